Context: an optimization exercise on an open-source flow, tuned for small area. The choices shown serve that exercise and are no tape-out recipe. Only simulation tests tie the RTL to the original design; equivalence was not proved. Order is by start time. A run may have started before the one above it ended, and the first run may already hold edits. The series may have gaps, and a smaller design here may also do less where the tests do not look. Power figures rest on the tool's default switching activity, not on a simulated workload.

### design/flow/run.sh
#!/bin/bash
# synth_recipe.tcl (not shown) runs the flow's synth.tcl, then flattens the netlist and writes it again
# the make line also repeats each setting of config.mk as NAME=value (left out here)
make -C /OpenROAD-flow-scripts/flow DESIGN_CONFIG=/design/flow/config.mk WORK_HOME=/design/flow/orfs CLKGATE_MAP_FILE= SYNTH_SCRIPT=/design/flow/synth_recipe.tcl finish
### design/flow/config.mk
export PLATFORM = sky130hd
export DESIGN_NAME = sha_mmio_controller
export DESIGN_NICKNAME = sha_mmio_controller
export VERILOG_FILES = /design/flow/design.v
export SDC_FILE = /design/flow/constraint.sdc
export NUM_CORES = 4
export LEC_CHECK = 0
export CAP_MARGIN = 20
export CORE_MARGIN = 2
export CORE_UTILIZATION = 40
export SLEW_MARGIN = 20
### design/flow/constraint.sdc
create_clock -name core_clock -period 10.0 [get_ports {clk}]
set_input_delay 2.0000 -clock core_clock [delete_from_list [all_inputs] [get_ports {clk}]]
set_output_delay 2.0000 -clock core_clock [all_outputs]
set_load 0.01 [all_outputs]
### design/flow/design.v
module sha_mmio_controller #(
   parameter logic [11:0] BASE_ADDR = 12'h030,
   parameter int unsigned DATA_W    = 16,
   parameter int unsigned BLOCK_W   = 512,
   parameter int unsigned HASH_W    = 256
) (
   input  logic                 clk,
   input  logic                 reset_n,
   input  logic [15:0]          address,
   input  logic                 rw,
   input  logic                 strobe,
   input  logic [DATA_W-1:0]    datain,
   output logic [DATA_W-1:0]    dataout,
   input  logic [HASH_W-1:0]    hash,
   input  logic                 done,
   output logic [BLOCK_W-1:0]   block,
   output logic                 start,
   output logic                 core_reset,
   output logic                 irq
);
   localparam int unsigned MAX_WORDS = (BLOCK_W - 64 - DATA_W) / DATA_W;
   localparam int unsigned CNT_W     = $clog2(MAX_WORDS + 1);
   localparam int unsigned HWORDS    = HASH_W / DATA_W;
   localparam int unsigned HIDX_W    = $clog2(HWORDS);
   localparam logic [3:0] OFF_CTRL = 4'd0;
   localparam logic [3:0] OFF_MSG  = 4'd1;
   localparam logic [3:0] OFF_HASH = 4'd2;
   localparam logic [3:0] OFF_PTR  = 4'd3;
   logic                st_idle, st_load, st_fire, st_wait, st_capt;
   logic                nx_idle, nx_load, nx_fire, nx_wait, nx_capt;
   logic [CNT_W-1:0]    count, count_d;
   logic [HIDX_W-1:0]   hidx, hidx_d;
   logic                ovf, ovf_d;
   logic                busy;
   logic                done_flag, done_flag_d;
   logic                done_q;
   logic                dvalid;
   logic [HASH_W-1:0]   digest;
   logic [DATA_W-1:0]   dataout_d;
   logic                hit, rd, wr;
   logic [3:0]          offset;
   logic                soft_rst, go, rise, msg_wr, ptr_wr, hold_blk;
   logic [DATA_W-1:0]   status, hash_word;
   logic [MAX_WORDS:0]  at;           
   logic                buf_keep;
   logic [DATA_W-1:0]   msg_buf [MAX_WORDS];
   assign hit    = strobe && (address[15:4] == BASE_ADDR);
   assign rd     = hit && rw;
   assign wr     = hit && !rw;
   assign offset = address[3:0];
   assign busy     = st_fire | st_wait | st_capt;
   assign irq      = done_flag;
   assign soft_rst = wr && offset == OFF_CTRL && datain == DATA_W'(1);
   assign go       = st_idle && wr && offset == OFF_CTRL && datain == DATA_W'(2) && !ovf;
   assign rise     = st_wait && done && !done_q;
   assign msg_wr   = st_idle && wr && offset == OFF_MSG;
   assign ptr_wr   = st_idle && wr && offset == OFF_PTR;
   assign hold_blk = st_idle | st_fire | st_wait | st_capt;
   always_comb begin
      for (int i = 0; i <= int'(MAX_WORDS); i++) at[i] = (count == CNT_W'(i));
   end
   assign status    = DATA_W'({5'(count), 5'b0, ovf, busy, done_flag});
   assign hash_word = dvalid ? digest[HASH_W-1-DATA_W*int'(hidx) -: DATA_W] : '0;
   assign buf_keep = !at[0];
   always_ff @(posedge clk) begin
      for (int i = 0; i < int'(MAX_WORDS); i++)
         msg_buf[i] <= (msg_buf[i] & {DATA_W{buf_keep}}) |
                       (datain & {DATA_W{msg_wr && at[i]}});
   end
   always_ff @(posedge clk or negedge reset_n) begin
      if (!reset_n) begin
         block <= '0;
      end else begin
         for (int i = 0; i < int'(MAX_WORDS); i++)
            block[BLOCK_W-1-DATA_W*i -: DATA_W] <=
               (block[BLOCK_W-1-DATA_W*i -: DATA_W] & {DATA_W{hold_blk}}) |
               ((msg_buf[i] | {at[i], {(DATA_W-1){1'b0}}}) & {DATA_W{st_load}});
         block[BLOCK_W-1-DATA_W*MAX_WORDS] <=
            (block[BLOCK_W-1-DATA_W*MAX_WORDS] & hold_blk) | (at[MAX_WORDS] & st_load);
         block[8:4] <= (block[8:4] & {5{hold_blk}}) | (count & {5{st_load}});
      end
   end
   always_ff @(posedge clk) begin
      digest <= (digest & {HASH_W{st_idle | st_load | st_fire | st_wait}}) | (hash & {HASH_W{st_capt}});
   end
   always_ff @(posedge clk or negedge reset_n) begin
      if (!reset_n) begin
         st_idle    <= 1'b1;
         st_load    <= 1'b0;
         st_fire    <= 1'b0;
         st_wait    <= 1'b0;
         st_capt    <= 1'b0;
         count      <= '0;
         hidx       <= '0;
         ovf        <= 1'b0;
         done_flag  <= 1'b0;
         done_q     <= 1'b0;
         dvalid     <= 1'b0;
         dataout    <= '0;
         start      <= 1'b0;
         core_reset <= 1'b0;
      end else begin
         st_idle    <= nx_idle;
         st_load    <= nx_load;
         st_fire    <= nx_fire;
         st_wait    <= nx_wait;
         st_capt    <= nx_capt;
         count      <= count_d;
         hidx       <= hidx_d;
         ovf        <= ovf_d;
         done_flag  <= done_flag_d;
         done_q     <= done;
         dvalid     <= dvalid | st_capt;
         dataout    <= dataout_d;
         start      <= st_fire && !soft_rst;
         core_reset <= soft_rst;
      end
   end
   always_comb begin
      nx_idle = soft_rst || (st_idle && !go) || st_capt;
      nx_load = !soft_rst && go;
      nx_fire = !soft_rst && st_load;
      nx_wait = !soft_rst && (st_fire || (st_wait && !rise));
      nx_capt = !soft_rst && rise;
      dataout_d = dataout;
      hidx_d    = hidx;
      if (rd) begin
         case (offset)
            OFF_CTRL: dataout_d = status;
            OFF_HASH: begin
               if (busy) begin
                  dataout_d = '0;
               end else begin
                  dataout_d = hash_word;
                  hidx_d    = hidx + HIDX_W'(1);
               end
            end
            default:  dataout_d = '0;
         endcase
      end
      if (soft_rst || st_capt || ptr_wr) hidx_d = '0;
      count_d = count;
      ovf_d   = ovf;
      if (msg_wr) begin
         if (at[MAX_WORDS]) ovf_d = 1'b1;
         else               count_d = count + CNT_W'(1);
      end
      if (soft_rst || ptr_wr) begin
         count_d = '0;
         ovf_d   = 1'b0;
      end
      done_flag_d = done_flag;
      if (msg_wr) done_flag_d = 1'b0;
      if (st_capt) done_flag_d = 1'b1;
      if (soft_rst) done_flag_d = 1'b0;
   end
endmodule
==> metrics.yaml, run 1 <==
finish:
  nets: 4059
  stdcell_count: 5246
  fillCellCount: 8717
  fin_util_pct: 52.2
  mostFrequentLayoutCells: "a22o_1, clkdlybuf4s50_1, dfxtp_1"
  layout_commonest_cell: "a22o_1"
  drive_gt1_share_pct: 9.48
  areaGrowthSynthToFinish_pct: 29.4
placement:
  port-buffer-count: 749
  dpl.hpwl_mm: 91.2
  pre_cts_ws_ns: 4.85
  routabilityCongestion: 0.849
  place_inst: 5006
floorplanning:
  coreArea_um2: 102000
  dieArea_um2: 105000
  rows: 117
  chipWidth_um: 324
  die_h_um: 324
  pin_count: 824
  initial_utilization_pct: 40.3
cts:
  cts_tree: "built"
  cts.sinks: 1162
  clock_latency_ns: 0.72
  cts.clk_slew.worst_paths_ns: 0.06
  cts_inserted_buffers: 118
  ctsLongestPathBuffers: 3
  clockRootBuffer: "clkbuf_16"
  cts-resized-gates: 0
  cts_setup_buffers: 0
  htree_levels: 3
  cts_hold_buf: 0
timing:
  fin_ws_ns: 5.44
  tns_ns: 0
  skew_ns: 0.0296
  fmax_mhz: 219
  relSlewSlack_pct: 25.2
  min_period_over_period_pct: 45.6
  drv_slew: 0
  max_slew.worst_pin.slew_ns: 1.12
  final_hold_viol_count: 0
  period_needed_ns: 4.56
  rsz0062_at_grt: "no"
  setup_viol: 0
worst_hold_path:
  worstHoldStart: "msg_buf[0][5]$_DFF_P_"
  hold_depth: 2
  whs_endpoint: "msg_buf[0][5]$_DFF_P_"
  hp-class: "reg2reg"
synth:
  async_flop_share_pct: 40.8
  avgSynthCellArea_um2: 12.9
  synthDistinctLibCells: 61
  synth_warnings: 2
  ys_ff_latch: 1162
  netlist_area_um2: 41000
  synth.yosys.seq_area_share_pct: 62.5
  synth_top_flop_cell: "dfxtp_1"
  synthCells: 3171
  synth-edff-count: 0
setup_path:
  worstReg2RegEnd: "msg_buf[7][9]$_DFF_P_"
  critPathLaunchType: "flop"
  worstPathRequired_ns: 10.65
  crit-reg2reg-launch: "count[0]$_DFFE_PN0P_"
  worst_r2r_path_depth: 7
  cp_data_arrival_time_ns: 5.21
  critPathKind: "reg2reg"
  end_kind: "flop"
  cp_max_fo: 185
  ff2ff_setup_slack_ns: 5.44
grt:
  grt_pass1_wl_mm: 209
  antenna_found_initial: 32
  overflow: 0
  track_usage_pct: 26.4
  grt_pass1_vias: 29200
  grt_max_degree: 209
power:
  powerDensity_nw_per_um2: 185
  peakVddDrop_mv: 0.136
  power_mw: 9.85
  p_leak_nw: 22.4
drt:
  ant_nets: 0
  drt_iter0_markers: 2716
  drt_wl_total_mm: 144
  post_drt_wl_per_cell_um: 27.4
  route.detailed.drc: 0
  drt_pass1_iterations: 5
  vias: 30000
  vias_per_cell: 5.72
run:
  drv_cap: 0
run_status:
  status: "no timing/DRC/antenna violations"
[critical path, cell delays in order, from the launching register on]
cell	delay [ns]
dfrtp_1	0.59
inv_1	0.14
ha_1	0.23
nand2_1	0.56
or2_4	0.85
buf_4	0.87
buf_12	0.63
a22o_1	0.27
[per-stage QoR]
| stage | hold slack [ns] | area (um2) |
|---|---|---|
| final | 0.436 | 53100 |
| after floorplan | 0.410 | 41300 |
| after detailed placement | 0.425 | 48900 |
| after CTS | 0.435 | 53000 |
| after global placement | 0.419 | 48900 |
| after global routing | 0.460 | 53100 |
[registers in the layout, summed over array words and instances, names as in the netlist]
register and cells:
done_q 1, st_fire 1, start 1, block 438, dvalid 1, hidx 4
core_reset 1, st_capt 1, digest 256, msg_buf 432, st_load 1, st_wait 1
ovf 1, dataout 16, count 5, st_idle 1, done_flag 1
[where the power goes]
| group | internal [mW] | total [mW] | switching [mW] |
|---|---|---|---|
| registers | 4.66 | 4.66 | 0.00174 |
| logic | 0.131 | 0.508 | 0.377 |
| clock network | 2.77 | 4.68 | 1.92 |
[logic make-up (layout without fill, tap and decap cells)]
family	count (synthesis)	in the layout	synth area share [%]
compound gates	1204	1204	25.0
xor+xnor	6	6	0.128
fa+ha+maj	7	7	0.213
buf+inv	407	1024	4.90
flops	1162	1162	62.5
mux	68	68	3.16
other cells	1	91	0.00914
simple gates	316	316	4.16
[synthesized netlist by cell type, drive strengths merged (5+ instances only)]
cell type  instances  area, um2
a211oi            14        105
a21oi             27        135
a221oi             9       78.8
a22o            1084       9490
a22oi              7       52.6
buf              145       1030
clkbuf           254        955
dfrtp            473      11800
dfxtp            688      13800
ha                 7       87.6
inv                8       30.0
mux2              14        158
mux2i              6       60.1
mux4              48       1080
nand2            143        537
nand3             25        125
nor2              59        221
nor2b              6       37.5
nor3              41        487
nor4               9       56.3
o21ai             42        210
or2                5       31.3
xnor2              5       43.8
[worst max-delay path by stage]
stage                                    start                      end  cells after the start
final                     count[0]$_DFFE_PN0P_    msg_buf[7][9]$_DFF_P_                      7
after global routing      count[0]$_DFFE_PN0P_   msg_buf[13][0]$_DFF_P_                      7
after CTS                  hidx[0]$_DFFE_PN0P_   dataout[9]$_DFFE_PN0P_                      8
after detailed placement           address[11]   msg_buf[7][10]$_DFF_P_                      6
after global placement             address[11]   msg_buf[7][13]$_DFF_P_                      6
after floorplan                    address[11]  msg_buf[21][10]$_DFF_P_                      8
[routing by layer]
metal	vias up	track usage (%)	wire length [um]	part of all wire [%]
met1	15500	35.3	60900	42
li1	13100	-	-	-
met2	1154	42.1	68000	47
met5	-	0	196	0.14
met4	28	8.77	4080	2.8
met3	203	6.44	10800	7.5
[layout make-up]
cell class | instances | area (um2) | share of cell area, %
Antenna cell | 17 | 42.5 | 0.0801
Clock inverter | 49 | 683 | 1.29
Clock buffer | 173 | 3460 | 6.52
Inverter | 8 | 30.0 | 0.0565
Timing Repair Buffer | 794 | 7830 | 14.7
Multi-Input combinational cell | 1675 | 13700 | 25.8
Sequential cell | 1162 | 25600 | 48.3
Tap cell | 1368 | 1710 | 3.22
==> inputs of run 2 (changes only) <==
==> design/flow/flow/run.sh (new file) <==
#!/bin/bash
# Standard ORFS layout with two area-oriented changes:
#  - ports are buffered with the smallest buffer (buf_1) instead of the default pick;
#  - CTS uses small clock buffers and no dummy loads.
set -euo pipefail
export BUFFER_PORTS_ARGS="-buffer_cell sky130_fd_sc_hd__buf_1"
export CTS_ARGS="-sink_clustering_enable -repair_clock_nets -dont_use_dummy_load -buf_list {sky130_fd_sc_hd__clkbuf_4 sky130_fd_sc_hd__clkbuf_8}"
bash standard.sh > standard.log 2>&1
==> design/flow/standard.sh (new file) <==
#!/bin/bash
# synth_recipe.tcl (not shown) runs the flow's synth.tcl, then flattens the netlist and writes it again
# the make line also repeats each setting of config.mk as NAME=value (left out here)
make -C /OpenROAD-flow-scripts/flow DESIGN_CONFIG=/design/flow/config.mk WORK_HOME=/design/flow/orfs CLKGATE_MAP_FILE= SYNTH_SCRIPT=/design/flow/synth_recipe.tcl "${@:-finish}"
removed: design/flow/run.sh
==> run 2 against run 1 <==
  * Sequential share of layout area is 6.4 points higher
  * Setup slack better by 0.42 ns
  * Synthesized area stayed put
  * Critical path depth is 1 higher
  * Total power is 15% lower
  * Register-to-register slack better by 0.42 ns
  * Wire length is 4.1% lower
  * First-iteration DRC count is 1.6% higher
  * Clock power is 29% lower
  * Global-route usage is 0.92 points lower
  * Die area stayed put
  * Sequential cell count stayed put
==> metrics.yaml, run 2 <==
run_status:
  status: "no timing/DRC/antenna violations"
finish:
  top_regs: "block: 438 flops, msg_buf: 432 flops, digest: 256 flops"
  top_register: "block"
  mostFrequentLayoutCells: "a22o_1, buf_1, dfxtp_1"
  nets: 4127
  layout_commonest_cell: "a22o_1"
  largest_register_ffs: 438
  areaGrowthSynthToFinish_pct: 14.4
  drive_gt1_share_pct: 9.28
  finalInstanceArea_um2: 46900
timing:
  final_hold_viol_count: 0
  period_needed_ns: 4.14
  rsz0062_at_grt: "no"
  fin_ws_ns: 5.86
  tns_ns: 0
  drv_slew: 0
  max_slew.worst_pin.slew_ns: 1.21
  skew_ns: 0.104
  fmax_mhz: 242
  relSlewSlack_pct: 19.6
  min_period_over_period_pct: 41.4
  setup_viol: 0
drt:
  drt_pass1_iterations: 5
  post_drt_wl_per_cell_um: 26.5
  drt_iter0_markers: 2759
  vias: 29900
  ant_nets: 0
  drt_wl_total_mm: 138
  vias_per_cell: 5.74
  route.detailed.drc: 0
cts:
  cts_hold_buf: 0
  cts_inserted_buffers: 185
  cts_tree: "built"
  ctsLongestPathBuffers: 3
  clockRootBuffer: "clkbuf_8"
  cts-resized-gates: 0
  cts_setup_buffers: 0
  cts.sinks: 1162
  htree_levels: 4
  cts.clk_slew.worst_paths_ns: 0.06
  clock_latency_ns: 0.88
setup_path:
  cp_data_arrival_time_ns: 4.82
  worstPathRequired_ns: 10.68
  critPathLaunchType: "flop"
  critPathKind: "reg2reg"
  cp_max_fo: 46
  end_kind: "flop"
power:
  powerDensity_nw_per_um2: 179
  power_mw: 8.42
  peakVddDrop_mv: 0.109
  p_clk_share_pct: 39.3
  p_switching_mw: 2.07
  seqPwrFrac_pct: 55.4
  pwr-share-comb_pct: 5.3
  swShare_pct: 24.6
  p_int_mw: 6.35
  p_leak_nw: 20.0
synth:
  synthCells: 3171
  avgSynthCellArea_um2: 12.9
  synth_area_leaders: "dfxtp_1, dfrtp_1, a22o_1"
  ys_ff_latch: 1162
  yosys-top-cells-count: "a22o_1, dfxtp_1, dfrtp_1"
  synth_most_common_cell: "a22o_1"
  yosys.area.top_type_share_pct: 33.6
  synth_area_leader_cell: "dfxtp_1"
  synth.yosys.seq_area_share_pct: 62.5
  synth-edff-count: 0
  async_flop_share_pct: 40.8
  synth_top_flop_cell: "dfxtp_1"
  synthDistinctLibCells: 61
  synth_warnings: 2
  netlist_area_um2: 41000
floorplanning:
  initial_utilization_pct: 40.3
  chipWidth_um: 324
  pin_count: 824
  die_h_um: 324
  coreArea_um2: 102000
  dieArea_um2: 105000
  rows: 117
grt:
  grt_pass1_vias: 28800
  grt_pass1_wl_mm: 203
  track_usage_pct: 25.5
  grt_max_degree: 220
  antenna_found_initial: 22
  overflow: 0
placement:
  port-buffer-count: 749
  routabilityCongestion: 0.863
  dpl.hpwl_mm: 86.1
  pre_cts_ws_ns: 5.10
  placed_area_um2: 44300
worst_hold_path:
  hp-class: "reg2reg"
run:
  drv_cap: 0
[run 2: changes by cell type in the layout (fill, tap and decap cells not counted), moves of 5 or more]
cell	before	now
buf_1	0	732
buf_2	16	0
bufinv_16	14	0
clkbuf_1	28	0
clkbuf_16	121	0
clkbuf_2	0	16
clkbuf_8	24	185
clkdlybuf4s50_1	732	0
clkinv_2	20	0
inv_6	5	0
[run 2: worst max-delay path, stage by stage (launching register included)]
cell and delay [ns]:
dfrtp_4 0.75, inv_1 0.23, ha_2 0.83, buf_4 0.73, mux2_2 0.50, a221oi_1 0.51
nor3_1 0.10, a211oi_1 0.21, o21ai_0 0.11
[run 2: metrics by stage]
step	hold slack, ns	std cells	util [%]
6_report	0.421	5206	46.1
5_1_grt	0.434	5206	46.1
4_1_cts	0.428	5192	46.1
3_5_place_dp	0.426	5007	43.6
3_3_place_gp	0.417	5007	43.6
2_1_floorplan	0.410	3244	-
[run 2: final timing paths]
kind | start | endpoint | slack (ns) | cells past startpoint
max | hidx[0]$_DFFE_PN0P_ | dataout[14]$_DFFE_PN0P_ | 5.86 | 8
min | msg_buf[17][9]$_DFF_P_ | block[233]$_DFF_PN0_ | 0.42 | 1
max reg2reg | hidx[0]$_DFFE_PN0P_ | dataout[14]$_DFFE_PN0P_ | 5.86 | 8
min reg2reg | msg_buf[17][9]$_DFF_P_ | block[233]$_DFF_PN0_ | 0.42 | 1
max in group asynchronous | reset_n | st_capt$_DFF_PN0_ | 6.67 | 3
min in group asynchronous | reset_n | block[483]$_DFF_PN0_ | 1.21 | 1
[run 2: logic make-up after synthesis]
group           synth area share, %
xor+xnor                      0.128
flops                          62.5
compound gates                 25.0
buf+inv                        4.90
fa+ha+maj                     0.213
other cells                 0.00914
simple gates                   4.16
mux                            3.16
[run 2: area by class of cell]
class                      count  area, um2
inverter                       8       30.0
timing repair buffer         795       3260
multi-input combinational   1675      13700
clock buffer                 185       2550
fill                        9416      54800
tap                         1368       1710
sequential                  1162      25600
antenna                       13       32.5
[run 2: power groups by stage]
stage | Combinational, mW | Sequential [mW] | Clock (mW)
floorplan | 0.253 | 4.76 | 0
global placement | 0.438 | 4.76 | 0
detailed placement | 0.436 | 4.76 | 0
CTS | 0.436 | 4.67 | 3.39
global route | 0.474 | 4.66 | 3.59
finish | 0.443 | 4.67 | 3.31
[run 2: per-layer routing]
layer  wire, um  GRT usage, %
met5         91             0
met2      63600          39.1
met1      59400          35.3
met4       3960          8.85
met3      10900          6.11
==> inputs of run 3 (changes only) <==
==> design/flow/flow/run.sh (replaced) <==
#!/bin/bash
# Standard ORFS layout (standard.sh) with two area-oriented changes:
#  - ports are buffered with the smallest buffer (buf_1) instead of the default pick;
#  - CTS uses small clock buffers (clkbuf_4) in clusters of up to 10 sinks, no dummy loads.
# make's full output goes to standard.log; ORFS keeps each step's log under orfs/logs/.
set -euo pipefail
export BUFFER_PORTS_ARGS="-buffer_cell sky130_fd_sc_hd__buf_1"
export CTS_ARGS="-sink_clustering_enable -repair_clock_nets -dont_use_dummy_load -buf_list {sky130_fd_sc_hd__clkbuf_4} -sink_clustering_size 10 -sink_clustering_max_diameter 50"
bash standard.sh > standard.log 2>&1
==> run 3 against run 2 <==
  * Still clean
  * Total power down 14%
  * First-iteration DRC count up 3.1%
  * Sequential share of layout area up 1.7 points
  * Global-route usage down 0.16 points
  * Utilization down 1.4 points
  * Count of clock-buffer cells in the layout down 40
  * Clock skew up 0.032 ns
  * Synthesized area unchanged
  * Setup slack better by 0.076 ns
  * Maximum frequency up 1.9%
  * Critical endpoint unchanged
  * Largest power group unchanged
==> metrics.yaml, run 3 <==
cts:
  cts-resized-gates: 0
  ctsLongestPathBuffers: 3
  cts.clk_slew.worst_paths_ns: 0.11
  htree_levels: 4
  cts_setup_buffers: 0
  cts.sinks: 1162
  cts_inserted_buffers: 145
  clock_latency_ns: 1.09
  cts_tree: "built"
  clockRootBuffer: "clkbuf_4"
  cts_hold_buf: 0
setup_path:
  path_cells: "inv_1 -> ha_2 -> buf_4 -> mux2_2 -> a221oi_1 -> nor3_1 -> a211oi_1 -> o21ai_0"
  worstPathRequired_ns: 10.94
  cp_max_fo: 46
  worstReg2RegEnd: "dataout[14]$_DFFE_PN0P_"
  crit_start: "hidx[0]$_DFFE_PN0P_"
  critPathKind: "reg2reg"
  crit-reg2reg-launch: "hidx[0]$_DFFE_PN0P_"
  cp_data_arrival_time_ns: 5.00
  worst_r2r_path_depth: 8
  end_kind: "flop"
  slowest_delay_ns: 0.81
  cp_slowest_cell: "ha_2"
  critPathLaunchType: "flop"
  endpoint: "dataout[14]$_DFFE_PN0P_"
  ff2ff_setup_slack_ns: 5.94
synth:
  avgSynthCellArea_um2: 12.9
  synthCells: 3171
  synth-edff-count: 0
  ys_ff_latch: 1162
  async_flop_share_pct: 40.8
  synth_warnings: 2
  netlist_area_um2: 41000
  yosys-top-cells-count: "a22o_1, dfxtp_1, dfrtp_1"
  synthDistinctLibCells: 61
  synth_area_leaders: "dfxtp_1, dfrtp_1, a22o_1"
  synth.yosys.seq_area_share_pct: 62.5
  synth_area_leader_cell: "dfxtp_1"
  synth_most_common_cell: "a22o_1"
  synth_top_flop_cell: "dfxtp_1"
  yosys.area.top_type_share_pct: 33.6
drt:
  ant_nets: 0
  wl_met2_mm: 63.6
  vias: 29700
  post_drt_wl_per_cell_um: 26.4
  vias_per_cell: 5.73
  drt_wl_total_mm: 137
  met3_length_mm: 9.36
  drt_pass1_iterations: 5
  dr.max_layer_used: "met5"
  route.detailed.drc: 0
  wl_met1_mm: 60.4
  drt_iter0_markers: 2845
finish:
  drive_gt1_share_pct: 8.32
  layout_commonest_cell: "a22o_1"
  largest_register_ffs: 438
  areaGrowthSynthToFinish_pct: 10.9
  top_regs: "block: 438 flops, msg_buf: 432 flops, digest: 256 flops"
  nets: 4087
  fin_util_pct: 44.7
  mostFrequentLayoutCells: "a22o_1, buf_1, dfxtp_1"
  top_register: "block"
grt:
  antenna_found_initial: 27
  grt_pass1_wl_mm: 201
  grt_max_degree: 220
  overflow: 0
  grt_pass1_vias: 28300
  track_usage_pct: 25.4
timing:
  relSlewSlack_pct: 21.7
  drv_slew: 0
  rsz0062_at_grt: "no"
  period_needed_ns: 4.06
  tns_ns: 0
  min_period_over_period_pct: 40.6
  skew_ns: 0.136
  max_slew.worst_pin.slew_ns: 1.17
  final_hold_viol_count: 0
  fmax_mhz: 246
  setup_viol: 0
floorplanning:
  dieArea_um2: 105000
  die_h_um: 324
  rows: 117
  coreArea_um2: 102000
  initial_utilization_pct: 40.3
  pin_count: 824
  chipWidth_um: 324
power:
  pwr-share-comb_pct: 6.1
  peakVddDrop_mv: 0.0823
  seqPwrFrac_pct: 64.0
  p_int_mw: 5.39
  swShare_pct: 26.0
  p_leak_nw: 19.3
  powerDensity_nw_per_um2: 160
  p_switching_mw: 1.89
  p_clk_share_pct: 29.9
placement:
  routabilityCongestion: 0.863
  port-buffer-count: 749
  dpl.hpwl_mm: 86.1
run_status:
  status: "no timing/DRC/antenna violations"
run:
  drv_cap: 0
worst_hold_path:
  hp-class: "reg2reg"
run 3: stage by stage:
step	instance area, um2	power (mW)	setup WS (ns)	instances	hold WS, ns
after detailed placement	44300	5.19	5.10	5007	0.426
after CTS	45400	7.35	5.91	5152	0.398
final	45500	7.28	5.94	5176	0.378
after floorplan	41300	5.01	6.26	3244	0.410
after global placement	44300	5.20	5.17	5007	0.417
after global routing	45500	7.57	5.71	5175	0.412
run 3: logic make-up (layout without fill, tap and decap cells):
logic type | Yosys count | in the layout | share of synthesized area [%]
compound gates | 1204 | 1204 | 25.0
other cells | 1 | 97 | 0.00914
mux | 68 | 68 | 3.16
xor+xnor | 6 | 6 | 0.128
simple gates | 316 | 316 | 4.16
fa+ha+maj | 7 | 7 | 0.213
flops | 1162 | 1162 | 62.5
buf+inv | 407 | 948 | 4.90
run 3: area by class of cell:
type	count	area, um2
Fill cell	9570	56200
Sequential cell	1162	25600
Multi-Input combinational cell	1675	13700
Timing Repair Buffer	795	3260
Tap cell	1368	1710
Clock buffer	145	1090
Antenna cell	23	57.6
Inverter	8	30.0
run 3: critical path, delay by kind of cell (launching register included):
family / cells / cell delay [ns]
flops: 1 / 0.76
mux: 1 / 0.49
compound gates: 3 / 0.82
simple gates: 1 / 0.10
buf+inv: 2 / 0.96
fa+ha+maj: 1 / 0.81
run 3: layer usage:
layer  GRT usage, %  vias up
li1               -    13100
met1           35.8    15100
met2           38.7     1217
met3           5.47      204
met4           8.36       16
met5              0        -
run 3: worst min-delay path by stage:
stage | from | end | slack, ns | depth (start not counted)
floorplan | msg_buf[0][15]$_DFF_P_ | msg_buf[0][15]$_DFF_P_ | 0.41 | 2
global placement | msg_buf[0][15]$_DFF_P_ | msg_buf[0][15]$_DFF_P_ | 0.42 | 2
detailed placement | msg_buf[0][15]$_DFF_P_ | msg_buf[0][15]$_DFF_P_ | 0.43 | 2
CTS | msg_buf[3][12]$_DFF_P_ | block[460]$_DFF_PN0_ | 0.40 | 1
global route | msg_buf[17][6]$_DFF_P_ | block[230]$_DFF_PN0_ | 0.41 | 1
finish | msg_buf[7][14]$_DFF_P_ | block[398]$_DFF_PN0_ | 0.38 | 1
run 3: power groups by stage:
stage	Combinational, mW	Sequential, mW	Clock (mW)
6_report	0.442	4.66	2.18
5_1_grt	0.474	4.66	2.44
4_1_cts	0.436	4.66	2.25
3_5_place_dp	0.436	4.76	0
3_3_place_gp	0.438	4.76	0
2_1_floorplan	0.253	4.76	0
==> inputs of run 4 (changes only) <==
--- a/design/flow/config.mk
+++ b/design/flow/config.mk
@@ -7,5 +7,5 @@
 export LEC_CHECK = 0
 export CAP_MARGIN = 20
 export CORE_MARGIN = 2
-export CORE_UTILIZATION = 40
+export CORE_UTILIZATION = 60
 export SLEW_MARGIN = 20
==> run 4 against run 3 <==
  * Die area shrank 33%
  * Total power decreased by 1.5%
  * Clock skew shrank 0.040 ns
  * Critical path depth decreased by 2
  * Non-clock buffer count is 7 lower
  * Combinational power fell by 2%
  * Utilization up 22 points
  * Critical endpoint is now msg_buf[15][14]$_DFF_P_
  * Largest power group unchanged
==> metrics.yaml, run 4 <==
power:
  powerDensity_nw_per_um2: 160
  p_leak_nw: 19.2
  power_mw: 7.17
  peakVddDrop_mv: 0.143
cts:
  cts_setup_buffers: 0
  htree_levels: 4
  cts.sinks: 1162
  cts.clk_slew.worst_paths_ns: 0.10
  cts-resized-gates: 0
  clock_latency_ns: 1.04
  cts_hold_buf: 0
  clockRootBuffer: "clkbuf_4"
  ctsLongestPathBuffers: 3
  cts_tree: "built"
  cts_inserted_buffers: 136
grt:
  antenna_found_initial: 39
  grt_max_degree: 248
  grt_pass1_wl_mm: 197
  track_usage_pct: 37.3
  overflow: 0
  grt_pass1_vias: 29700
synth:
  synth-edff-count: 0
  netlist_area_um2: 41000
  avgSynthCellArea_um2: 12.9
  synthCells: 3171
  synth_top_flop_cell: "dfxtp_1"
  async_flop_share_pct: 40.8
  synthDistinctLibCells: 61
  yosys.area.top_type_share_pct: 33.6
  yosys-top-cells-count: "a22o_1, dfxtp_1, dfrtp_1"
  synth.yosys.seq_area_share_pct: 62.5
  synth_area_leaders: "dfxtp_1, dfrtp_1, a22o_1"
  ys_ff_latch: 1162
  synth_area_leader_cell: "dfxtp_1"
  synth_warnings: 2
  synth_most_common_cell: "a22o_1"
run_status:
  status: "no timing/DRC/antenna violations"
timing:
  hold_ws_ns: 0.449
  final_hold_viol_count: 0
  tns_ns: 0
  skew_ns: 0.0965
  setup_viol: 0
  min_period_over_period_pct: 40.0
  period_needed_ns: 4.00
  rsz0062_at_grt: "no"
  fmax_mhz: 250
  drv_slew: 0
  max_slew.worst_pin.slew_ns: 1.26
  relSlewSlack_pct: 15.9
drt:
  vias: 30800
  drt_iter0_markers: 3210
  post_drt_wl_per_cell_um: 28.7
  vias_per_cell: 6.58
  drt_wl_total_mm: 134
  ant_nets: 0
  route.detailed.drc: 0
  drt_pass1_iterations: 6
placement:
  routabilityCongestion: 0.912
  port-buffer-count: 749
  placed_area_um2: 43700
  dpl.hpwl_mm: 86.3
floorplanning:
  rows: 95
  pin_count: 824
  initial_utilization_pct: 60.9
  coreArea_um2: 67400
  chipWidth_um: 266
  dieArea_um2: 70500
  die_h_um: 266
finish:
  layout_commonest_cell: "a22o_1"
  fin_util_pct: 66.5
  mostFrequentLayoutCells: "a22o_1, buf_1, dfxtp_1"
  top_regs: "block: 438 flops, msg_buf: 432 flops, digest: 256 flops"
  areaGrowthSynthToFinish_pct: 9.17
  drive_gt1_share_pct: 7.99
  largest_register_ffs: 438
  finalInstanceArea_um2: 44800
  nets: 4071
  fillCellCount: 5308
  top_register: "block"
setup_path:
  critPathLaunchType: "input port"
  worstPathRequired_ns: 10.94
  cp_data_arrival_time_ns: 4.94
  cp_max_fo: 19
  end_kind: "flop"
  critPathKind: "in2reg"
worst_hold_path:
  hp-class: "reg2reg"
run:
  drv_cap: 0
run 4: cell types whose count changed in the layout (fill, tap and decap cells not counted), sizes merged:
cell / before / now
buf: 778 / 771
clkbuf: 162 / 153
diode: 23 / 31
run 4: cell families after synthesis:
logic type,Yosys count,synth area share (%)
muxes,68,3.16
buffers and inverters,407,4.90
DFF,1162,62.5
xor gates and xnor gates,6,0.128
adders and majority gates,7,0.213
other,1,0.00914
AOI/OAI and AO/OA,1204,25.0
and+or+nand+nor,316,4.16
run 4: layout make-up:
type,count,area (um2),area share [%]
tap,873,1090,2.44
sequential,1162,25600,57.2
clock buffer,136,1020,2.28
multi-input combinational,1675,13700,30.6
timing repair buffer,788,3210,7.17
antenna,31,77.6,0.173
inverter,8,30.0,0.0670
run 4: worst paths after layout:
check                                        from                       to  slack [ns]  depth (start not counted)
setup / recovery                       address[5]  msg_buf[15][14]$_DFF_P_        6.00                          6
hold / removal             msg_buf[0][11]$_DFF_P_   msg_buf[0][11]$_DFF_P_        0.45                          2
setup reg to reg                st_load$_DFF_PN0_      digest[168]$_DFF_P_        6.01                          4
hold reg to reg            msg_buf[0][11]$_DFF_P_   msg_buf[0][11]$_DFF_P_        0.45                          2
max in group asynchronous                 reset_n     block[248]$_DFF_PN0_        7.54                          2
min in group asynchronous                 reset_n     block[470]$_DFF_PN0_        1.05                          1
run 4: per-stage QoR:
step | worst slack, ns | std cells
floorplan | 6.26 | 3244
global placement | 5.06 | 4505
detailed placement | 5.04 | 4505
CTS | 6.02 | 4641
global route | 5.77 | 4666
finish | 6.00 | 4673
run 4: critical path, stage by stage:
cell and delay (ns):
buf_1 0.07, nor4_1 0.74, nand4_1 0.38, nor2_2 0.78, and2_1 0.73, a22o_1 0.22
run 4: report_power, final:
part | switching, mW | leakage, nW | total (mW) | internal [mW]
clock | 1.45 | 0.626 | 2.08 | 0.629
combinational | 0.369 | 6.48 | 0.431 | 0.0611
sequential | 0.00193 | 12.1 | 4.66 | 4.66
run 4: metal layers:
layer  vias up  part of all wire [%]  global-route usage (%)
met4        22                   4.5                    16.7
li1      13100                     -                       -
met3       299                   9.9                    10.4
met1     15600                    39                    49.7
met2      1732                    46                    57.2
met5         -                  0.11                       0
==> inputs of run 5 (changes only) <==
--- a/design/flow/design.v
+++ b/design/flow/design.v
@@ -39,7 +39,7 @@
    logic [DATA_W-1:0]   dataout_d;
    logic                hit, rd, wr;
    logic [3:0]          offset;
-   logic                soft_rst, go, rise, msg_wr, ptr_wr, hold_blk;
+   logic                rd_hash, soft_rst, go, rise, msg_wr, ptr_wr, hold_blk;
    logic [DATA_W-1:0]   status, hash_word;
    logic [MAX_WORDS:0]  at;           
    logic                buf_keep;
@@ -60,7 +60,13 @@
       for (int i = 0; i <= int'(MAX_WORDS); i++) at[i] = (count == CNT_W'(i));
    end
    assign status    = DATA_W'({5'(count), 5'b0, ovf, busy, done_flag});
-   assign hash_word = dvalid ? digest[HASH_W-1-DATA_W*int'(hidx) -: DATA_W] : '0;
+   assign rd_hash = rd && offset == OFF_HASH && !busy;
+   always_comb begin
+      hash_word = '0;
+      for (int k = 0; k < int'(HWORDS); k++)
+         hash_word = hash_word |
+            (digest[HASH_W-1-DATA_W*k -: DATA_W] & {DATA_W{rd_hash && dvalid && hidx == HIDX_W'(k)}});
+   end
    assign buf_keep = !at[0];
    always_ff @(posedge clk) begin
       for (int i = 0; i < int'(MAX_WORDS); i++)
@@ -122,22 +128,9 @@
       nx_fire = !soft_rst && st_load;
       nx_wait = !soft_rst && (st_fire || (st_wait && !rise));
       nx_capt = !soft_rst && rise;
-      dataout_d = dataout;
-      hidx_d    = hidx;
-      if (rd) begin
-         case (offset)
-            OFF_CTRL: dataout_d = status;
-            OFF_HASH: begin
-               if (busy) begin
-                  dataout_d = '0;
-               end else begin
-                  dataout_d = hash_word;
-                  hidx_d    = hidx + HIDX_W'(1);
-               end
-            end
-            default:  dataout_d = '0;
-         endcase
-      end
+      dataout_d = (dataout & {DATA_W{!rd}}) |
+                  (status & {DATA_W{rd && offset == OFF_CTRL}}) | hash_word;
+      hidx_d    = rd_hash ? hidx + HIDX_W'(1) : hidx;
       if (soft_rst || st_capt || ptr_wr) hidx_d = '0;
       count_d = count;
       ovf_d   = ovf;
--- a/design/flow/config.mk
+++ b/design/flow/config.mk
@@ -7,5 +7,5 @@
 export LEC_CHECK = 0
 export CAP_MARGIN = 20
 export CORE_MARGIN = 2
-export CORE_UTILIZATION = 60
+export CORE_UTILIZATION = 40
 export SLEW_MARGIN = 20
==> run 5 against run 4 <==
  * The layout now fails its checks (max-slew violations)
  * Register-to-register slack lost 0.37 ns
  * Synthesized cell count is 9.1% higher
  * Critical path depth did not move
  * Largest power group unchanged
==> metrics.yaml, run 5 <==
run_status:
  status: "complete, but fails checks"
  so.violations: "max-slew violations"
finish:
  top_regs: "block: 438 flops, msg_buf: 432 flops, digest: 256 flops"
  finalInstanceArea_um2: 45000
  top_register: "block"
  areaGrowthSynthToFinish_pct: 11.5
  mostFrequentLayoutCells: "a22o_1, buf_1, dfxtp_1"
  largest_register_ffs: 438
  nets: 4393
  drive_gt1_share_pct: 6.04
  fin_util_pct: 45.0
  layout_commonest_cell: "a22o_1"
setup_path:
  crit-reg2reg-launch: "st_capt$_DFF_PN0_"
  crit_buf_inv: 0
  critPathKind: "reg2reg"
  cpMostUsedCell: "nor3_1"
  worst_r2r_path_depth: 6
  critPathLaunchType: "flop"
  crit_start: "st_capt$_DFF_PN0_"
  crit_cells: 6
  cp_slowest_cell: "nor3_1"
  ff2ff_setup_slack_ns: 5.64
  cp_data_arrival_time_ns: 5.36
  cp_max_fo: 81
  crit_family: "simple AND/OR/NAND/NOR gates"
  worstReg2RegEnd: "dataout[6]$_DFF_PN0_"
  slowest_delay_ns: 1.03
  worstPathRequired_ns: 11.00
  end_kind: "flop"
  path_cells: "nor3_1 -> nand4b_1 -> nor3_1 -> and3_1 -> a222oi_1 -> nand3_1"
  endpoint: "dataout[6]$_DFF_PN0_"
drt:
  drt_iter0_markers: 3444
  vias: 31500
  drt_wl_total_mm: 148
  ant_nets: 0
  drt_pass1_iterations: 8
  vias_per_cell: 5.82
  post_drt_wl_per_cell_um: 27.3
  route.detailed.drc: 0
grt:
  grt_pass1_vias: 29200
  use_met2_pct: 41.9
  overflow: 0
  grt_max_degree: 229
  grt.busiest_layer: "met2"
  met1_usage_pct: 37.9
  track_usage_pct: 27.7
  antenna_found_initial: 31
  met3_usage_pct: 6.64
  grt_pass1_wl_mm: 210
synth:
  synth_warnings: 2
  synthDistinctLibCells: 74
  yosys.area.top_type_share_pct: 34.1
  synth_area_leaders: "dfxtp_1, dfrtp_1, a22o_1"
  synth-edff-count: 0
  synth_area_leader_cell: "dfxtp_1"
  netlist_area_um2: 40400
  synthCells: 3458
  yosys-top-cells-count: "a22o_1, dfxtp_1, dfrtp_1"
  avgSynthCellArea_um2: 11.7
  async_flop_share_pct: 40.8
  synth_most_common_cell: "a22o_1"
  synth.yosys.seq_area_share_pct: 63.4
  synth_top_flop_cell: "dfxtp_1"
  ys_ff_latch: 1162
floorplanning:
  coreArea_um2: 100000
  dieArea_um2: 104000
  die_h_um: 322
  chipWidth_um: 322
  initial_utilization_pct: 40.4
  rows: 116
  pin_count: 824
timing:
  rsz0062_at_grt: "no"
  hold_ws_ns: 0.424
  period_needed_ns: 4.36
  tns_ns: 0
  relSlewSlack_pct: -1.24
  final_hold_viol_count: 0
  min_period_over_period_pct: 43.6
  setup_viol: 0
  skew_ns: 0.106
  drv_slew: 47
  fmax_mhz: 229
  max_slew.worst_pin.slew_ns: 1.52
power:
  p_leak_nw: 20.4
  peakVddDrop_mv: 0.0939
  power_mw: 7.20
  powerDensity_nw_per_um2: 160
cts:
  cts_inserted_buffers: 147
  cts_setup_buffers: 0
  clock_latency_ns: 1.06
  cts_tree: "built"
  htree_levels: 4
  clockRootBuffer: "clkbuf_4"
  cts_hold_buf: 0
  ctsLongestPathBuffers: 3
  cts-resized-gates: 0
  cts.sinks: 1162
  cts.clk_slew.worst_paths_ns: 0.11
run:
  drv_cap: 0
placement:
  placed_area_um2: 43900
  routabilityCongestion: 0.960
  dpl.hpwl_mm: 96.8
  port-buffer-count: 749
worst_hold_path:
  hp-class: "reg2reg"
run 5: cell types whose count changed after synthesis, sizes merged, moves of 14 or more:
cell,delta
nor3,-29
a22o,-248
nand2,+259
a22oi,+41
clkbuf,+38
and3,+14
a222oi,+18
o21ai,+268
mux4,-48
buf,-52
nor2,-16
run 5: layout make-up:
| type | count | area [um2] |
|---|---|---|
| clock buffer | 147 | 1100 |
| timing repair buffer | 796 | 3250 |
| tap | 1298 | 1620 |
| fill | 9538 | 55100 |
| sequential | 1162 | 25600 |
| antenna | 23 | 57.6 |
| inverter | 7 | 26.3 |
| multi-input combinational | 1977 | 13300 |
run 5: worst min path at each step:
| stage | end | startpoint | depth (start not counted) |
|---|---|---|---|
| after floorplan | msg_buf[0][15]$_DFF_P_ | msg_buf[0][15]$_DFF_P_ | 2 |
| after global placement | msg_buf[18][15]$_DFF_P_ | msg_buf[18][15]$_DFF_P_ | 2 |
| after detailed placement | msg_buf[0][15]$_DFF_P_ | msg_buf[0][15]$_DFF_P_ | 2 |
| after CTS | block[208]$_DFF_PN0_ | msg_buf[18][0]$_DFF_P_ | 1 |
| after global routing | block[108]$_DFF_PN0_ | msg_buf[25][12]$_DFF_P_ | 1 |
| final | block[208]$_DFF_PN0_ | msg_buf[18][0]$_DFF_P_ | 1 |
run 5: worst register-to-register path: stages, from the launching register on:
cell and delay [ns]:
dfrtp_4 0.80, nor3_1 0.90, nand4b_1 0.87, nor3_1 1.03, and3_1 0.43, a222oi_1 0.16, nand3_1 0.12
run 5: cell families after synthesis:
group | after synthesis | synth area share [%]
fa+ha+maj | 9 | 0.279
compound gates | 1302 | 24.9
other cells | 1 | 0.00928
buf+inv | 392 | 4.39
mux | 23 | 0.604
simple gates | 564 | 6.23
xor+xnor | 5 | 0.108
flops | 1162 | 63.4
run 5: layer usage:
metal / up-vias / part of all wire (%)
met3: 304 / 8.3
li1: 13900 / -
met1: 15700 / 42
met5: - / 0.078
met2: 1558 / 45
met4: 18 / 4.1
run 5: stage by stage:
step,setup WS [ns],cells
finish,5.64,5410
CTS,5.88,5387
floorplan,6.03,3531
global route,5.63,5408
detailed placement,4.89,5240
global placement,4.87,5239
run 5: power breakdown:
| part | switching (mW) | total [mW] | internal (mW) |
|---|---|---|---|
| clock network | 1.52 | 2.19 | 0.677 |
| registers | 0.00262 | 4.66 | 4.66 |
| logic | 0.294 | 0.346 | 0.0528 |
| total | 1.81 | 7.20 | 5.38 |
==> inputs of run 6 (changes only) <==
--- a/design/flow/design.v
+++ b/design/flow/design.v
@@ -40,7 +40,9 @@
    logic                hit, rd, wr;
    logic [3:0]          offset;
    logic                rd_hash, soft_rst, go, rise, msg_wr, ptr_wr, hold_blk;
-   logic [DATA_W-1:0]   status, hash_word;
+   logic [DATA_W-1:0]   status;
+   logic [HWORDS-1:0]   hsel;
+   logic                rd_stat;
    logic [MAX_WORDS:0]  at;           
    logic                buf_keep;
    logic [DATA_W-1:0]   msg_buf [MAX_WORDS];
@@ -62,10 +64,41 @@
    assign status    = DATA_W'({5'(count), 5'b0, ovf, busy, done_flag});
    assign rd_hash = rd && offset == OFF_HASH && !busy;
    always_comb begin
-      hash_word = '0;
-      for (int k = 0; k < int'(HWORDS); k++)
-         hash_word = hash_word |
-            (digest[HASH_W-1-DATA_W*k -: DATA_W] & {DATA_W{rd_hash && dvalid && hidx == HIDX_W'(k)}});
+      for (int k = 0; k < int'(HWORDS); k++) hsel[k] = rd_hash && dvalid && hidx == HIDX_W'(k);
+   end
+   assign rd_stat = rd && offset == OFF_CTRL;
+   for (genvar b = 0; b < int'(DATA_W); b++) begin : g_rd
+      localparam bit HAS_ST = (b <= 2) || (b >= 8 && b <= 12);
+      localparam int NP = int'(HWORDS) + 1 + (HAS_ST ? 1 : 0);
+      localparam int NG = (NP + 2) / 3;
+      logic [3*NG-1:0] pa, pb;
+      logic [NG-1:0]   y;
+      always_comb begin
+         pa = '0;
+         pb = '0;
+         for (int k = 0; k < int'(HWORDS); k++) begin
+            pa[k] = hsel[k];
+            pb[k] = digest[HASH_W-1-DATA_W*k-(DATA_W-1-b)];
+         end
+         pa[HWORDS] = !rd;
+         pb[HWORDS] = dataout[b];
+         if (HAS_ST) begin
+            pa[HWORDS+1] = rd_stat;
+            pb[HWORDS+1] = status[b];
+         end
+      end
+      for (genvar g = 0; g < NG; g++) begin : g_grp
+         if (3*g + 2 < NP) begin : g3
+            sha_aoi222 u_aoi (.a1(pa[3*g]), .b1(pb[3*g]), .a2(pa[3*g+1]), .b2(pb[3*g+1]),
+                              .a3(pa[3*g+2]), .b3(pb[3*g+2]), .y(y[g]));
+         end else begin : g2
+            logic x;
+            sha_ao22 u_ao (.a1(pa[3*g]), .b1(pb[3*g]), .a2(pa[3*g+1]), .b2(pb[3*g+1]),
+                           .x(x));
+            assign y[g] = !x;
+         end
+      end
+      assign dataout_d[b] = !(&y);
    end
    assign buf_keep = !at[0];
    always_ff @(posedge clk) begin
@@ -128,8 +161,6 @@
       nx_fire = !soft_rst && st_load;
       nx_wait = !soft_rst && (st_fire || (st_wait && !rise));
       nx_capt = !soft_rst && rise;
-      dataout_d = (dataout & {DATA_W{!rd}}) |
-                  (status & {DATA_W{rd && offset == OFF_CTRL}}) | hash_word;
       hidx_d    = rd_hash ? hidx + HIDX_W'(1) : hidx;
       if (soft_rst || st_capt || ptr_wr) hidx_d = '0;
       count_d = count;
@@ -148,3 +179,15 @@
       if (soft_rst) done_flag_d = 1'b0;
    end
 endmodule
+module sha_aoi222 (
+   input  logic a1, b1, a2, b2, a3, b3,
+   output logic y
+);
+   assign y = !((a1 & b1) | (a2 & b2) | (a3 & b3));
+endmodule
+module sha_ao22 (
+   input  logic a1, b1, a2, b2,
+   output logic x
+);
+   assign x = (a1 & b1) | (a2 & b2);
+endmodule
--- a/design/flow/config.mk
+++ b/design/flow/config.mk
@@ -9,3 +9,5 @@
 export CORE_MARGIN = 2
 export CORE_UTILIZATION = 40
 export SLEW_MARGIN = 20
+export SYNTH_HIERARCHICAL = 1
+export SYNTH_MINIMUM_KEEP_SIZE = 0
==> run 6 against run 5 <==
  * Now clean on timing, DRC and antenna
  * Setup slack worse by 0.56 ns
  * Total power is 1.2% higher
  * Sequential cell count stayed put
  * Synthesized cell count is 5.0% lower
  * First-iteration DRC count is 7.9% higher
  * Non-clock buffer count is 4 higher
  * Largest cell class unchanged
  * Count of clock-buffer cells in the layout stayed put
==> metrics.yaml, run 6 <==
drt:
  drt_iter0_markers: 3717
  drt_wl_total_mm: 144
  post_drt_wl_per_cell_um: 27.3
  route.detailed.drc: 0
  vias_per_cell: 5.77
  vias: 30300
  ant_nets: 0
  drt_pass1_iterations: 8
timing:
  rsz0062_at_grt: "no"
  tns_ns: 0
  hold_ws_ns: 0.405
  max_slew.worst_pin.slew_ns: 1.12
  final_hold_viol_count: 0
  min_period_over_period_pct: 49.2
  drv_slew: 0
  skew_ns: 0.135
  period_needed_ns: 4.92
  relSlewSlack_pct: 25.5
  setup_viol: 0
  fmax_mhz: 203
finish:
  stdcell_count: 5254
  top_register: "block"
  drive_gt1_share_pct: 5.87
  nets: 4258
  largest_register_ffs: 438
  areaGrowthSynthToFinish_pct: 12.0
  finalInstanceArea_um2: 44500
  top_regs: "block: 438 flops, msg_buf: 432 flops, digest: 256 flops"
  mostFrequentLayoutCells: "a22o_1, buf_1, dfxtp_1"
  layout_commonest_cell: "a22o_1"
floorplanning:
  initial_utilization_pct: 40.4
  chipWidth_um: 319
  pin_count: 824
  coreArea_um2: 98400
  dieArea_um2: 102000
  rows: 115
  die_h_um: 319
power:
  seqPwrFrac_pct: 63.9
  p_clk_share_pct: 30.0
  peakVddDrop_mv: 0.0824
  p_leak_nw: 18.1
  p_int_mw: 5.39
  p_switching_mw: 1.89
  swShare_pct: 26.0
  pwr-share-comb_pct: 6.0
  powerDensity_nw_per_um2: 164
placement:
  dpl.hpwl_mm: 96.6
  place_inst: 5094
  port-buffer-count: 749
  routabilityCongestion: 0.873
  placed_area_um2: 43300
cts:
  cts_setup_buffers: 0
  ctsLongestPathBuffers: 3
  clockRootBuffer: "clkbuf_4"
  cts_inserted_buffers: 147
  htree_levels: 4
  cts.clk_slew.worst_paths_ns: 0.11
  cts-resized-gates: 0
  cts.sinks: 1162
  cts_hold_buf: 0
  clock_latency_ns: 1.13
  cts_tree: "built"
synth:
  synthAdderAreaFrac_pct: 0.283
  synth_compound_area_share_pct: 25.0
  synth_area_leaders: "dfxtp_1, dfrtp_1, a22o_1"
  ys_ff_latch: 1162
  yosys.area.top_type_share_pct: 34.7
  synth_top_flop_cell: "dfxtp_1"
  netlist_area_um2: 39700
  synth.yosys.seq_area_share_pct: 64.5
  yosys-top-cells-count: "a22o_1, dfxtp_1, dfrtp_1"
  synth_warnings: 8
  synthDistinctLibCells: 50
  muxShareOfSynthArea_pct: 0.0504
  synth_area_leader_cell: "dfxtp_1"
  synthCells: 3285
  async_flop_share_pct: 40.8
  yosys.area_share.simple_pct: 5.84
  synth_most_common_cell: "a22o_1"
  synth_comb_area_leader: "compound AO/OA/AOI/OAI gates"
  avgSynthCellArea_um2: 12.1
  synthXorXnorAreaFrac_pct: 0.0661
  synth-edff-count: 0
grt:
  grt_max_degree: 220
  grt_pass1_wl_mm: 207
  track_usage_pct: 27.5
  overflow: 0
  antenna_found_initial: 14
  grt_pass1_vias: 28700
setup_path:
  cpMostUsedCell: "nand3_1"
  path_cells: "clkbuf_2 -> buf_4 -> inv_1 -> nor4b_1 -> nor2b_1 -> nand3_1 -> nor2_1 -> a222oi_1 -> and4_1 -> nand3_1"
  critPathLaunchType: "input port"
  worstPathRequired_ns: 10.98
  end_kind: "flop"
  cp_slowest_cell: "nor2_1"
  cp_max_fo: 19
  crit_buf_inv: 3
  crit_family: "simple AND/OR/NAND/NOR gates"
  cp_data_arrival_time_ns: 5.90
  critPathKind: "in2reg"
  slowest_delay_ns: 0.90
run_status:
  status: "no timing/DRC/antenna violations"
run:
  drv_cap: 0
worst_hold_path:
  hp-class: "reg2reg"
-- run 6: cell type report --
type | instances | area, um2
multi-input combinational | 1837 | 12800
antenna | 13 | 32.5
fill | 9413 | 53900
clock buffer | 147 | 1100
sequential | 1162 | 25600
tap | 1287 | 1610
timing repair buffer | 800 | 3270
inverter | 8 | 30.0
-- run 6: routing by layer --
layer  wire length (um)  part of all wire (%)  global-route usage (%)
met4               4820                   3.4                    10.3
met1              60700                    42                    36.8
met3              10600                   7.4                    6.24
met2              67500                    47                    43.3
met5                 26                 0.018                       0
-- run 6: worst paths after layout --
check                                       start                    to  slack [ns]  cells after the start
min                        msg_buf[7][13]$_DFF_P_  block[397]$_DFF_PN0_        0.40                      1
max                                    address[1]  dataout[0]$_DFF_PN0_        5.08                     10
min reg2reg                msg_buf[7][13]$_DFF_P_  block[397]$_DFF_PN0_        0.40                      1
max reg2reg                     st_capt$_DFF_PN0_  dataout[0]$_DFF_PN0_        5.37                      8
max in group asynchronous                 reset_n  block[262]$_DFF_PN0_        6.83                      3
min in group asynchronous                 reset_n  block[491]$_DFF_PN0_        1.00                      1
-- run 6: metrics by stage --
step	setup slack (ns)	util [%]	total power, mW
final	5.08	45.2	7.29
after detailed placement	4.02	44.0	5.20
after global placement	4.14	44.0	5.20
after global routing	4.93	45.2	7.58
after floorplan	5.38	-	5.00
after CTS	5.22	45.2	7.36
-- run 6: modules after synthesis, one instance, submodules excluded --
| module | flip-flops and latches | cells | area (um2) |
|---|---|---|---|
| sha_aoi222 | 0 | 1 | 10.0 |
| sha_mmio_controller | 1162 | 3189 | 38800 |
| sha_ao22 | 0 | 1 | 8.76 |
-- run 6: cells by family after synthesis --
logic type | count (synthesis)
multiplexers | 2
other | 1
AO/OA/AOI/OAI | 1250
AND/OR/NAND/NOR | 499
adder cells (fa/ha/maj) | 9
flip-flops | 1162
buffers and inverters | 359
XOR/XNOR | 3
-- run 6: power groups by stage --
stage / clock (mW) / combinational, mW / sequential, mW
final: 2.19 / 0.439 / 4.66
after global routing: 2.45 / 0.471 / 4.66
after CTS: 2.26 / 0.441 / 4.66
after detailed placement: 0 / 0.440 / 4.76
after global placement: 0 / 0.443 / 4.76
after floorplan: 0 / 0.246 / 4.76
==> inputs of run 7 (changes only) <==
--- a/design/flow/config.mk
+++ b/design/flow/config.mk
@@ -8,6 +8,6 @@
 export CAP_MARGIN = 20
 export CORE_MARGIN = 2
 export CORE_UTILIZATION = 40
-export SLEW_MARGIN = 20
+export SLEW_MARGIN = 30
 export SYNTH_HIERARCHICAL = 1
 export SYNTH_MINIMUM_KEEP_SIZE = 0
==> run 7 against run 6 <==
  * Register-to-register slack better by 0.53 ns
  * Global-route usage down 0.077 points
  * Combinational power up 3%
  * Synthesized cell count unchanged
  * Die area unchanged
  * Final cell count about the same
  * Sequential share of layout area down 0.19 points
  * Sequential power about the same
  * Hold slack better by 0.013 ns
  * Critical endpoint is now dataout[15]$_DFF_PN0_
==> metrics.yaml, run 7 <==
setup_path:
  cpMostUsedCell: "nand3_1"
  critPathKind: "in2reg"
  crit_cells: 10
  crit_family: "simple AND/OR/NAND/NOR gates"
  cp_data_arrival_time_ns: 5.59
  crit_buf_inv: 3
  worstReg2RegEnd: "dataout[15]$_DFF_PN0_"
  worst_r2r_path_depth: 8
  endpoint: "dataout[15]$_DFF_PN0_"
  slowest_delay_ns: 0.72
  cp_max_fo: 19
  cp_slowest_cell: "nor2_2"
  end_kind: "flop"
  crit-reg2reg-launch: "st_capt$_DFF_PN0_"
  path_cells: "clkbuf_2 -> buf_4 -> inv_1 -> nor4b_1 -> nor2b_1 -> nand3_1 -> nor2_2 -> a222oi_1 -> and4b_1 -> nand3_1"
  ff2ff_setup_slack_ns: 5.90
  crit_start: "address[1]"
  critPathLaunchType: "input port"
  worstPathRequired_ns: 10.93
synth:
  avgSynthCellArea_um2: 12.1
  ys_ff_latch: 1162
  yosys.area.top_type_share_pct: 34.7
  synth_top_flop_cell: "dfxtp_1"
  synth_most_common_cell: "a22o_1"
  netlist_area_um2: 39700
  synth_area_leaders: "dfxtp_1, dfrtp_1, a22o_1"
  synth.yosys.seq_area_share_pct: 64.5
  synth-edff-count: 0
  yosys-top-cells-count: "a22o_1, dfxtp_1, dfrtp_1"
  synth_area_leader_cell: "dfxtp_1"
  synth_warnings: 8
  synthDistinctLibCells: 50
  synthCells: 3285
  async_flop_share_pct: 40.8
timing:
  drv_slew: 0
  rsz0062_at_grt: "no"
  final_hold_viol_count: 0
  skew_ns: 0.143
  relSlewSlack_pct: 14.8
  min_period_over_period_pct: 46.6
  fmax_mhz: 214
  setup_viol: 0
  max_slew.worst_pin.slew_ns: 1.28
  period_needed_ns: 4.66
  tns_ns: 0
worst_hold_path:
  hp-class: "reg2reg"
finish:
  mostFrequentLayoutCells: "a22o_1, buf_1, dfxtp_1"
  top_regs: "block: 438 flops, msg_buf: 432 flops, digest: 256 flops"
  largest_register_ffs: 438
  nets: 4264
  areaGrowthSynthToFinish_pct: 12.3
  drive_gt1_share_pct: 6.16
  layout_commonest_cell: "a22o_1"
  top_register: "block"
  stdcell_count: 5252
floorplanning:
  dieArea_um2: 102000
  chipWidth_um: 319
  rows: 115
  die_h_um: 319
  pin_count: 824
  coreArea_um2: 98400
  initial_utilization_pct: 40.4
grt:
  track_usage_pct: 27.4
  antenna_found_initial: 12
  grt_pass1_vias: 28600
  grt_max_degree: 220
  grt_pass1_wl_mm: 206
  overflow: 0
placement:
  dpl.hpwl_mm: 96.6
  port-buffer-count: 749
  place_inst: 5094
  routabilityCongestion: 0.873
run:
  drv_cap: 0
power:
  peakVddDrop_mv: 0.0831
  powerDensity_nw_per_um2: 164
  p_leak_nw: 18.2
drt:
  vias: 30200
  route.detailed.drc: 0
  drt_pass1_iterations: 8
  post_drt_wl_per_cell_um: 27.3
  vias_per_cell: 5.75
  ant_nets: 0
  drt_wl_total_mm: 144
  drt_iter0_markers: 3448
run_status:
  status: "no timing/DRC/antenna violations"
cts:
  clock_latency_ns: 1.11
  cts_hold_buf: 0
  clockRootBuffer: "clkbuf_4"
  htree_levels: 4
  cts_tree: "built"
  cts-resized-gates: 0
  cts_setup_buffers: 0
  cts.clk_slew.worst_paths_ns: 0.11
  cts.sinks: 1162
  cts_inserted_buffers: 146
  ctsLongestPathBuffers: 3
## run 7: cell counts after synthesis
No cell type changed its count.
## run 7: worst min-delay path by stage
stage | end | startpoint | slack [ns] | depth (start not counted)
floorplan | msg_buf[17][15]$_DFF_P_ | msg_buf[17][15]$_DFF_P_ | 0.42 | 2
global placement | msg_buf[10][15]$_DFF_P_ | msg_buf[10][15]$_DFF_P_ | 0.43 | 2
detailed placement | msg_buf[18][15]$_DFF_P_ | msg_buf[18][15]$_DFF_P_ | 0.44 | 2
CTS | block[413]$_DFF_PN0_ | msg_buf[6][13]$_DFF_P_ | 0.42 | 1
global route | block[413]$_DFF_PN0_ | msg_buf[6][13]$_DFF_P_ | 0.43 | 1
finish | block[413]$_DFF_PN0_ | msg_buf[6][13]$_DFF_P_ | 0.42 | 1
## run 7: final cells by class
type | instances | area [um2]
diodes | 5 | 12.5
clock buffers | 146 | 1100
fillers | 9315 | 53800
inverters | 8 | 30.0
multi-input cells | 1837 | 12800
flip-flops and latches | 1162 | 25600
well taps | 1287 | 1610
repair buffers | 807 | 3430
## run 7: kinds of logic (layout without fill, tap and decap cells)
family	after synthesis	after routing	share of synthesized area (%)
buffers and inverters	359	961	4.22
and+or+nand+nor	499	499	5.84
AOI/OAI and AO/OA	1250	1250	25.0
adders and majority gates	9	9	0.283
xor gates and xnor gates	3	3	0.0661
muxes	2	2	0.0504
DFF	1162	1162	64.5
other	1	79	0.00944
## run 7: metal layers
layer	GRT usage, %	routed length, um	vias up
li1	-	-	13500
met5	0	26	-
met4	11.4	5570	4
met2	42.6	66800	1363
met3	6.49	11100	245
met1	36.6	60100	15100
## run 7: stage by stage
stage | instance area, um2 | utilization, % | power, mW | worst slack [ns] | hold slack (ns)
6_report | 44600 | 45.3 | 7.30 | 5.34 | 0.418
5_1_grt | 44600 | 45.3 | 7.59 | 5.14 | 0.435
4_1_cts | 44500 | 45.2 | 7.36 | 5.20 | 0.416
3_5_place_dp | 43400 | 44.1 | 5.20 | 4.02 | 0.437
3_3_place_gp | 43300 | 44.0 | 5.20 | 4.14 | 0.428
2_1_floorplan | 40000 | - | 5.00 | 5.38 | 0.419
## run 7: report_power, final
part           switching, mW  internal (mW)
Clock                   1.52          0.672
Combinational          0.379         0.0728
Sequential           0.00248           4.66
Total                   1.90           5.40
## run 7: modules after synthesis (local to each module, per instance)
module | copies in the design | cells inside
sha_ao22 | 8 | 1
sha_aoi222 | 88 | 1
sha_mmio_controller | 1 | 3189
==> inputs of run 8 (changes only) <==
--- a/design/flow/flow/run.sh
+++ b/design/flow/flow/run.sh
@@ -5,5 +5,6 @@
 # make's full output goes to standard.log; ORFS keeps each step's log under orfs/logs/.
 set -euo pipefail
 export BUFFER_PORTS_ARGS="-buffer_cell sky130_fd_sc_hd__buf_1"
+export SKIP_REPAIR_TIE_FANOUT=1
 export CTS_ARGS="-sink_clustering_enable -repair_clock_nets -dont_use_dummy_load -buf_list {sky130_fd_sc_hd__clkbuf_4} -sink_clustering_size 10 -sink_clustering_max_diameter 50"
 bash standard.sh > standard.log 2>&1
--- a/design/flow/config.mk
+++ b/design/flow/config.mk
@@ -8,6 +8,6 @@
 export CAP_MARGIN = 20
 export CORE_MARGIN = 2
 export CORE_UTILIZATION = 40
-export SLEW_MARGIN = 30
+export SLEW_MARGIN = 20
 export SYNTH_HIERARCHICAL = 1
 export SYNTH_MINIMUM_KEEP_SIZE = 0
==> run 8 against run 7 <==
  * Still clean
  * Register-to-register slack worse by 0.44 ns
  * First-iteration DRC count down 0.49%
  * Clock skew down 0.0053 ns
  * Count of clock-buffer cells in the layout down 2
  * Utilization down 0.43 points
  * Sequential power about the same
  * Total power down 0.41%
  * Global-route usage up 1.4 points
  * Hold slack worse by 0.044 ns
  * Critical endpoint is now dataout[3]$_DFF_PN0_
  * Highest routed layer unchanged
==> metrics.yaml, run 8 <==
drt:
  drt_iter0_markers: 3431
  vias_per_cell: 5.90
  drt_wl_total_mm: 150
  drt_pass1_iterations: 9
  post_drt_wl_per_cell_um: 29.0
  route.detailed.drc: 0
  vias: 30500
  ant_nets: 0
timing:
  hold_ws_ns: 0.373
  setup_viol: 0
  min_period_over_period_pct: 47.5
  relSlewSlack_pct: 13.7
  final_hold_viol_count: 0
  tns_ns: 0
  drv_slew: 0
  period_needed_ns: 4.75
  fin_ws_ns: 5.25
  rsz0062_at_grt: "no"
  fmax_mhz: 210
  skew_ns: 0.138
  max_slew.worst_pin.slew_ns: 1.29
setup_path:
  worstReg2RegEnd: "dataout[3]$_DFF_PN0_"
  critPathLaunchType: "input port"
  cp_slowest_cell: "nor2_2"
  crit_start: "address[1]"
  path_cells: "clkbuf_2 -> buf_4 -> inv_1 -> nor4b_1 -> nor2b_1 -> nand3_1 -> nor2_2 -> a222oi_1 -> and4b_1 -> nand3_1"
  cp_data_arrival_time_ns: 5.69
  worstPathRequired_ns: 10.93
  ff2ff_setup_slack_ns: 5.46
  cpMostUsedCell: "nand3_1"
  end_kind: "flop"
  slowest_delay_ns: 0.79
  endpoint: "dataout[3]$_DFF_PN0_"
  critPathKind: "in2reg"
  worst_r2r_path_depth: 8
  crit-reg2reg-launch: "st_capt$_DFF_PN0_"
  cp_max_fo: 19
cts:
  cts-resized-gates: 0
  clock_latency_ns: 1.10
  ctsLongestPathBuffers: 3
  cts_hold_buf: 0
  cts_inserted_buffers: 144
  cts.clk_slew.worst_paths_ns: 0.11
  htree_levels: 4
  cts.sinks: 1162
  cts_setup_buffers: 0
  cts_tree: "built"
  clockRootBuffer: "clkbuf_4"
placement:
  placed_area_um2: 43100
  place_inst: 5025
  routabilityCongestion: 0.923
  dpl.hpwl_mm: 103
  port-buffer-count: 749
  pre_cts_ws_ns: 4.37
power:
  swShare_pct: 25.9
  p_clk_share_pct: 29.7
  powerDensity_nw_per_um2: 164
  power_mw: 7.27
  p_leak_nw: 17.9
  peakVddDrop_mv: 0.0945
  p_switching_mw: 1.88
  seqPwrFrac_pct: 64.1
  p_int_mw: 5.39
  pwr-share-comb_pct: 6.2
finish:
  finalInstanceArea_um2: 44200
  mostFrequentLayoutCells: "a22o_1, buf_1, dfxtp_1"
  fin_util_pct: 44.9
  fillCellCount: 9205
  largest_register_ffs: 438
  top_register: "block"
  areaGrowthSynthToFinish_pct: 11.3
  drive_gt1_share_pct: 6.05
  layout_commonest_cell: "a22o_1"
  stdcell_count: 5173
  top_regs: "block: 438 flops, msg_buf: 432 flops, digest: 256 flops"
  nets: 4188
run:
  drv_cap: 0
floorplanning:
  pin_count: 824
  initial_utilization_pct: 40.4
  die_h_um: 319
  chipWidth_um: 319
  rows: 115
  dieArea_um2: 102000
  coreArea_um2: 98400
synth:
  synth-edff-count: 0
  yosys-top-cells-count: "a22o_1, dfxtp_1, dfrtp_1"
  synthCells: 3285
  synth_most_common_cell: "a22o_1"
  synth_warnings: 8
  async_flop_share_pct: 40.8
  synth_area_leaders: "dfxtp_1, dfrtp_1, a22o_1"
  synth.yosys.seq_area_share_pct: 64.5
  yosys.area.top_type_share_pct: 34.7
  synthDistinctLibCells: 50
  avgSynthCellArea_um2: 12.1
  netlist_area_um2: 39700
  ys_ff_latch: 1162
  synth_top_flop_cell: "dfxtp_1"
  synth_area_leader_cell: "dfxtp_1"
grt:
  grt_pass1_wl_mm: 214
  grt_max_degree: 185
  track_usage_pct: 28.7
  antenna_found_initial: 14
  grt_pass1_vias: 28800
  overflow: 0
worst_hold_path:
  hp-class: "reg2reg"
run_status:
  status: "no timing/DRC/antenna violations"
[run 8: cell counts after synthesis]
No cell type changed its count.
[run 8: routing by layer]
metal | vias to the layer above | wire length, um | track usage, %
li1 | 13400 | - | -
met3 | 251 | 11700 | 6.44
met1 | 15300 | 63600 | 39.3
met5 | - | 52 | 0
met4 | 8 | 5470 | 10.5
met2 | 1519 | 69400 | 44.8
[run 8: power by group through the flow]
stage	clock (mW)	combinational, mW	sequential [mW]
detailed placement	0	0.441	4.76
finish	2.16	0.449	4.66
CTS	2.24	0.442	4.66
global route	2.41	0.477	4.66
floorplan	0	0.246	4.76
global placement	0	0.444	4.76
[run 8: cells by family after synthesis]
kind of cell | count (synthesis) | share of synthesized area (%)
compound gates | 1250 | 25.0
xor+xnor | 3 | 0.0661
fa+ha+maj | 9 | 0.283
buf+inv | 359 | 4.22
flops | 1162 | 64.5
mux | 2 | 0.0504
other cells | 1 | 0.00944
simple gates | 499 | 5.84
[run 8: area by class of cell]
type                    count  area (um2)  share of cell area [%]
repair buffers            806        3350                    7.58
well taps                1287        1610                    3.64
inverters                   8        30.0                  0.0679
flip-flops and latches   1162       25600                    58.0
diodes                      2        5.00                  0.0113
clock buffers             144        1080                    2.45
multi-input cells        1764       12500                    28.2
[run 8: per-module statistics from Yosys, one instance, submodules excluded]
module / copies in the design / cell area, um2 / cells / flip-flops and latches
sha_mmio_controller: 1 / 38800 / 3189 / 1162
sha_aoi222: 88 / 10.0 / 1 / 0
sha_ao22: 8 / 8.76 / 1 / 0
[run 8: worst max-delay path, delay by kind of cell]
| family | cells | cell delay (ns) |
|---|---|---|
| AO/OA/AOI/OAI | 1 | 0.26 |
| buffers and inverters | 3 | 0.70 |
| AND/OR/NAND/NOR | 6 | 2.68 |
[run 8: how the worst min path moves through the flow]
stage | from | endpoint | cells after the start
finish | msg_buf[5][14]$_DFF_P_ | block[430]$_DFF_PN0_ | 1
global route | msg_buf[5][14]$_DFF_P_ | block[430]$_DFF_PN0_ | 1
floorplan | msg_buf[17][15]$_DFF_P_ | msg_buf[17][15]$_DFF_P_ | 2
global placement | msg_buf[18][15]$_DFF_P_ | msg_buf[18][15]$_DFF_P_ | 2
detailed placement | msg_buf[25][15]$_DFF_P_ | msg_buf[25][15]$_DFF_P_ | 2
CTS | msg_buf[5][14]$_DFF_P_ | block[430]$_DFF_PN0_ | 1
==> inputs of run 9 (changes only) <==
--- a/design/flow/design.v
+++ b/design/flow/design.v
@@ -100,27 +100,61 @@
       end
       assign dataout_d[b] = !(&y);
    end
+   logic [DATA_W-1:0]    buf_d [MAX_WORDS];
+   logic [BLOCK_W-1:0]   block_d;
+   logic [HASH_W-1:0]    digest_d;
+   logic [MAX_WORDS-1:0] buf_we;
+   logic [MAX_WORDS:0]   mark;         
+   logic                 dig_hold;
+   logic [MAX_WORDS-1:0] bd_msb;
+   logic [DATA_W-2:0]    bd_low [MAX_WORDS];
+   logic [4:0]           bd_len;
    assign buf_keep = !at[0];
+   for (genvar i = 0; i < int'(MAX_WORDS); i++) begin : g_buf
+      assign buf_we[i] = msg_wr && at[i];
+      for (genvar b = 0; b < int'(DATA_W); b++) begin : g_bit
+         sha_ao22 u_ao (.a1(buf_keep), .b1(msg_buf[i][b]), .a2(buf_we[i]), .b2(datain[b]),
+                        .x(buf_d[i][b]));
+      end
+   end
    always_ff @(posedge clk) begin
-      for (int i = 0; i < int'(MAX_WORDS); i++)
-         msg_buf[i] <= (msg_buf[i] & {DATA_W{buf_keep}}) |
-                       (datain & {DATA_W{msg_wr && at[i]}});
+      for (int i = 0; i < int'(MAX_WORDS); i++) msg_buf[i] <= buf_d[i];
+   end
+   always_comb begin
+      for (int i = 0; i <= int'(MAX_WORDS); i++) mark[i] = st_load && at[i];
+   end
+   for (genvar i = 0; i < int'(MAX_WORDS); i++) begin : g_blk
+      sha_a221o u_msb (.a1(hold_blk), .a2(block[BLOCK_W-1-DATA_W*i]),
+                       .b1(st_load), .b2(msg_buf[i][DATA_W-1]), .c1(mark[i]),
+                       .x(bd_msb[i]));
+      for (genvar b = 0; b < int'(DATA_W) - 1; b++) begin : g_bit
+         sha_ao22 u_ao (.a1(hold_blk), .b1(block[BLOCK_W-DATA_W*(i+1)+b]),
+                        .a2(st_load), .b2(msg_buf[i][b]), .x(bd_low[i][b]));
+      end
+   end
+   for (genvar b = 0; b < 5; b++) begin : g_len
+      sha_ao22 u_ao (.a1(hold_blk), .b1(block[4+b]), .a2(st_load), .b2(count[b]), .x(bd_len[b]));
+   end
+   always_comb begin
+      block_d = block;
+      for (int i = 0; i < int'(MAX_WORDS); i++) begin
+         block_d[BLOCK_W-1-DATA_W*i] = bd_msb[i];
+         for (int b = 0; b < int'(DATA_W) - 1; b++)
+            block_d[BLOCK_W-DATA_W*(i+1)+b] = bd_low[i][b];
+      end
+      block_d[BLOCK_W-1-DATA_W*MAX_WORDS] = (block[BLOCK_W-1-DATA_W*MAX_WORDS] & hold_blk) | mark[MAX_WORDS];
+      block_d[8:4] = bd_len;
    end
    always_ff @(posedge clk or negedge reset_n) begin
-      if (!reset_n) begin
-         block <= '0;
-      end else begin
-         for (int i = 0; i < int'(MAX_WORDS); i++)
-            block[BLOCK_W-1-DATA_W*i -: DATA_W] <=
-               (block[BLOCK_W-1-DATA_W*i -: DATA_W] & {DATA_W{hold_blk}}) |
-               ((msg_buf[i] | {at[i], {(DATA_W-1){1'b0}}}) & {DATA_W{st_load}});
-         block[BLOCK_W-1-DATA_W*MAX_WORDS] <=
-            (block[BLOCK_W-1-DATA_W*MAX_WORDS] & hold_blk) | (at[MAX_WORDS] & st_load);
-         block[8:4] <= (block[8:4] & {5{hold_blk}}) | (count & {5{st_load}});
-      end
+      if (!reset_n) block <= '0;
+      else          block <= block_d;
+   end
+   assign dig_hold = st_idle | st_load | st_fire | st_wait;
+   for (genvar b = 0; b < int'(HASH_W); b++) begin : g_dig
+      sha_ao22 u_ao (.a1(dig_hold), .b1(digest[b]), .a2(st_capt), .b2(hash[b]), .x(digest_d[b]));
    end
    always_ff @(posedge clk) begin
-      digest <= (digest & {HASH_W{st_idle | st_load | st_fire | st_wait}}) | (hash & {HASH_W{st_capt}});
+      digest <= digest_d;
    end
    always_ff @(posedge clk or negedge reset_n) begin
       if (!reset_n) begin
@@ -191,3 +225,9 @@
 );
    assign x = (a1 & b1) | (a2 & b2);
 endmodule
+module sha_a221o (
+   input  logic a1, a2, b1, b2, c1,
+   output logic x
+);
+   assign x = (a1 & a2) | (b1 & b2) | c1;
+endmodule
--- a/design/flow/flow/run.sh
+++ b/design/flow/flow/run.sh
@@ -1,6 +1,8 @@
 #!/bin/bash
-# Standard ORFS layout (standard.sh) with two area-oriented changes:
+# Standard ORFS layout (standard.sh) with area-oriented changes:
 #  - ports are buffered with the smallest buffer (buf_1) instead of the default pick;
+#  - the constant-0 outputs share the single tie cell that synthesis makes
+#    (no per-load tie cloning);
 #  - CTS uses small clock buffers (clkbuf_4) in clusters of up to 10 sinks, no dummy loads.
 # make's full output goes to standard.log; ORFS keeps each step's log under orfs/logs/.
 set -euo pipefail
==> run 9 against run 8 <==
  * Sequential share of layout area increased by 0.18 points
  * Synthesized area shrank 3.3%
  * First-iteration DRC count down 7.3%
  * Critical path depth decreased by 3
  * Total power shrank 1.5%
  * Final cell count decreased by 6.3%
  * Maximum frequency is 18% higher
  * Via count is 5.0% lower
  * Register-to-register slack improved by 0.69 ns
  * Setup slack improved by 0.73 ns
  * Hold slack gained 0.037 ns
  * Clock skew decreased by 0.012 ns
==> metrics.yaml, run 9 <==
synth:
  synthXorXnorAreaFrac_pct: 0.137
  synth_warnings: 11
  synthDistinctLibCells: 41
  synth_comb_area_leader: "compound AO/OA/AOI/OAI gates"
  synth_area_leader_cell: "dfxtp_1"
  yosys-top-cells-count: "a22o_1, dfxtp_1, dfrtp_1"
  synth_area_leaders: "dfxtp_1, dfrtp_1, a22o_1"
  synth_top_flop_cell: "dfxtp_1"
  ys_ff_latch: 1162
  synthAdderAreaFrac_pct: 0.293
  synth_compound_area_share_pct: 28.4
  synth_most_common_cell: "a22o_1"
  synth-edff-count: 0
  async_flop_share_pct: 40.8
  muxShareOfSynthArea_pct: 0.0521
  yosys.area_share.simple_pct: 2.81
  synthCells: 2702
  yosys.area.top_type_share_pct: 35.8
  synth.yosys.seq_area_share_pct: 66.7
  avgSynthCellArea_um2: 14.2
  netlist_area_um2: 38400
setup_path:
  crit_start: "address[1]"
  cp_max_fo: 16
  cp_data_arrival_time_ns: 4.96
  worstPathRequired_ns: 10.94
  ff2ff_setup_slack_ns: 6.15
  crit-reg2reg-launch: "st_capt$_DFF_PN0_"
  endpoint: "msg_buf[17][0]$_DFF_P_"
  worst_r2r_path_depth: 7
  end_kind: "flop"
  critPathKind: "in2reg"
  worstReg2RegEnd: "dataout[1]$_DFF_PN0_"
  critPathLaunchType: "input port"
drt:
  post_drt_wl_per_cell_um: 28.6
  ant_nets: 0
  drt_wl_total_mm: 138
  route.detailed.drc: 0
  vias_per_cell: 5.98
  drt_pass1_iterations: 9
  drt_iter0_markers: 3181
  vias: 29000
grt:
  track_usage_pct: 27.2
  antenna_found_initial: 15
  grt_pass1_wl_mm: 199
  grt_pass1_vias: 27600
  grt_max_degree: 238
  overflow: 0
finish:
  regArea_um2: 25600
  top_register: "block"
  fillCellCount: 8790
  mostFrequentLayoutCells: "a22o_1, buf_1, dfxtp_1"
  largest_register_ffs: 438
  layout_commonest_cell: "a22o_1"
  fin_util_pct: 46.3
  areaGrowthSynthToFinish_pct: 14.7
  nets: 3880
  drive_gt1_share_pct: 7.21
  top_regs: "block: 438 flops, msg_buf: 432 flops, digest: 256 flops"
  multiInputGateArea_um2: 12300
  stdcell_count: 4848
timing:
  max_slew.worst_pin.slew_ns: 1.15
  relSlewSlack_pct: 23.4
  final_hold_viol_count: 0
  fmax_mhz: 249
  tns_ns: 0
  period_needed_ns: 4.02
  rsz0062_at_grt: "no"
  setup_viol: 0
  drv_slew: 0
  hold_ws_ns: 0.410
  skew_ns: 0.126
  min_period_over_period_pct: 40.2
run:
  drv_cap: 0
cts:
  ctsLongestPathBuffers: 3
  cts.sinks: 1162
  cts_setup_buffers: 0
  cts.clk_slew.worst_paths_ns: 0.10
  cts_tree: "built"
  clock_latency_ns: 1.07
  htree_levels: 4
  clockRootBuffer: "clkbuf_4"
  cts-resized-gates: 0
  cts_hold_buf: 0
  cts_inserted_buffers: 144
placement:
  routabilityCongestion: 0.903
  port-buffer-count: 749
  place_inst: 4693
  dpl.hpwl_mm: 90.6
floorplanning:
  die_h_um: 314
  dieArea_um2: 98600
  coreArea_um2: 95200
  chipWidth_um: 314
  initial_utilization_pct: 40.4
  rows: 113
  pin_count: 824
power:
  p_leak_nw: 18.3
  powerDensity_nw_per_um2: 162
  peakVddDrop_mv: 0.0937
worst_hold_path:
  hp-class: "reg2reg"
run_status:
  status: "no timing/DRC/antenna violations"
[run 9: changes by cell type in the layout (fill, tap and decap cells not counted), sizes merged, moves of 4 or more]
cell    before   now
a21oi        8     4
a221o        0    27
a22o       848  1106
and4b       12     8
buf        802   796
clkbuf     148   161
diode        2     7
nand2      345    23
nand3       34    26
nor2        41    76
nor3         8    18
o21ai      289     2
o21bai       8     0
xnor2        1     6
[run 9: worst max-delay path, stage by stage]
cell     delay [ns]
buf_1          0.08
nor3_1         0.62
nand3_1        0.20
nor3_2         0.52
nand2_1        0.39
nor2_1         0.91
a22o_1         0.24
[run 9: where the power goes]
part,total (mW),internal [mW],leakage [nW],switching (mW)
logic,0.340,0.0503,5.52,0.290
registers,4.66,4.66,12.1,0.00376
clock network,2.16,0.663,0.663,1.50
[run 9: per-stage QoR]
| stage | setup slack (ns) | instance area [um2] | power, mW |
|---|---|---|---|
| after floorplan | 0.558 | 38400 | 4.89 |
| after global placement | 5.02 | 42800 | 5.10 |
| after detailed placement | 4.84 | 42800 | 5.10 |
| after CTS | 5.97 | 43900 | 7.23 |
| after global routing | 5.85 | 44100 | 7.44 |
| final | 5.98 | 44100 | 7.16 |
[run 9: final cells by class]
cell class | instances | area share, %
Sequential cell | 1162 | 58.2
Multi-Input combinational cell | 1447 | 27.8
Tap cell | 1265 | 3.59
Clock buffer | 144 | 2.45
Antenna cell | 7 | 0.0397
Timing Repair Buffer | 813 | 7.82
Inverter | 10 | 0.0852
[run 9: routing by layer]
layer  track usage, %  vias to the layer above  share of wire, %
li1                 -                    12800                 -
met1             35.5                    14600                41
met2             43.5                     1294                47
met3             6.78                      261               8.0
met4             10.6                        4               3.9
met5                0                        -             0.020
[run 9: worst min-delay path by stage]
stage                                end  depth (start not counted)                    start
CTS                 block[280]$_DFF_PN0_                          1   msg_buf[14][8]$_DFF_P_
floorplan              st_load$_DFF_PN0_                          1          ovf$_DFFE_PN0P_
global route        block[280]$_DFF_PN0_                          1   msg_buf[14][8]$_DFF_P_
detailed placement  block[379]$_DFF_PN0_                          1   msg_buf[8][11]$_DFF_P_
global placement    block[298]$_DFF_PN0_                          1  msg_buf[13][10]$_DFF_P_
finish              block[280]$_DFF_PN0_                          1   msg_buf[14][8]$_DFF_P_
[run 9: logic make-up after synthesis]
kind of cell    count (synthesis)
compound gates               1230
flops                        1162
xor+xnor                        6
fa+ha+maj                       9
simple gates                  199
buf+inv                        93
mux                             2
other cells                     1
[run 9: per-module statistics from Yosys, one instance, submodules excluded]
module               area [um2]  cells
sha_a221o                  10.0      1
sha_ao22                   8.76      1
sha_aoi222                 10.0      1
sha_mmio_controller       27600   1481

-- afterwards: timing with drivers on the ports --
How much do the figures lean on ideal ports? The routed layouts below were timed once more, with nothing changed but the port constraints.
Step 1: set_driving_cell puts a clkbuf_16 on clk and a buf_2 on each other input, an assumption about the parent block.
Step 2 times the ports against the registers' clock, not the clock port: input delays grow and output delays shrink by t, the midpoint of the rising clock arrivals with the driver on.
Slacks: no drivers / after step 1 / after step 2; pairs: no drivers / after step 1.
| run | shift t [ns] | setup WS [ns] | worst register clock-pin slew, ns | cell pins on the clock port's net |
|---|---|---|---|---|
| run 1 | 0.780 | 5.444 / 5.444 / 4.855 | 0.07 / 0.07 | 1 |
| run 2 | 0.897 | 5.861 / 5.861 / 5.065 | 0.07 / 0.07 | 1 |
| run 3 | 1.086 | 5.937 / 5.937 / 5.124 | 0.11 / 0.11 | 1 |
| run 4 | 1.060 | 5.997 / 6.005 / 4.968 | 0.12 / 0.12 | 1 |
| run 5 | 1.102 | 5.643 / 5.643 / 4.767 | 0.12 / 0.12 | 1 |
| run 6 | 1.125 | 5.079 / 5.110 / 3.985 | 0.12 / 0.12 | 1 |
| run 7 | 1.100 | 5.337 / 5.370 / 4.269 | 0.12 / 0.12 | 1 |
| run 8 | 1.111 | 5.247 / 5.294 / 4.182 | 0.12 / 0.12 | 1 |
| run 9 | 1.072 | 5.981 / 6.016 / 4.944 | 0.12 / 0.12 | 1 |
The setup slack of run 6, which loses most, moves by +0.031 ns with the drivers and by -1.094 ns with both steps.
